Source: an optimization exercise on an open RTL-to-GDS flow (aim: small area, a short achievable clock period and few clock cycles per item). Production flows keep margins and buffers that such runs may drop. The RTL was checked by simulation tests, not by an equivalence proof against the original design. Runs are listed by start time; runs that overlapped did not see each other's results, and the first one shown may already differ from the original design. The series may have gaps, and a smaller design here may also do less where the tests do not look. No activity file was given, so power comes from the tool's default toggle rates.

## flow/config.mk

```make
export PLATFORM = sky130hd
export DESIGN_NAME = nearest_free_value_allocator_top
export DESIGN_NICKNAME = nearest_free_value_allocator_top
export VERILOG_FILES = /design/flow/design.v
export SDC_FILE = /design/flow/constraint.sdc
export NUM_CORES = 4
export LEC_CHECK = 0
export CAP_MARGIN = 20
export CORE_MARGIN = 2
export CORE_UTILIZATION = 40
export SLEW_MARGIN = 20
```

## flow/constraint.sdc

```tcl
create_clock -name core_clock -period 10.0 [get_ports {clk}]
set_input_delay 2.0000 -clock core_clock [delete_from_list [all_inputs] [get_ports {clk}]]
set_output_delay 2.0000 -clock core_clock [all_outputs]
set_load 0.01 [all_outputs]
```

## flow/design.v

```verilog
`timescale 1ns / 1ps
package nfva_pkg;
	localparam int MaxRangesDefault = 64;
	localparam logic [1:0] ST_OK    = 2'd0;
	localparam logic [1:0] ST_EMPTY = 2'd1;
	localparam logic [1:0] ST_FULL  = 2'd2;
	localparam logic REQ_LOAD = 1'b0;
	localparam logic REQ_GET  = 1'b1;
	typedef struct packed {
		logic capture;    
		logic scan_rd;    
		logic scan_chk;   
		logic decide;     
		logic mv_rd;      
		logic mv_wr;      
		logic fin_wr;     
	} nfva_cmd_t;
	typedef struct packed {
		logic scan_last;   
		logic empty;       
		logic act_none;    
		logic act_open;    
		logic act_drop;    
		logic mv_done;     
	} nfva_sts_t;
endpackage
`timescale 1ns / 1ps
module nfva_ram #(
	parameter int Width = 32,
	parameter int Depth = 64
) (
	input  logic                     clk,
	input  logic                     we,
	input  logic [$clog2(Depth)-1:0] waddr,
	input  logic [Width-1:0]         wdata,
	input  logic [$clog2(Depth)-1:0] raddr,
	output logic [Width-1:0]         rdata
);
	logic [Width-1:0] mem_q [Depth];
	always_ff @(posedge clk) begin
		if (we) begin
			mem_q[waddr] <= wdata;
		end
		rdata <= mem_q[raddr];
	end
endmodule
`timescale 1ns / 1ps
module nfva_ctrl (
	input  logic                clk,
	input  logic                arst_n,
	input  logic                in_valid,
	output logic                in_stall,
	output logic                out_valid,
	input  logic                out_stall,
	input  logic                split_more,
	input  nfva_pkg::nfva_sts_t sts,
	output nfva_pkg::nfva_cmd_t cmd
);
	localparam logic [2:0] S_IDLE = 3'd0;
	localparam logic [2:0] S_SCAN = 3'd1;
	localparam logic [2:0] S_CHK  = 3'd2;
	localparam logic [2:0] S_DEC  = 3'd3;
	localparam logic [2:0] S_MVR  = 3'd4;
	localparam logic [2:0] S_MVW  = 3'd5;
	localparam logic [2:0] S_FIN  = 3'd6;
	logic [2:0] state_q, state_d;
	logic       busy_q;
	logic       last_q;
	logic       out_valid_q;
	logic       acc, shift_q;
	assign in_stall  = (state_q != S_IDLE) || (out_valid_q && out_stall);
	assign acc       = in_valid && !in_stall;
	assign out_valid = out_valid_q;
	always_comb begin
		cmd = '0;
		state_d = state_q;
		case (state_q)
			S_IDLE: if (acc) begin
				cmd.capture = 1'b1; state_d = S_SCAN;
			end
			S_SCAN: begin
				if (sts.empty) begin
					state_d = S_DEC;
				end else begin
					cmd.scan_rd = 1'b1; state_d = S_CHK;
				end
			end
			S_CHK: begin
				cmd.scan_chk = 1'b1;
				state_d = last_q ? S_DEC : S_SCAN;
			end
			S_DEC: begin
				cmd.decide = 1'b1;
				if (sts.act_none) state_d = S_IDLE;
				else if (sts.act_open || sts.act_drop) state_d = S_MVR;
				else state_d = S_FIN;
			end
			S_MVR: begin
				if (sts.mv_done) begin
					state_d = shift_q ? S_IDLE : S_FIN;
				end else begin
					cmd.mv_rd = 1'b1; state_d = S_MVW;
				end
			end
			S_MVW: begin
				cmd.mv_wr = 1'b1; state_d = S_MVR;
			end
			S_FIN: begin
				cmd.fin_wr = 1'b1;
				state_d = split_more ? S_FIN : S_IDLE;
			end
			default: state_d = S_IDLE;
		endcase
	end
	always_ff @(posedge clk or negedge arst_n) begin
		if (!arst_n) begin
			state_q <= S_IDLE;
			busy_q <= 1'b0;
			last_q <= 1'b0;
			out_valid_q <= 1'b0;
			shift_q <= 1'b0;
		end else begin
			state_q <= state_d;
			if (cmd.scan_rd) last_q <= sts.scan_last;
			if (cmd.decide) shift_q <= sts.act_drop;
			if (cmd.capture) busy_q <= 1'b1;
			if (out_valid_q && !out_stall) out_valid_q <= 1'b0;
			if (busy_q && state_q != S_IDLE && state_d == S_IDLE) begin
				out_valid_q <= 1'b1; busy_q <= 1'b0;
			end
		end
	end
endmodule
`timescale 1ns / 1ps
module nfva_datapath #(
	parameter int MaxRanges = nfva_pkg::MaxRangesDefault
) (
	input  logic                clk,
	input  logic                arst_n,
	input  nfva_pkg::nfva_cmd_t cmd,
	output nfva_pkg::nfva_sts_t sts,
	input  logic                req_type,
	input  logic [31:0]         range_low,
	input  logic [31:0]         range_high,
	input  logic [31:0]         wanted_value,
	output logic [31:0]         res_value,
	output logic [1:0]          res_status,
	output logic                split_more
);
	localparam int AW = $clog2(MaxRanges);
	localparam int CW = $clog2(MaxRanges + 1);
	logic [CW-1:0] count_q;
	logic          kind_q;
	logic [31:0]   lo_q, hi_q, w_q;
	logic [CW-1:0] idx_q;       
	logic [AW-1:0] chk_idx_q;   
	logic [CW-1:0] pos_q;       
	logic          ovl_q;
	logic [31:0]   plo_q, phi_q;  
	logic [31:0]   nlo_q, nhi_q;  
	logic          nseen_q;
	logic [CW-1:0] tgt_q;        
	logic [31:0]   flo_q, fhi_q;
	logic [CW-1:0] mv_q;         
	logic          open_q, drop_q;
	logic          we;
	logic [AW-1:0] waddr, raddr;
	logic [31:0]   wlo, whi, rlo, rhi;
	nfva_ram #(.Width(32), .Depth(MaxRanges)) u_lo (
		.clk(clk), .we(we), .waddr(waddr), .wdata(wlo), .raddr(raddr), .rdata(rlo));
	nfva_ram #(.Width(32), .Depth(MaxRanges)) u_hi (
		.clk(clk), .we(we), .waddr(waddr), .wdata(whi), .raddr(raddr), .rdata(rhi));
	logic [31:0] key;
	assign key = (kind_q == nfva_pkg::REQ_LOAD) ? lo_q : w_q;
	always_comb begin
		raddr = idx_q[AW-1:0];
		if (cmd.mv_rd) begin
			raddr = open_q ? AW'(mv_q - CW'(1)) : AW'(mv_q + CW'(1));
		end
	end
	always_comb begin
		we    = cmd.mv_wr | cmd.fin_wr;
		waddr = cmd.fin_wr ? tgt_q[AW-1:0] : mv_q[AW-1:0];
		wlo   = cmd.fin_wr ? flo_q : rlo;
		whi   = cmd.fin_wr ? fhi_q : rhi;
	end
	assign sts.scan_last = (idx_q + CW'(1) >= count_q);
	assign sts.empty     = (count_q == '0);
	assign sts.mv_done   = open_q ? (mv_q <= tgt_q)
	                              : (mv_q >= count_q);
	logic          d_none, d_open, d_drop, d_below;
	logic [1:0]    d_st;
	logic [31:0]   d_val, d_flo, d_fhi;
	logic [CW-1:0] d_tgt;
	logic          full;
	logic [32:0]   dbelow, dabove;
	assign full   = (count_q == CW'(MaxRanges));
	assign dbelow = {1'b0, w_q} - {1'b0, phi_q};
	assign dabove = {1'b0, nlo_q} - {1'b0, w_q};
	always_comb begin
		d_none = 1'b1; d_open = 1'b0; d_drop = 1'b0;
		d_st = nfva_pkg::ST_OK; d_val = '0;
		d_tgt = pos_q; d_flo = lo_q; d_fhi = hi_q;
		d_below = 1'b0;
		if (kind_q == nfva_pkg::REQ_LOAD) begin
			if (lo_q <= hi_q && !ovl_q) begin
				if (full) begin
					d_st = nfva_pkg::ST_FULL;
				end else begin
					d_none = 1'b0; d_open = 1'b1;
				end
			end
		end else if (count_q == '0) begin
			d_st = nfva_pkg::ST_EMPTY;
		end else if (pos_q != '0 && phi_q >= w_q) begin
			d_tgt = pos_q - CW'(1);
			if (plo_q == w_q && phi_q == w_q) begin
				d_none = 1'b0; d_drop = 1'b1; d_val = w_q;
			end else if (plo_q == w_q) begin
				d_none = 1'b0; d_flo = w_q + 32'd1; d_fhi = phi_q; d_val = w_q;
			end else if (phi_q == w_q) begin
				d_none = 1'b0; d_flo = plo_q; d_fhi = w_q - 32'd1; d_val = w_q;
			end else if (full) begin
				d_st = nfva_pkg::ST_FULL;
			end else begin
				d_none = 1'b0; d_open = 1'b1; d_tgt = pos_q;
				d_flo = w_q + 32'd1; d_fhi = phi_q; d_val = w_q;
			end
		end else begin
			if (pos_q == '0) d_below = 1'b0;
			else if (pos_q >= count_q) d_below = 1'b1;
			else d_below = (dbelow <= dabove);
			d_none = 1'b0;
			if (d_below) begin
				d_tgt = pos_q - CW'(1); d_val = phi_q;
				d_flo = plo_q; d_fhi = phi_q - 32'd1;
				d_drop = (plo_q == phi_q);
			end else begin
				d_tgt = pos_q; d_val = nlo_q;
				d_flo = nlo_q + 32'd1; d_fhi = nhi_q;
				d_drop = (nlo_q == nhi_q);
			end
		end
	end
	assign sts.act_none = d_none;
	assign sts.act_open = d_open;
	assign sts.act_drop = d_drop;
	logic split_q, split_fix_q;
	always_ff @(posedge clk or negedge arst_n) begin
		if (!arst_n) begin
			count_q <= '0;
			idx_q <= '0;
			split_q <= 1'b0;
			split_fix_q <= 1'b0;
		end else begin
			if (cmd.capture) begin
				idx_q <= '0;
				split_q <= 1'b0;
			end
			if (cmd.scan_rd) idx_q <= idx_q + CW'(1);
			if (cmd.decide) begin
				split_q <= (kind_q == nfva_pkg::REQ_GET) && d_open;
				if (d_open) count_q <= count_q + CW'(1);
				if (d_drop) count_q <= count_q - CW'(1);
			end
			if (cmd.fin_wr) split_fix_q <= split_q && !split_fix_q;
			if (cmd.capture) split_fix_q <= 1'b0;
		end
	end
	always_ff @(posedge clk) begin
		if (cmd.capture) begin
			kind_q <= req_type; lo_q <= range_low; hi_q <= range_high; w_q <= wanted_value;
			pos_q <= '0; ovl_q <= 1'b0; nseen_q <= 1'b0;
		end
		if (cmd.scan_rd) chk_idx_q <= idx_q[AW-1:0];
		if (cmd.scan_chk) begin
			if (rlo <= hi_q && lo_q <= rhi && kind_q == nfva_pkg::REQ_LOAD) ovl_q <= 1'b1;
			if (rlo <= key) begin
				pos_q <= CW'(chk_idx_q) + CW'(1);
				plo_q <= rlo; phi_q <= rhi;
			end else if (!nseen_q) begin
				nseen_q <= 1'b1; nlo_q <= rlo; nhi_q <= rhi;
			end
		end
		if (cmd.decide) begin
			res_value <= d_val; res_status <= d_st;
			tgt_q <= d_tgt; flo_q <= d_flo; fhi_q <= d_fhi;
			open_q <= d_open; drop_q <= d_drop;
			mv_q <= d_open ? count_q : d_tgt;
		end
		if (cmd.mv_wr) mv_q <= drop_q ? mv_q + CW'(1) : mv_q - CW'(1);
		if (cmd.fin_wr && split_q && !split_fix_q) begin
			tgt_q <= pos_q - CW'(1); flo_q <= plo_q; fhi_q <= w_q - 32'd1;
		end
	end
	assign split_more = split_q && !split_fix_q;
endmodule
`timescale 1ns / 1ps
module nearest_free_value_allocator_top #(
	parameter int MaxRanges = nfva_pkg::MaxRangesDefault
) (
	input  logic        clk,
	input  logic        arst_n,
	input  logic        in_valid,
	output logic        in_stall,
	input  logic        req_type,
	input  logic [31:0] range_low,
	input  logic [31:0] range_high,
	input  logic [31:0] wanted_value,
	output logic        out_valid,
	input  logic        out_stall,
	output logic [31:0] granted_value,
	output logic [1:0]  status
);
	nfva_pkg::nfva_cmd_t cmd;
	nfva_pkg::nfva_sts_t sts;
	logic      split_more;
	nfva_ctrl u_ctrl (
		.clk(clk), .arst_n(arst_n),
		.in_valid(in_valid), .in_stall(in_stall),
		.out_valid(out_valid), .out_stall(out_stall),
		.split_more(split_more), .sts(sts), .cmd(cmd));
	nfva_datapath #(.MaxRanges(MaxRanges)) u_dp (
		.clk(clk), .arst_n(arst_n), .cmd(cmd), .sts(sts),
		.req_type(req_type), .range_low(range_low), .range_high(range_high),
		.wanted_value(wanted_value),
		.res_value(granted_value), .res_status(status),
		.split_more(split_more));
endmodule
```

## flow/run.sh

```bash
#!/bin/bash
# synth_recipe.tcl (not shown) runs the flow's synth.tcl, then flattens the netlist and writes it again
# the make line also repeats each setting of config.mk as NAME=value (left out here)
make -C /OpenROAD-flow-scripts/flow DESIGN_CONFIG=/design/flow/config.mk WORK_HOME=/design/flow/orfs CLKGATE_MAP_FILE= SYNTH_SCRIPT=/design/flow/synth_recipe.tcl finish
```

==> results of run 1 <==
==> worst paths after layout <==
kind | startpoint | slack, ps | cells past startpoint | to
min in group asynchronous | arst_n | 930 | 1 | u_ctrl.out_valid_q
worst max register to register | u_dp.w_q[0] | 850 | 35 | u_dp.count_q[6]
worst min register to register | u_ctrl.shift_q | 490 | 2 | u_ctrl.shift_q
max in group asynchronous | arst_n | 8530 | 1 | u_dp.count_q[4]
worst max-delay path | u_dp.w_q[0] | 850 | 35 | u_dp.count_q[6]
worst min-delay path | u_ctrl.shift_q | 490 | 2 | u_ctrl.shift_q
==> flip-flops by register name, indices dropped and copies added, names as in the netlist, 32 cells and up <==
register         flops
u_dp.nlo_q          32
u_dp.u_hi.mem_q   2048
u_dp.w_q            32
u_dp.fhi_q          32
u_dp.hi_q           32
u_dp.u_hi.rdata     32
u_dp.u_lo.mem_q   2048
u_dp.res_value      32
u_dp.nhi_q          32
u_dp.phi_q          32
u_dp.u_lo.rdata     32
u_dp.flo_q          32
u_dp.lo_q           32
u_dp.plo_q          32
==> report_power, final <==
part	switching [mW]	leakage (nW)	internal (mW)	total [mW]
Sequential	1.21	40.9	24.7	26.0
Combinational	15.3	24.7	5.71	21.0
Clock	7.45	7.09	9.47	16.9
Total	23.9	72.6	39.9	63.8
==> through the flow <==
step	instances	setup WS [ps]	cell area (um^2)	total power, mW
2_1_floorplan	14700	2540	190000	38.4
3_3_place_gp	20600	1000	199000	46.6
3_5_place_dp	20600	1040	200000	46.8
4_1_cts	21400	1060	214000	63.5
5_1_grt	21400	469	214000	66.2
6_report	21400	846	214000	63.8
==> cell usage in the layout, fill, tap and decap left out, drive strengths merged, types with 75 or more instances in the layout <==
cell type,count
a21o,81
a21oi,580
a221o,75
a31oi,222
and3,181
buf,354
clkbuf,614
clkdlybuf4s50,135
clkinv,182
edfxtp,4441
ha,267
inv,182
mux2i,390
nand2,3558
nand3,1409
nand4,162
nor2,419
nor3,160
o21ai,319
o221ai,91
o22ai,161
xnor2,242
==> critical path, delay by kind of cell (launching register included) <==
family                     cells  cell delay, ps
AOI/OAI and AO/OA             19            4780
and+or+nand+nor                7            1620
adders and majority gates      4            1290
DFF                            1             540
buffers and inverters          3             540
xor gates and xnor gates       2             340
==> cell type report <==
class	count	area, um^2
diodes	21	52.6
clock inverters	234	2190
repair buffers	489	4620
flip-flops and latches	4537	135000
inverters	175	659
clock buffers	614	12400
fillers	42200	260000
multi-input cells	9120	51200
well taps	6247	7820
==> metal layers <==
layer / vias up / track usage [%] / share of wire [%]
li1: 54900 / - / -
met1: 65000 / 36.6 / 40
met2: 7388 / 41.8 / 45
met3: 1332 / 5.40 / 11
met4: 28 / 10.4 / 4.4
met5: - / 0 / 0.035
==> cells by family after synthesis <==
kind of cell | after synthesis | synth area share, %
muxes | 463 | 2.49
AOI/OAI and AO/OA | 2042 | 7.10
xor gates and xnor gates | 300 | 1.38
DFF | 4537 | 71.2
and+or+nand+nor | 6045 | 13.7
adders and majority gates | 270 | 1.79
buffers and inverters | 1081 | 2.38
==> results.py, run 1 <==
metrics = {
    "route": {
        "remaining_number_of_nets_flagged_by_the_antenna_check_after_routing": 0,
        "route.vias.total": 129000,
        "wl_um": 663000,
        "final_routed_drc_violation_total": 0,
        "post_drt_wl_per_cell_um": 30.9,
        "route.detailed.vias_per_inst": 6.00,
        "drtPass1Iterations": 9,
        "first_iter_violations": 19400,
    },
    "synth": {
        "ys_seq_elements": 4537,
        "number_of_nets_produced_by_synthesis": 15100,
        "unique_cell_type_count_in_the_yosys_netlist": 92,
        "yosys_most_used_dff": "sky130_fd_sc_hd__edfxtp_1",
        "synth_edf_count": 4441,
        "netlist_instances": 14700,
        "yosysWarningCount": 3,
        "post-synth-top-area-fraction_pct": 70.1,
        "post_synth_most_frequent_cells": "4441 x sky130_fd_sc_hd__edfxtp_1, 3558 x sky130_fd_sc_hd__nand2_1, 1409 x sky130_fd_sc_hd__nand3_1",
        "synth.avg_cell_area_um2": 12.9,
        "synth.area.top_cells": "sky130_fd_sc_hd__edfxtp_1 70%, sky130_fd_sc_hd__nand2_1 7.0%, sky130_fd_sc_hd__nand3_1 3.7%",
        "syn_area_mm2": 0.190,
        "yosys.cell_count.top_type": "sky130_fd_sc_hd__edfxtp_1",
        "post-synth-top-area-cell": "sky130_fd_sc_hd__edfxtp_1",
        "ys_seq_area_share_pct": 71.2,
        "asyncSetResetFlopFracSynth_pct": 0.507,
    },
    "placed_design": {
        "gpl_wtd_cong": 0.957,
        "place_hpwl_um": 377000,
        "buffer_ports.inserted": 136,
    },
    "critical_path": {
        "req_time_crit_path_ps": 11050,
        "worstSetupStartpointType": "flop",
        "critPathCaptureType": "flop",
        "cp_max_fo": 8,
        "max_stage_delay_ps": 750,
        "timing.critical_path.mode_cell": "sky130_fd_sc_hd__o21ai_0",
        "timing_worst_setup_path_type": "flop to flop",
        "critical_path_arrival_ps": 10200,
        "cpMaxStageDelayCell": "sky130_fd_sc_hd__nor4b_1",
    },
    "timing": {
        "fin_setup_tns_ps": 0,
        "final_min_period_over_clock_period_pct": 91.5,
        "post-route-min-period_ps": 9150,
        "tightest_slew_ps": 1260,
        "timing.final.hold_violations": 0,
        "report.final.setup_viol": 0,
        "grt_setup_unrepaired": "no",
        "timing_max_transition_violations_final": 0,
        "timing.hold.ws_ps": 492,
        "relSlewSlack_pct": 14.9,
        "final.setup_skew_ps": 113,
        "maxClockFrequency_ghz": 0.109,
    },
    "clock_tree": {
        "cts_resized": 0,
        "clock_insertion_delay_worst_skew_ps": 1130,
        "post_cts.repair.setup_buffers": 0,
        "deepest_level_of_the_cts_h_tree": 5,
        "clockRootBuffer": "sky130_fd_sc_hd__clkbuf_16",
        "cts_inserted_buffers": 456,
        "cts_sinks": 4537,
        "worst_setup_hold_path_clk_slew_ps": 70,
        "cts_tree": "built",
        "post_cts_hold_buffer_count": 0,
        "cts_max_path_buffers": 4,
    },
    "global_routing": {
        "pin_count_of_the_biggest_net_entering_global_routing": 165,
        "overflow": 0,
        "globalRouteTotalUtil_pct": 26.7,
        "number_of_global_route_vias_before_repair": 120000,
        "first_pass_grt_wire_length_um": 922000,
        "number_of_antenna_violations_at_the_first_check_in_global_routing": 44,
    },
    "final_layout": {
        "area_growth_syn_to_layout_pct": 12.7,
        "final_layout_size_suffix_gt1_share_pct": 7.96,
        "fin_util_pct": 45.2,
        "final_nets": 15200,
    },
    "power": {
        "cellLeakagePower_nw": 72.6,
        "cellPowerDensity_mw_per_mm2": 298,
        "power.ir.vdd_worst_mv": 0.587,
    },
    "floorplan": {
        "design.die.area_mm2": 0.481,
        "die_height_um": 693,
        "rows": 253,
        "core_mm2": 0.474,
        "floorplan.initialDensity_pct": 40.1,
        "boundaryPins": 137,
        "die_width_um": 693,
    },
    "hold_path": {
        "hp-class": "flop to flop",
    },
    "run": {
        "max_cap_viol_count": 0,
    },
    "outcome": {
        "run_status": "no timing/DRC/antenna violations",
    },
}
Testbench counts, summed over its fixed seeds: cycles 299,562, items 2,400.
==> run 2, diff against run 1 <==
==> flow/design.v (replaced) <==
`timescale 1ns / 1ps
package nfva_pkg;
	localparam int MaxRangesDefault = 64;
	localparam logic [1:0] ST_OK    = 2'd0;
	localparam logic [1:0] ST_EMPTY = 2'd1;
	localparam logic [1:0] ST_FULL  = 2'd2;
	localparam logic REQ_LOAD = 1'b0;
	localparam logic REQ_GET  = 1'b1;
	function automatic logic [1:0] cmp32(input logic [31:0] a, input logic [31:0] b);
		logic [31:0] g, l;
		g = a & ~b;
		l = ~a & b;
		for (int w = 16; w >= 1; w = w / 2) begin
			for (int j = 0; j < w; j++) begin
				logic gh, lh, gl, ll;
				gh = g[2*j+1]; lh = l[2*j+1]; gl = g[2*j]; ll = l[2*j];
				g[j] = gh | (~lh & gl);
				l[j] = lh | (~gh & ll);
			end
		end
		cmp32 = {g[0], l[0]};
	endfunction
	function automatic logic sum3_ge(input logic [32:0] a, input logic [32:0] b,
			input logic [32:0] c);
		logic [32:0] s;
		logic [33:0] cy;
		logic [63:0] g, p;
		s = a ^ b ^ c;
		cy = {(a & b) | (a & c) | (b & c), 1'b1};
		g = '0; p = '1;
		for (int i = 0; i < 33; i++) begin
			g[i] = s[i] & cy[i];
			p[i] = s[i] | cy[i];
		end
		for (int w = 32; w >= 1; w = w / 2) begin
			for (int j = 0; j < w; j++) begin
				g[j] = g[2*j+1] | (p[2*j+1] & g[2*j]);
				p[j] = p[2*j+1] & p[2*j];
			end
		end
		sum3_ge = cy[33] ^ g[0];
	endfunction
endpackage
`timescale 1ns / 1ps
module nfva_ram (
	input  logic        clk,
	input  logic        lo_left,
	input  logic        lo_bus,
	input  logic        hi_left,
	input  logic        hi_bus,
	input  logic [31:0] left_lo,
	input  logic [31:0] left_hi,
	input  logic [31:0] bus_lo,
	input  logic [31:0] bus_hi,
	output logic [31:0] lo,
	output logic [31:0] hi
);
	logic lo_hold, hi_hold;
	assign lo_hold = !lo_left && !lo_bus;
	assign hi_hold = !hi_left && !hi_bus;
	always_ff @(posedge clk) begin
		lo <= ({32{lo_hold}} & lo) | ({32{lo_left}} & left_lo) | ({32{lo_bus && !lo_left}} & bus_lo);
		hi <= ({32{hi_hold}} & hi) | ({32{hi_left}} & left_hi) | ({32{hi_bus && !hi_left}} & bus_hi);
	end
endmodule
`timescale 1ns / 1ps
module nfva_ctrl (
	input  logic        clk,
	input  logic        arst_n,
	input  logic        in_valid,
	output logic        in_stall,
	input  logic        req_type,
	input  logic [31:0] range_low,
	input  logic [31:0] range_high,
	input  logic [31:0] wanted_value,
	output logic        out_valid,
	input  logic        out_stall,
	output logic [31:0] granted_value,
	output logic [1:0]  status,
	output logic        adv,       
	output logic        proc,      
	output logic [31:0] w_key,
	output logic        d_kind,
	output logic [31:0] d_key,
	output logic [31:0] d_hi,
	input  logic [31:0] res_value,
	input  logic [1:0]  res_status
);
	logic        wv_q, dv_q, stall_q;
	logic [1:0]  cnt_q;
	logic        w_kind;
	logic [31:0] w_hi;
	logic [33:0] f0_q, f1_q;
	logic        acc, pop;
	logic [1:0]  cnt_d;
	logic        wv_d, dv_d;
	assign in_stall  = stall_q;
	assign acc       = in_valid && !stall_q;
	assign proc      = dv_q && !cnt_q[1];
	assign adv       = wv_q && (!dv_q || proc);
	assign out_valid = (cnt_q != 2'd0);
	assign pop       = out_valid && !out_stall;
	assign {status, granted_value} = f0_q;
	assign cnt_d = cnt_q + {1'b0, proc} - {1'b0, pop};
	assign wv_d  = acc || (wv_q && !adv);
	assign dv_d  = adv || (dv_q && !proc);
	always_ff @(posedge clk or negedge arst_n) begin
		if (!arst_n) begin
			wv_q <= 1'b0;
			dv_q <= 1'b0;
			stall_q <= 1'b0;
			cnt_q <= 2'd0;
		end else begin
			wv_q <= wv_d;
			dv_q <= dv_d;
			cnt_q <= cnt_d;
			stall_q <= wv_d && dv_d && (cnt_d == 2'd2);
		end
	end
	always_ff @(posedge clk) begin
		if (acc) begin
			w_kind <= req_type;
			w_key  <= req_type ? wanted_value : range_low;
			w_hi   <= range_high;
		end
		if (adv) begin
			d_kind <= w_kind;
			d_key  <= w_key;
			d_hi   <= w_hi;
		end
		if (pop && cnt_q == 2'd2) f0_q <= f1_q;
		if (proc) begin
			if (cnt_q == 2'd0 || (cnt_q == 2'd1 && pop)) f0_q <= {res_status, res_value};
			else f1_q <= {res_status, res_value};
		end
	end
endmodule
`timescale 1ns / 1ps
module nfva_datapath #(
	parameter int MaxRanges = nfva_pkg::MaxRangesDefault
) (
	input  logic        clk,
	input  logic        arst_n,
	input  logic        adv,
	input  logic        proc,
	input  logic [31:0] w_key,
	input  logic        d_kind,
	input  logic [31:0] d_key,
	input  logic [31:0] d_hi,
	output logic [31:0] res_value,
	output logic [1:0]  res_status
);
	localparam int N = MaxRanges;
	logic [N-1:0]    v_q;             
	logic [N-1:0]    st_q;            
	logic [31:0]     lo [N];
	logic [31:0]     hi [N];
	logic [N-1:0] traw_d, traw_q;     
	always_comb begin
		for (int i = 0; i < N; i++) begin
			logic [1:0] c;
			c = nfva_pkg::cmp32(lo[i], w_key);
			traw_d[i] = !c[1];
		end
	end
	logic [N-1:0] lo_left, lo_bus, hi_left, hi_bus;
	logic [N-1:0] lo_left_q, lo_bus_q;
	logic         bus_le_d, bus_le_q;    
	logic [N-1:0] tr;                 
	always_ff @(posedge clk) begin
		traw_q <= adv ? traw_d : tr;
		lo_left_q <= lo_left;
		lo_bus_q  <= lo_bus;
		bus_le_q  <= bus_le_d;
	end
	logic [N-1:0] t;                  
	logic [N-1:0] tp, tn, stn;        
	logic [N-1:0] bsel, asel, here;
	always_comb begin
		for (int i = 0; i < N; i++) begin
			tr[i] = lo_left_q[i] ? traw_q[(i + N - 1) % N] :
			        lo_bus_q[i]  ? bus_le_q : traw_q[i];
			t[i] = v_q[i] && tr[i];
		end
		for (int i = 0; i < N; i++) begin
			tp[i]  = t[(i + N - 1) % N];
			tn[i]  = t[(i + 1) % N];
			stn[i] = st_q[(i + 1) % N];
		end
		for (int i = 0; i < N; i++) begin
			bsel[i] = t[i] && (!tn[i] || stn[i]);
			here[i] = !t[i] && (st_q[i] || tp[i]);
			asel[i] = here[i] && v_q[i];
		end
	end
	logic [31:0] b_lo, b_hi, a_lo, a_hi;
	always_comb begin
		b_lo = '0; b_hi = '0; a_lo = '0; a_hi = '0;
		for (int i = 0; i < N; i++) begin
			b_lo |= {32{bsel[i]}} & lo[i];
			b_hi |= {32{bsel[i]}} & hi[i];
			a_lo |= {32{asel[i]}} & lo[i];
			a_hi |= {32{asel[i]}} & hi[i];
		end
	end
	logic has_b, has_a, full, empty, in_b;
	logic ge_bh, le_al, bad, b_eq_lo, b_eq_hi, b_single, a_single, below_wins;
	logic [1:0] c_bk, c_ah, c_kh;
	assign c_bk = nfva_pkg::cmp32(b_hi, d_key);
	assign c_ah = nfva_pkg::cmp32(a_lo, d_hi);
	assign c_kh = nfva_pkg::cmp32(d_key, d_hi);
	assign has_b = |t;
	assign has_a = |asel;
	assign full  = &v_q;
	assign empty = !(|v_q);
	assign ge_bh = !c_bk[0];
	assign le_al = !c_ah[1];
	assign bad   = c_kh[1];
	assign in_b  = has_b && ge_bh;
	assign b_eq_lo = (b_lo == d_key);
	assign b_eq_hi = (b_hi == d_key);
	assign b_single = (b_lo == b_hi);
	assign a_single = (a_lo == a_hi);
	assign below_wins = nfva_pkg::sum3_ge({1'b0, a_lo}, {1'b0, b_hi}, ~{d_key, 1'b0});
	logic op_ins, op_split, op_del_b, op_del_a, op_wlo_b, op_wlo_a, op_whi_b;
	logic [31:0] bus_lo, bus_hi;
	always_comb begin
		if (d_kind == nfva_pkg::REQ_LOAD) begin
			bus_lo = d_key;
			bus_hi = d_hi;
		end else if (in_b) begin
			bus_lo = d_key + 32'd1;
			bus_hi = d_key - 32'd1;
		end else begin
			bus_lo = a_lo + 32'd1;
			bus_hi = b_hi - 32'd1;
		end
	end
	always_comb begin
		op_ins = 1'b0; op_split = 1'b0; op_del_b = 1'b0; op_del_a = 1'b0;
		op_wlo_b = 1'b0; op_wlo_a = 1'b0; op_whi_b = 1'b0;
		res_status = nfva_pkg::ST_OK;
		res_value = '0;
		if (d_kind == nfva_pkg::REQ_LOAD) begin
			if (!bad && !in_b && !(has_a && le_al)) begin
				if (full) res_status = nfva_pkg::ST_FULL;
				else op_ins = 1'b1;
			end
		end else if (empty) begin
			res_status = nfva_pkg::ST_EMPTY;
		end else if (in_b) begin
			res_value = d_key;
			if (b_eq_lo && b_eq_hi) op_del_b = 1'b1;
			else if (b_eq_lo) op_wlo_b = 1'b1;
			else if (b_eq_hi) op_whi_b = 1'b1;
			else if (full) begin
				res_status = nfva_pkg::ST_FULL;
				res_value = '0;
			end else begin
				op_ins = 1'b1; op_split = 1'b1; op_whi_b = 1'b1;
			end
		end else if (has_b && (!has_a || below_wins)) begin
			res_value = b_hi;
			if (b_single) op_del_b = 1'b1;
			else op_whi_b = 1'b1;
		end else begin
			res_value = a_lo;
			if (a_single) op_del_a = 1'b1;
			else op_wlo_a = 1'b1;
		end
	end
	logic [1:0] c_kw, c_aw;
	assign c_kw = nfva_pkg::cmp32(d_key, w_key);
	assign c_aw = nfva_pkg::cmp32(a_lo, w_key);
	assign bus_le_d = (d_kind == nfva_pkg::REQ_LOAD) ? !c_kw[1] :
	                  in_b ? c_kw[0] : c_aw[0];
	logic [N-1:0] v_d, st_d, vp;
	logic         op_del;
	assign op_del = op_del_b || op_del_a;
	always_comb begin
		for (int i = 0; i < N; i++) vp[i] = v_q[(i + N - 1) % N];
		for (int i = 0; i < N; i++) begin
			logic sh;
			sh = (op_ins && vp[i] && !tp[i] && !st_q[i]) ||
			     (op_del_b && tp[i] && t[i] && !st_q[i]) ||
			     (op_del_a && tp[i] && !st_q[i]);
			lo_left[i] = proc && sh;
			hi_left[i] = proc && (sh || (op_split && here[i]));
			lo_bus[i]  = proc && ((op_ins && here[i]) || (op_wlo_b && bsel[i]) ||
			                      (op_wlo_a && asel[i]));
			hi_bus[i]  = proc && ((op_ins && !op_split && here[i]) || (op_whi_b && bsel[i]));
			v_d[i]  = v_q[i];
			st_d[i] = st_q[i];
			if (proc && op_ins) v_d[i] = v_q[i] || here[i] || sh;
			if (proc && op_del) begin
				v_d[i]  = v_q[i] && !st_q[i];
				st_d[i] = st_q[(i + N - 1) % N];
			end
		end
	end
	always_ff @(posedge clk or negedge arst_n) begin
		if (!arst_n) begin
			v_q  <= '0;
			st_q <= N'(1);
		end else begin
			v_q  <= v_d;
			st_q <= st_d;
		end
	end
	for (genvar i = 0; i < N; i++) begin : g_ent
		nfva_ram u_ent (
			.clk(clk), .lo_left(lo_left[i]), .lo_bus(lo_bus[i]),
			.hi_left(hi_left[i]), .hi_bus(hi_bus[i]),
			.left_lo(lo[(i + N - 1) % N]), .left_hi(hi[(i + N - 1) % N]),
			.bus_lo(bus_lo), .bus_hi(bus_hi),
			.lo(lo[i]), .hi(hi[i]));
	end
endmodule
`timescale 1ns / 1ps
module nearest_free_value_allocator_top #(
	parameter int MaxRanges = nfva_pkg::MaxRangesDefault
) (
	input  logic        clk,
	input  logic        arst_n,
	input  logic        in_valid,
	output logic        in_stall,
	input  logic        req_type,
	input  logic [31:0] range_low,
	input  logic [31:0] range_high,
	input  logic [31:0] wanted_value,
	output logic        out_valid,
	input  logic        out_stall,
	output logic [31:0] granted_value,
	output logic [1:0]  status
);
	logic        adv, proc, d_kind;
	logic [31:0] w_key, d_key, d_hi, res_value;
	logic [1:0]  res_status;
	nfva_ctrl u_ctrl (
		.clk(clk), .arst_n(arst_n),
		.in_valid(in_valid), .in_stall(in_stall), .req_type(req_type),
		.range_low(range_low), .range_high(range_high), .wanted_value(wanted_value),
		.out_valid(out_valid), .out_stall(out_stall),
		.granted_value(granted_value), .status(status),
		.adv(adv), .proc(proc), .w_key(w_key),
		.d_kind(d_kind), .d_key(d_key), .d_hi(d_hi),
		.res_value(res_value), .res_status(res_status));
	nfva_datapath #(.MaxRanges(MaxRanges)) u_dp (
		.clk(clk), .arst_n(arst_n), .adv(adv), .proc(proc), .w_key(w_key),
		.d_kind(d_kind), .d_key(d_key), .d_hi(d_hi),
		.res_value(res_value), .res_status(res_status));
endmodule
==> results.py, run 2 <==
metrics = {
    "outcome": {
        "run_status": "did not finish",
        "error_message": "[ERROR GRT-0116] Global routing finished with congestion. Check the congestion regions in the DRC Viewer.",
        "lastStage": "5_1_grt",
    },
    "synth": {
        "ys_seq_area_share_pct": 34.7,
        "ys_seq_elements": 4620,
        "yosys_most_used_dff": "sky130_fd_sc_hd__dfxtp_1",
        "yosys.cell_count.top_type": "sky130_fd_sc_hd__dfxtp_1",
        "netlist_instances": 32100,
        "number_of_nets_produced_by_synthesis": 32300,
        "post-synth-top-area-fraction_pct": 31.6,
        "post_synth_most_frequent_cells": "4323 x sky130_fd_sc_hd__dfxtp_1, 2844 x sky130_fd_sc_hd__nor2_1, 2748 x sky130_fd_sc_hd__nand2_1",
        "yosysWarningCount": 5,
        "synth.avg_cell_area_um2": 8.51,
        "synth.area.top_cells": "sky130_fd_sc_hd__dfxtp_1 32%, sky130_fd_sc_hd__a221o_1 9.6%, sky130_fd_sc_hd__maj3_1 6.9%",
        "synth_edf_count": 164,
        "unique_cell_type_count_in_the_yosys_netlist": 126,
        "post-synth-top-area-cell": "sky130_fd_sc_hd__dfxtp_1",
        "asyncSetResetFlopFracSynth_pct": 2.88,
        "syn_area_mm2": 0.274,
    },
    "global_routing": {
        "globalRouteTotalUtil_pct": 102,
        "pin_count_of_the_biggest_net_entering_global_routing": 143,
        "number_of_global_route_vias_before_repair": 416000,
        "first_pass_grt_wire_length_um": 4880000,
        "overflow": 42600,
    },
    "floorplan": {
        "die_height_um": 831,
        "die_width_um": 831,
        "floorplan.initialDensity_pct": 40.2,
        "boundaryPins": 137,
        "rows": 303,
    },
    "placed_design": {
        "place_hpwl_um": 2420000,
        "buffer_ports.inserted": 136,
        "pre_cts_ws_ps": -315,
        "placement.cell_area_mm2": 0.323,
        "gpl_wtd_cong": 1.48,
    },
    "clock_tree": {
        "cts_max_path_buffers": 4,
        "clockRootBuffer": "sky130_fd_sc_hd__clkbuf_16",
        "deepest_level_of_the_cts_h_tree": 6,
        "cts_sinks": 4620,
        "cts_inserted_buffers": 568,
        "post_cts_hold_buffer_count": 0,
    },
}
[run 2: cell count changes after synthesis, moves of 646 or more]
cell                       previous run  this run
sky130_fd_sc_hd__o311ai_0             2       864
sky130_fd_sc_hd__edfxtp_1          4441       164
sky130_fd_sc_hd__nor2_1             414      2844
sky130_fd_sc_hd__a22o_1               1       793
sky130_fd_sc_hd__dfxtp_1             73      4323
sky130_fd_sc_hd__a221o_1             75      2620
sky130_fd_sc_hd__a221oi_1            16       673
sky130_fd_sc_hd__clkbuf_1           508      2108
sky130_fd_sc_hd__buf_2              297       943
sky130_fd_sc_hd__maj3_1               0      1898
sky130_fd_sc_hd__nand2_1           3558      2748
sky130_fd_sc_hd__a22oi_1             39      1986
[run 2: power by group through the flow]
| stage | clock network [mW] | logic [mW] | registers (mW) |
|---|---|---|---|
| after floorplan | 0 | 4.63 | 19.5 |
| after global placement | 0 | 10.8 | 19.9 |
| after detailed placement | 0 | 10.9 | 19.9 |
| after CTS | 22.1 | 10.9 | 19.5 |
[run 2: stage by stage]
| stage | cells | hold slack [ps] |
|---|---|---|
| 3_3_place_gp | 41800 | 404 |
| 4_1_cts | 42800 | 414 |
| 3_5_place_dp | 41800 | 405 |
| 2_1_floorplan | 32100 | 400 |
[run 2: timing repair]
action,CTS
hold endpoints to repair,0
setup buffers,0
gates resized for setup,7
pin swaps,2
setup endpoints to repair,198
gates cloned,1
[run 2: per-layer routing]
layer,track usage [%],overflow
met3,95.0,4536
met2,113,23800
met4,102,8517
met1,97.9,5233
met5,84.8,451
[run 2: cells by family after synthesis]
kind of cell,Yosys count,share of synthesized area [%]
buf+inv,4131,6.26
simple gates,10600,18.4
compound gates,10500,32.1
flops,4620,34.7
fa+ha+maj,1998,7.49
mux,176,0.698
xor+xnor,128,0.410
[run 2: how the worst max path moves through the flow]
stage / start / to / slack (ps)
2_1_floorplan: u_dp.bus_le_q / u_dp.g_ent[2].u_ent.lo[24] / 830
3_3_place_gp: u_dp.bus_le_q / u_dp.g_ent[41].u_ent.hi[28] / -1860
3_5_place_dp: u_dp.bus_le_q / u_dp.g_ent[12].u_ent.lo[31] / -320
4_1_cts: u_dp.bus_le_q / u_dp.g_ent[28].u_ent.hi[4] / 20
Testbench counts for the RTL of run 2, summed over its fixed seeds: cycles 2,424, items 2,400.
==> run 3, diff against run 2 <==
--- a/flow/design.v
+++ b/flow/design.v
@@ -80,4 +80,7 @@
 	output logic        adv,       
 	output logic        proc,      
+	output logic        d_valid,
+	input  logic        hz,        
+	input  logic        hz_next,   
 	output logic [31:0] w_key,
 	output logic        d_kind,
@@ -97,5 +100,6 @@
 	assign in_stall  = stall_q;
 	assign acc       = in_valid && !stall_q;
-	assign proc      = dv_q && !cnt_q[1];
+	assign proc      = dv_q && !cnt_q[1] && !hz;
+	assign d_valid   = dv_q;
 	assign adv       = wv_q && (!dv_q || proc);
 	assign out_valid = (cnt_q != 2'd0);
@@ -115,5 +119,5 @@
 			dv_q <= dv_d;
 			cnt_q <= cnt_d;
-			stall_q <= wv_d && dv_d && (cnt_d == 2'd2);
+			stall_q <= wv_d && dv_d && (cnt_d == 2'd2 || hz_next);
 		end
 	end
@@ -144,4 +148,7 @@
 	input  logic        adv,
 	input  logic        proc,
+	input  logic        d_valid,
+	output logic        hz,        
+	output logic        hz_next,   
 	input  logic [31:0] w_key,
 	input  logic        d_kind,
@@ -156,53 +163,81 @@
 	logic [31:0]     lo [N];
 	logic [31:0]     hi [N];
-	logic [N-1:0] traw_d, traw_q;     
+	logic [N-1:0]    stn;             
+	always_comb for (int i = 0; i < N; i++) stn[i] = st_q[(i + 1) % N];
+	logic [31:0]  f_key;              
+	logic [N-1:0] fr;                 
+	logic [N-1:0] ft, fb, fh, fa;
+	assign f_key = hz ? d_key : w_key;
 	always_comb begin
 		for (int i = 0; i < N; i++) begin
 			logic [1:0] c;
-			c = nfva_pkg::cmp32(lo[i], w_key);
-			traw_d[i] = !c[1];
+			c = nfva_pkg::cmp32(lo[i], f_key);
+			fr[i] = !c[1];
+			ft[i] = v_q[i] && fr[i];
+		end
+		for (int i = 0; i < N; i++) begin
+			fb[i] = ft[i] && (!ft[(i + 1) % N] || stn[i]);
+			fh[i] = !ft[i] && (st_q[i] || ft[(i + N - 1) % N]);
+			fa[i] = fh[i] && v_q[i];
 		end
 	end
-	logic [N-1:0] lo_left, lo_bus, hi_left, hi_bus;
-	logic [N-1:0] lo_left_q, lo_bus_q;
-	logic         bus_le_d, bus_le_q;    
-	logic [N-1:0] tr;                 
-	always_ff @(posedge clk) begin
-		traw_q <= adv ? traw_d : tr;
-		lo_left_q <= lo_left;
-		lo_bus_q  <= lo_bus;
-		bus_le_q  <= bus_le_d;
-	end
-	logic [N-1:0] t;                  
-	logic [N-1:0] tp, tn, stn;        
-	logic [N-1:0] bsel, asel, here;
+	logic [31:0] fb_lo, fb_hi, fa_lo, fa_hi;
 	always_comb begin
+		fb_lo = '0; fb_hi = '0; fa_lo = '0; fa_hi = '0;
 		for (int i = 0; i < N; i++) begin
-			tr[i] = lo_left_q[i] ? traw_q[(i + N - 1) % N] :
-			        lo_bus_q[i]  ? bus_le_q : traw_q[i];
-			t[i] = v_q[i] && tr[i];
+			fb_lo |= {32{fb[i]}} & lo[i];
+			fb_hi |= {32{fb[i]}} & hi[i];
+			fa_lo |= {32{fa[i]}} & lo[i];
+			fa_hi |= {32{fa[i]}} & hi[i];
 		end
+	end
+	logic [N-1:0] dr_q;               
+	logic [31:0]  b_lo_q, b_hi_q, a_lo_q, a_hi_q;
+	logic         has_b_q, has_a_q;
+	logic [N-1:0] u_left_q, u_bus_q;  
+	logic         u_le_q;             
+	logic         u_ins_q, u_del_q, u_lo_q, u_hi_q;
+	logic         u_xb_q, u_xa_q, u_h_q;
+	logic [31:0]  u_lo_v_q, u_hi_v_q, u_e_hi_q;
+	logic [N-1:0] dr, t, tp, bsel, asel, here;
+	always_comb begin
 		for (int i = 0; i < N; i++) begin
-			tp[i]  = t[(i + N - 1) % N];
-			tn[i]  = t[(i + 1) % N];
-			stn[i] = st_q[(i + 1) % N];
+			dr[i] = u_left_q[i] ? dr_q[(i + N - 1) % N] :
+			        u_bus_q[i]  ? u_le_q : dr_q[i];
+			t[i] = v_q[i] && dr[i];
 		end
+		for (int i = 0; i < N; i++) tp[i] = t[(i + N - 1) % N];
 		for (int i = 0; i < N; i++) begin
-			bsel[i] = t[i] && (!tn[i] || stn[i]);
+			bsel[i] = t[i] && (!t[(i + 1) % N] || stn[i]);
 			here[i] = !t[i] && (st_q[i] || tp[i]);
 			asel[i] = here[i] && v_q[i];
 		end
 	end
+	logic        ins_e, e_below, e_above;
+	logic [31:0] bm_lo, bm_hi, am_lo, am_hi;
 	logic [31:0] b_lo, b_hi, a_lo, a_hi;
+	logic        has_b, has_a;
+	assign ins_e   = u_ins_q && u_h_q;
+	assign e_below = ins_e && u_le_q;
+	assign e_above = ins_e && !u_le_q;
+	assign hz = d_valid && ((u_del_q && (u_xb_q || u_xa_q)) ||
+	                                (u_lo_q && u_xb_q && !u_le_q));
+	assign bm_lo = (u_lo_q && u_xb_q) ? u_lo_v_q : b_lo_q;
+	assign bm_hi = (u_hi_q && u_xb_q) ? u_hi_v_q : b_hi_q;
+	assign am_lo = (u_lo_q && u_xa_q) ? u_lo_v_q : a_lo_q;
+	assign am_hi = (u_hi_q && u_xa_q) ? u_hi_v_q : a_hi_q;
 	always_comb begin
-		b_lo = '0; b_hi = '0; a_lo = '0; a_hi = '0;
-		for (int i = 0; i < N; i++) begin
-			b_lo |= {32{bsel[i]}} & lo[i];
-			b_hi |= {32{bsel[i]}} & hi[i];
-			a_lo |= {32{asel[i]}} & lo[i];
-			a_hi |= {32{asel[i]}} & hi[i];
+		if (e_below) begin
+			b_lo = u_lo_v_q; b_hi = u_e_hi_q; has_b = 1'b1;
+		end else begin
+			b_lo = bm_lo; b_hi = bm_hi; has_b = has_b_q;
+		end
+		if (e_above) begin
+			a_lo = u_lo_v_q; a_hi = u_e_hi_q; has_a = 1'b1;
+		end else begin
+			a_lo = am_lo; a_hi = am_hi; has_a = has_a_q;
 		end
 	end
-	logic has_b, has_a, full, empty, in_b;
+	logic full, empty, in_b;
 	logic ge_bh, le_al, bad, b_eq_lo, b_eq_hi, b_single, a_single, below_wins;
 	logic [1:0] c_bk, c_ah, c_kh;
@@ -210,6 +245,4 @@
 	assign c_ah = nfva_pkg::cmp32(a_lo, d_hi);
 	assign c_kh = nfva_pkg::cmp32(d_key, d_hi);
-	assign has_b = |t;
-	assign has_a = |asel;
 	assign full  = &v_q;
 	assign empty = !(|v_q);
@@ -270,10 +303,5 @@
 		end
 	end
-	logic [1:0] c_kw, c_aw;
-	assign c_kw = nfva_pkg::cmp32(d_key, w_key);
-	assign c_aw = nfva_pkg::cmp32(a_lo, w_key);
-	assign bus_le_d = (d_kind == nfva_pkg::REQ_LOAD) ? !c_kw[1] :
-	                  in_b ? c_kw[0] : c_aw[0];
-	logic [N-1:0] v_d, st_d, vp;
+	logic [N-1:0] lo_left, lo_bus, hi_left, hi_bus, v_d, st_d, vp;
 	logic         op_del;
 	assign op_del = op_del_b || op_del_a;
@@ -316,4 +344,46 @@
 			.lo(lo[i]), .hi(hi[i]));
 	end
+	logic r_bb, r_ba, r_ab, r_aa, r_h, x_is_a;
+	assign r_bb = |(bsel & fb);
+	assign r_ba = |(bsel & fa);
+	assign r_ab = |(asel & fb);
+	assign r_aa = |(asel & fa);
+	assign r_h  = |(here & fh);
+	assign x_is_a = op_del_a || op_wlo_a;
+	logic [1:0] c_kw, c_aw;
+	logic       le_w;
+	assign c_kw = nfva_pkg::cmp32(d_key, w_key);
+	assign c_aw = nfva_pkg::cmp32(a_lo, w_key);
+	assign le_w = (d_kind == nfva_pkg::REQ_LOAD) ? !c_kw[1] :
+	              in_b ? c_kw[0] : c_aw[0];
+	logic u_xb_d, u_xa_d;
+	assign u_xb_d = x_is_a ? r_ab : r_bb;
+	assign u_xa_d = x_is_a ? r_aa : r_ba;
+	assign hz_next = proc && ((op_del && (u_xb_d || u_xa_d)) ||
+	                          ((op_wlo_a || op_wlo_b) && u_xb_d && !le_w));
+	always_ff @(posedge clk) begin
+		if (adv || hz) begin
+			dr_q <= fr;
+			b_lo_q <= fb_lo; b_hi_q <= fb_hi; a_lo_q <= fa_lo; a_hi_q <= fa_hi;
+			has_b_q <= |fb; has_a_q <= |fa;
+		end else begin
+			dr_q <= dr;
+			b_lo_q <= b_lo; b_hi_q <= b_hi; a_lo_q <= a_lo; a_hi_q <= a_hi;
+			has_b_q <= has_b; has_a_q <= has_a;
+		end
+		u_left_q <= lo_left;
+		u_bus_q  <= lo_bus;
+		u_le_q   <= le_w;
+		u_ins_q  <= proc && op_ins;
+		u_del_q  <= proc && op_del;
+		u_lo_q   <= proc && (op_wlo_a || op_wlo_b);
+		u_hi_q   <= proc && op_whi_b;
+		u_xb_q   <= u_xb_d;
+		u_xa_q   <= u_xa_d;
+		u_h_q    <= r_h;
+		u_lo_v_q <= bus_lo;
+		u_hi_v_q <= bus_hi;
+		u_e_hi_q <= (d_kind == nfva_pkg::REQ_LOAD) ? d_hi : b_hi;
+	end
 endmodule
 `timescale 1ns / 1ps
@@ -334,5 +404,5 @@
 	output logic [1:0]  status
 );
-	logic        adv, proc, d_kind;
+	logic        adv, proc, d_valid, hz, hz_next, d_kind;
 	logic [31:0] w_key, d_key, d_hi, res_value;
 	logic [1:0]  res_status;
@@ -343,9 +413,10 @@
 		.out_valid(out_valid), .out_stall(out_stall),
 		.granted_value(granted_value), .status(status),
-		.adv(adv), .proc(proc), .w_key(w_key),
-		.d_kind(d_kind), .d_key(d_key), .d_hi(d_hi),
+		.adv(adv), .proc(proc), .d_valid(d_valid), .hz(hz), .hz_next(hz_next),
+		.w_key(w_key), .d_kind(d_kind), .d_key(d_key), .d_hi(d_hi),
 		.res_value(res_value), .res_status(res_status));
 	nfva_datapath #(.MaxRanges(MaxRanges)) u_dp (
-		.clk(clk), .arst_n(arst_n), .adv(adv), .proc(proc), .w_key(w_key),
+		.clk(clk), .arst_n(arst_n), .adv(adv), .proc(proc), .d_valid(d_valid),
+		.hz(hz), .hz_next(hz_next), .w_key(w_key),
 		.d_kind(d_kind), .d_key(d_key), .d_hi(d_hi),
 		.res_value(res_value), .res_status(res_status));
--- a/flow/config.mk
+++ b/flow/config.mk
@@ -8,4 +8,5 @@
 export CAP_MARGIN = 20
 export CORE_MARGIN = 2
-export CORE_UTILIZATION = 40
+export CORE_UTILIZATION = 30
+export SETUP_SLACK_MARGIN = 3
 export SLEW_MARGIN = 20
==> results.py, run 3 <==
metrics = {
    "synth": {
        "synth_edf_count": 164,
        "synth.area.top_cells": "sky130_fd_sc_hd__dfxtp_1 31%, sky130_fd_sc_hd__o21ai_0 8.0%, sky130_fd_sc_hd__a221o_1 7.3%",
        "ys_seq_elements": 4853,
        "asyncSetResetFlopFracSynth_pct": 2.74,
        "post-synth-top-area-fraction_pct": 31.1,
        "yosys.cell_count.top_type": "sky130_fd_sc_hd__nand2_1",
        "yosys_most_used_dff": "sky130_fd_sc_hd__dfxtp_1",
        "netlist_instances": 37500,
        "ys_seq_area_share_pct": 33.9,
        "synth.avg_cell_area_um2": 7.81,
        "synth_comb_area_leader": "compound AO/OA/AOI/OAI gates",
        "post_synth_most_frequent_cells": "4856 x sky130_fd_sc_hd__nand2_1, 4694 x sky130_fd_sc_hd__o21ai_0, 4556 x sky130_fd_sc_hd__dfxtp_1",
        "synth_simple_gate_area_share_pct": 15.7,
        "syn_area_mm2": 0.293,
        "yosysWarningCount": 5,
        "synthMuxAreaShare_pct": 4.56,
        "synth_compound_area_share_pct": 37.2,
        "synth-xor-area-share_pct": 0.410,
        "unique_cell_type_count_in_the_yosys_netlist": 128,
        "post-synth-top-area-cell": "sky130_fd_sc_hd__dfxtp_1",
        "synth-adder-area-share_pct": 1.21,
        "number_of_nets_produced_by_synthesis": 37700,
    },
    "outcome": {
        "lastStage": "5_1_grt",
        "run_status": "did not finish",
        "error_message": "[ERROR GRT-0232] Routing congestion too high. Check the congestion heatmap in the GUI.",
    },
    "clock_tree": {
        "clockRootBuffer": "sky130_fd_sc_hd__clkbuf_16",
        "deepest_level_of_the_cts_h_tree": 6,
        "cts_sinks": 4853,
        "cts_inserted_buffers": 649,
        "cts_max_path_buffers": 5,
    },
    "global_routing": {
        "pin_count_of_the_biggest_net_entering_global_routing": 76,
        "globalRouteTotalUtil_pct": 76.3,
        "overflow": 1,
    },
    "placed_design": {
        "place_hpwl_um": 2720000,
        "gpl_wtd_cong": 1.22,
        "buffer_ports.inserted": 136,
        "pre_cts_ws_ps": -223,
    },
    "floorplan": {
        "boundaryPins": 137,
        "floorplan.initialDensity_pct": 30.0,
        "die_height_um": 992,
        "die_width_um": 992,
        "rows": 363,
    },
}
[run 3: changes by cell type after synthesis, moves of 454 or more]
cell / previous run / this run
sky130_fd_sc_hd__o21ai_0: 562 / 4694
sky130_fd_sc_hd__nand2_1: 2748 / 4856
sky130_fd_sc_hd__maj3_1: 1898 / 202
sky130_fd_sc_hd__a21oi_1: 656 / 1867
sky130_fd_sc_hd__nand3_1: 1763 / 752
sky130_fd_sc_hd__mux2i_1: 69 / 1054
sky130_fd_sc_hd__o311ai_0: 864 / 26
sky130_fd_sc_hd__a222oi_1: 258 / 1035
sky130_fd_sc_hd__clkbuf_1: 2108 / 2767
sky130_fd_sc_hd__a221o_1: 2620 / 2130
sky130_fd_sc_hd__a22oi_1: 1986 / 1521
sky130_fd_sc_hd__nor2b_1: 559 / 105
[run 3: power by group through the flow]
stage	combinational, mW	clock [mW]	sequential [mW]
after floorplan	11.2	0	21.2
after global placement	26.3	0	22.2
after detailed placement	26.3	0	22.2
after CTS	27.2	25.3	21.8
[run 3: logic make-up after synthesis]
logic type               after synthesis
AO/OA/AOI/OAI                      15300
flip-flops                          4853
buffers and inverters               4996
multiplexers                        1303
XOR/XNOR                             137
adder cells (fa/ha/maj)              305
AND/OR/NAND/NOR                    10600
[run 3: per-layer routing]
layer  GRT overflow  global-route usage (%)
met1              0                    75.9
met2              0                    89.1
met3              1                    63.8
met4              0                    77.5
met5              0                    42.3
[run 3: worst max-delay path by stage]
stage                       startpoint                     endpoint  slack (ps)  cells after the start
after floorplan            u_dp.u_xb_q  u_dp.g_ent[44].u_ent.hi[24]        2990                     38
after global placement    u_dp.u_del_q               u_dp.b_hi_q[9]       -8970                     21
after detailed placement   u_ctrl.dv_q              u_dp.b_lo_q[21]        -220                     22
after CTS                 u_dp.u_ins_q  u_dp.g_ent[61].u_ent.lo[22]        2580                     30
[run 3: through the flow]
stage | area [um^2] | cells
2_1_floorplan | 293000 | 37500
3_3_place_gp | 345000 | 50600
3_5_place_dp | 346000 | 50600
4_1_cts | 376000 | 52200
[run 3: repair_timing]
action                     in CTS
pin swaps                     184
setup buffers                 396
gates cloned                   25
gates resized for setup       604
hold buffers                    0
setup endpoints to repair    4519
Testbench counts for the RTL of run 3, summed over its fixed seeds: cycles 2,448, items 2,400.
==> run 4, diff against run 3 <==
--- a/flow/design.v
+++ b/flow/design.v
@@ -41,4 +41,10 @@
 		sum3_ge = cy[33] ^ g[0];
 	endfunction
+	function automatic logic [31:0] inc32(input logic [31:0] a);
+		for (int i = 0; i < 32; i++) inc32[i] = a[i] ^ (i == 0 ? 1'b1 : &(a | ~((32'd1 << i) - 32'd1)));
+	endfunction
+	function automatic logic [31:0] dec32(input logic [31:0] a);
+		for (int i = 0; i < 32; i++) dec32[i] = a[i] ^ (i == 0 ? 1'b1 : !(|(a & ((32'd1 << i) - 32'd1))));
+	endfunction
 endpackage
 `timescale 1ns / 1ps
@@ -80,7 +86,7 @@
 	output logic        adv,       
 	output logic        proc,      
-	output logic        d_valid,
-	input  logic        hz,        
+	output logic        hz,        
 	input  logic        hz_next,   
+	output logic [31:0] f_key,     
 	output logic [31:0] w_key,
 	output logic        d_kind,
@@ -90,5 +96,6 @@
 	input  logic [1:0]  res_status
 );
-	logic        wv_q, dv_q, stall_q;
+	logic        wv_q, dv_q, stall_q, hz_q;
+	logic [31:0] in_key;
 	logic [1:0]  cnt_q;
 	logic        w_kind;
@@ -100,6 +107,7 @@
 	assign in_stall  = stall_q;
 	assign acc       = in_valid && !stall_q;
-	assign proc      = dv_q && !cnt_q[1] && !hz;
-	assign d_valid   = dv_q;
+	assign hz        = hz_q;
+	assign proc      = dv_q && !cnt_q[1] && !hz_q;
+	assign in_key    = req_type ? wanted_value : range_low;
 	assign adv       = wv_q && (!dv_q || proc);
 	assign out_valid = (cnt_q != 2'd0);
@@ -115,4 +123,5 @@
 			stall_q <= 1'b0;
 			cnt_q <= 2'd0;
+			hz_q <= 1'b0;
 		end else begin
 			wv_q <= wv_d;
@@ -120,4 +129,5 @@
 			cnt_q <= cnt_d;
 			stall_q <= wv_d && dv_d && (cnt_d == 2'd2 || hz_next);
+			hz_q <= hz_next && adv;
 		end
 	end
@@ -125,7 +135,8 @@
 		if (acc) begin
 			w_kind <= req_type;
-			w_key  <= req_type ? wanted_value : range_low;
+			w_key  <= in_key;
 			w_hi   <= range_high;
 		end
+		f_key <= (acc && !(hz_next && adv)) ? in_key : w_key;
 		if (adv) begin
 			d_kind <= w_kind;
@@ -148,8 +159,8 @@
 	input  logic        adv,
 	input  logic        proc,
-	input  logic        d_valid,
-	output logic        hz,        
+	input  logic        hz,        
 	output logic        hz_next,   
 	input  logic [31:0] w_key,
+	input  logic [31:0] f_key,     
 	input  logic        d_kind,
 	input  logic [31:0] d_key,
@@ -165,8 +176,6 @@
 	logic [N-1:0]    stn;             
 	always_comb for (int i = 0; i < N; i++) stn[i] = st_q[(i + 1) % N];
-	logic [31:0]  f_key;              
 	logic [N-1:0] fr;                 
 	logic [N-1:0] ft, fb, fh, fa;
-	assign f_key = hz ? d_key : w_key;
 	always_comb begin
 		for (int i = 0; i < N; i++) begin
@@ -197,6 +206,5 @@
 	logic [N-1:0] u_left_q, u_bus_q;  
 	logic         u_le_q;             
-	logic         u_ins_q, u_del_q, u_lo_q, u_hi_q;
-	logic         u_xb_q, u_xa_q, u_h_q;
+	logic         e_below_q, e_above_q, bm_lo_q, bm_hi_q, am_lo_q, am_hi_q;
 	logic [31:0]  u_lo_v_q, u_hi_v_q, u_e_hi_q;
 	logic [N-1:0] dr, t, tp, bsel, asel, here;
@@ -214,46 +222,61 @@
 		end
 	end
-	logic        ins_e, e_below, e_above;
-	logic [31:0] bm_lo, bm_hi, am_lo, am_hi;
-	logic [31:0] b_lo, b_hi, a_lo, a_hi;
+	logic [31:0] b_lo, b_hi, a_lo, a_hi, b_hi_m1, a_lo_p1;
 	logic        has_b, has_a;
-	assign ins_e   = u_ins_q && u_h_q;
-	assign e_below = ins_e && u_le_q;
-	assign e_above = ins_e && !u_le_q;
-	assign hz = d_valid && ((u_del_q && (u_xb_q || u_xa_q)) ||
-	                                (u_lo_q && u_xb_q && !u_le_q));
-	assign bm_lo = (u_lo_q && u_xb_q) ? u_lo_v_q : b_lo_q;
-	assign bm_hi = (u_hi_q && u_xb_q) ? u_hi_v_q : b_hi_q;
-	assign am_lo = (u_lo_q && u_xa_q) ? u_lo_v_q : a_lo_q;
-	assign am_hi = (u_hi_q && u_xa_q) ? u_hi_v_q : a_hi_q;
 	always_comb begin
-		if (e_below) begin
+		if (e_below_q) begin
 			b_lo = u_lo_v_q; b_hi = u_e_hi_q; has_b = 1'b1;
+			b_hi_m1 = nfva_pkg::dec32(u_e_hi_q);
 		end else begin
-			b_lo = bm_lo; b_hi = bm_hi; has_b = has_b_q;
+			b_lo = bm_lo_q ? u_lo_v_q : b_lo_q;
+			b_hi = bm_hi_q ? u_hi_v_q : b_hi_q;
+			b_hi_m1 = bm_hi_q ? nfva_pkg::dec32(u_hi_v_q) : nfva_pkg::dec32(b_hi_q);
+			has_b = has_b_q;
 		end
-		if (e_above) begin
+		if (e_above_q) begin
 			a_lo = u_lo_v_q; a_hi = u_e_hi_q; has_a = 1'b1;
 		end else begin
-			a_lo = am_lo; a_hi = am_hi; has_a = has_a_q;
+			a_lo = am_lo_q ? u_lo_v_q : a_lo_q;
+			a_hi = am_hi_q ? u_hi_v_q : a_hi_q;
+			has_a = has_a_q;
 		end
+		a_lo_p1 = (e_above_q || am_lo_q) ? nfva_pkg::inc32(u_lo_v_q) : nfva_pkg::inc32(a_lo_q);
 	end
 	logic full, empty, in_b;
 	logic ge_bh, le_al, bad, b_eq_lo, b_eq_hi, b_single, a_single, below_wins;
-	logic [1:0] c_bk, c_ah, c_kh;
-	assign c_bk = nfva_pkg::cmp32(b_hi, d_key);
-	assign c_ah = nfva_pkg::cmp32(a_lo, d_hi);
+	logic [1:0] c_kh;
+	logic [1:0] c_bk_q, c_bk_u, c_bk_e, c_ah_q, c_ah_u;
+	logic       a_u;                  
+	logic       bw_qq, bw_qe, bw_uq, bw_qu, bw_uu;
+	logic [32:0] nk2;
+	assign c_bk_q = nfva_pkg::cmp32(b_hi_q, d_key);
+	assign c_bk_u = nfva_pkg::cmp32(u_hi_v_q, d_key);
+	assign c_bk_e = nfva_pkg::cmp32(u_e_hi_q, d_key);
+	assign c_ah_q = nfva_pkg::cmp32(a_lo_q, d_hi);
+	assign c_ah_u = nfva_pkg::cmp32(u_lo_v_q, d_hi);
 	assign c_kh = nfva_pkg::cmp32(d_key, d_hi);
+	assign a_u = e_above_q || am_lo_q;
 	assign full  = &v_q;
 	assign empty = !(|v_q);
-	assign ge_bh = !c_bk[0];
-	assign le_al = !c_ah[1];
+	assign ge_bh = e_below_q ? !c_bk_e[0] : bm_hi_q ? !c_bk_u[0] : !c_bk_q[0];
+	assign le_al = a_u ? !c_ah_u[1] : !c_ah_q[1];
 	assign bad   = c_kh[1];
 	assign in_b  = has_b && ge_bh;
-	assign b_eq_lo = (b_lo == d_key);
-	assign b_eq_hi = (b_hi == d_key);
-	assign b_single = (b_lo == b_hi);
-	assign a_single = (a_lo == a_hi);
-	assign below_wins = nfva_pkg::sum3_ge({1'b0, a_lo}, {1'b0, b_hi}, ~{d_key, 1'b0});
+	assign b_eq_lo = (e_below_q || bm_lo_q) ? (u_lo_v_q == d_key) : (b_lo_q == d_key);
+	assign b_eq_hi = e_below_q ? (u_e_hi_q == d_key) : bm_hi_q ? (u_hi_v_q == d_key) :
+	                 (b_hi_q == d_key);
+	assign b_single = e_below_q ? (u_lo_v_q == u_e_hi_q) : bm_lo_q ? (u_lo_v_q == b_hi_q) :
+	                  bm_hi_q ? (b_lo_q == u_hi_v_q) : (b_lo_q == b_hi_q);
+	assign a_single = e_above_q ? (u_lo_v_q == u_e_hi_q) : am_lo_q ? (u_lo_v_q == a_hi_q) :
+	                  am_hi_q ? (a_lo_q == u_hi_v_q) : (a_lo_q == a_hi_q);
+	assign nk2   = ~{d_key, 1'b0};
+	assign bw_qq = nfva_pkg::sum3_ge({1'b0, a_lo_q}, {1'b0, b_hi_q}, nk2);
+	assign bw_qe = nfva_pkg::sum3_ge({1'b0, a_lo_q}, {1'b0, u_e_hi_q}, nk2);
+	assign bw_qu = nfva_pkg::sum3_ge({1'b0, a_lo_q}, {1'b0, u_hi_v_q}, nk2);
+	assign bw_uq = nfva_pkg::sum3_ge({1'b0, u_lo_v_q}, {1'b0, b_hi_q}, nk2);
+	assign bw_uu = nfva_pkg::sum3_ge({1'b0, u_lo_v_q}, {1'b0, u_hi_v_q}, nk2);
+	assign below_wins = e_below_q ? bw_qe :
+	                    a_u ? (bm_hi_q ? bw_uu : bw_uq) :
+	                    (bm_hi_q ? bw_qu : bw_qq);
 	logic op_ins, op_split, op_del_b, op_del_a, op_wlo_b, op_wlo_a, op_whi_b;
 	logic [31:0] bus_lo, bus_hi;
@@ -263,9 +286,9 @@
 			bus_hi = d_hi;
 		end else if (in_b) begin
-			bus_lo = d_key + 32'd1;
-			bus_hi = d_key - 32'd1;
+			bus_lo = nfva_pkg::inc32(d_key);
+			bus_hi = nfva_pkg::dec32(d_key);
 		end else begin
-			bus_lo = a_lo + 32'd1;
-			bus_hi = b_hi - 32'd1;
+			bus_lo = a_lo_p1;
+			bus_hi = b_hi_m1;
 		end
 	end
@@ -357,9 +380,9 @@
 	assign le_w = (d_kind == nfva_pkg::REQ_LOAD) ? !c_kw[1] :
 	              in_b ? c_kw[0] : c_aw[0];
-	logic u_xb_d, u_xa_d;
+	logic u_xb_d, u_xa_d, op_wlo;
 	assign u_xb_d = x_is_a ? r_ab : r_bb;
 	assign u_xa_d = x_is_a ? r_aa : r_ba;
-	assign hz_next = proc && ((op_del && (u_xb_d || u_xa_d)) ||
-	                          ((op_wlo_a || op_wlo_b) && u_xb_d && !le_w));
+	assign op_wlo = op_wlo_a || op_wlo_b;
+	assign hz_next = proc && ((op_del && (u_xb_d || u_xa_d)) || (op_wlo && u_xb_d && !le_w));
 	always_ff @(posedge clk) begin
 		if (adv || hz) begin
@@ -375,11 +398,10 @@
 		u_bus_q  <= lo_bus;
 		u_le_q   <= le_w;
-		u_ins_q  <= proc && op_ins;
-		u_del_q  <= proc && op_del;
-		u_lo_q   <= proc && (op_wlo_a || op_wlo_b);
-		u_hi_q   <= proc && op_whi_b;
-		u_xb_q   <= u_xb_d;
-		u_xa_q   <= u_xa_d;
-		u_h_q    <= r_h;
+		e_below_q <= proc && op_ins && r_h && le_w;
+		e_above_q <= proc && op_ins && r_h && !le_w;
+		bm_lo_q  <= proc && op_wlo && u_xb_d;
+		bm_hi_q  <= proc && op_whi_b && u_xb_d;
+		am_lo_q  <= proc && op_wlo && u_xa_d;
+		am_hi_q  <= proc && op_whi_b && u_xa_d;
 		u_lo_v_q <= bus_lo;
 		u_hi_v_q <= bus_hi;
@@ -404,6 +426,6 @@
 	output logic [1:0]  status
 );
-	logic        adv, proc, d_valid, hz, hz_next, d_kind;
-	logic [31:0] w_key, d_key, d_hi, res_value;
+	logic        adv, proc, hz, hz_next, d_kind;
+	logic [31:0] w_key, f_key, d_key, d_hi, res_value;
 	logic [1:0]  res_status;
 	nfva_ctrl u_ctrl (
@@ -413,10 +435,10 @@
 		.out_valid(out_valid), .out_stall(out_stall),
 		.granted_value(granted_value), .status(status),
-		.adv(adv), .proc(proc), .d_valid(d_valid), .hz(hz), .hz_next(hz_next),
-		.w_key(w_key), .d_kind(d_kind), .d_key(d_key), .d_hi(d_hi),
+		.adv(adv), .proc(proc), .hz(hz), .hz_next(hz_next),
+		.w_key(w_key), .f_key(f_key), .d_kind(d_kind), .d_key(d_key), .d_hi(d_hi),
 		.res_value(res_value), .res_status(res_status));
 	nfva_datapath #(.MaxRanges(MaxRanges)) u_dp (
-		.clk(clk), .arst_n(arst_n), .adv(adv), .proc(proc), .d_valid(d_valid),
-		.hz(hz), .hz_next(hz_next), .w_key(w_key),
+		.clk(clk), .arst_n(arst_n), .adv(adv), .proc(proc), 
+		.hz(hz), .hz_next(hz_next), .w_key(w_key), .f_key(f_key),
 		.d_kind(d_kind), .d_key(d_key), .d_hi(d_hi),
 		.res_value(res_value), .res_status(res_status));
--- a/flow/config.mk
+++ b/flow/config.mk
@@ -8,5 +8,8 @@
 export CAP_MARGIN = 20
 export CORE_MARGIN = 2
-export CORE_UTILIZATION = 30
+export CORE_UTILIZATION = 28
+export MIN_ROUTING_LAYER = met2
+export PLACE_DENSITY = 0.45
 export SETUP_SLACK_MARGIN = 3
 export SLEW_MARGIN = 20
+export TNS_END_PERCENT = 5
==> results.py, run 4 <==
metrics = {
    "synth": {
        "ys_seq_elements": 4885,
        "yosys_most_used_dff": "sky130_fd_sc_hd__dfxtp_1",
        "unique_cell_type_count_in_the_yosys_netlist": 137,
        "synth.area.top_cells": "sky130_fd_sc_hd__dfxtp_1 30%, sky130_fd_sc_hd__mux2i_1 6.7%, sky130_fd_sc_hd__a221o_1 6.6%",
        "netlist_instances": 35900,
        "synth.avg_cell_area_um2": 8.38,
        "ys_seq_area_share_pct": 33.5,
        "yosys.cell_count.top_type": "sky130_fd_sc_hd__dfxtp_1",
        "asyncSetResetFlopFracSynth_pct": 2.74,
        "syn_area_mm2": 0.301,
        "yosysWarningCount": 5,
        "post-synth-top-area-fraction_pct": 30.1,
        "synth_edf_count": 228,
        "post_synth_most_frequent_cells": "4523 x sky130_fd_sc_hd__dfxtp_1, 3527 x sky130_fd_sc_hd__nand2_1, 2725 x sky130_fd_sc_hd__nor2_1",
        "post-synth-top-area-cell": "sky130_fd_sc_hd__dfxtp_1",
        "number_of_nets_produced_by_synthesis": 36200,
    },
    "global_routing": {
        "globalRouteTotalUtil_pct": 110,
        "number_of_global_route_vias_before_repair": 593000,
        "first_pass_grt_wire_length_um": 5320000,
        "overflow": 71100,
        "pin_count_of_the_biggest_net_entering_global_routing": 84,
    },
    "placed_design": {
        "place_hpwl_um": 2680000,
        "pre_cts_ws_ps": 625,
        "placement.cell_area_mm2": 0.343,
        "gpl_wtd_cong": 1.56,
        "buffer_ports.inserted": 136,
    },
    "clock_tree": {
        "cts_inserted_buffers": 660,
        "cts_sinks": 4885,
        "cts_max_path_buffers": 5,
        "clockRootBuffer": "sky130_fd_sc_hd__clkbuf_16",
        "post_cts_hold_buffer_count": 0,
        "deepest_level_of_the_cts_h_tree": 6,
    },
    "floorplan": {
        "boundaryPins": 137,
        "die_width_um": 1040,
        "die_height_um": 1040,
        "rows": 380,
        "floorplan.initialDensity_pct": 28.1,
    },
    "outcome": {
        "lastStage": "5_1_grt",
        "run_status": "did not finish",
        "error_message": "[ERROR GRT-0116] Global routing finished with congestion. Check the congestion regions in the DRC Viewer.",
    },
}
run 4: changes by cell type after synthesis, sizes merged, moves of 499 or more:
| cell | previous run | this run |
|---|---|---|
| inv | 663 | 1162 |
| nor2b | 105 | 775 |
| nand2b | 146 | 778 |
| nand2 | 4857 | 3528 |
| maj3 | 206 | 1268 |
| o21ai | 4772 | 2885 |
| a21oi | 1875 | 1059 |
| mux2i | 1060 | 2013 |
run 4: timing repair:
item | 4_1_cts
setup endpoints to repair | 4466
pin swaps | 141
gates resized for setup | 680
cloned | 14
setup buffers | 256
run 4: kinds of logic after synthesis:
group	Yosys count	synth area share [%]
AOI/OAI and AO/OA	12300	30.9
xor gates and xnor gates	308	0.897
adders and majority gates	1496	5.56
buffers and inverters	4876	6.50
DFF	4885	33.5
muxes	2109	7.10
and+or+nand+nor	9948	15.5
run 4: worst max-delay path by stage:
stage	start	endpoint	cells after the start
detailed placement	u_ctrl.f_key[3]	u_ctrl.f_key[11]	22
floorplan	in_valid	u_ctrl.f_key[10]	4
CTS	u_ctrl.d_key[19]	u_dp.g_ent[0].u_ent.lo[30]	25
global placement	u_ctrl.f_key[18]	u_dp.a_lo_q[14]	16
run 4: power groups by stage:
stage	Clock [mW]	Sequential [mW]	Combinational (mW)
3_5_place_dp	0	23.7	33.4
3_3_place_gp	0	23.8	33.5
2_1_floorplan	0	21.9	15.5
4_1_cts	26.2	23.2	34.5
run 4: layer usage:
layer  GRT usage [%]  GRT overflow
met1               -             -
met2             106         19700
met3             120         39100
met4             102          8680
met5             108          3594
run 4: metrics by stage:
step	cells	power (mW)	setup TNS (ps)
2_1_floorplan	35900	37.4	0
3_3_place_gp	49700	57.3	-262990
3_5_place_dp	49700	57.1	0
4_1_cts	51200	83.9	0
Testbench counts for the RTL of run 4, summed over its fixed seeds: cycles 2,448, items 2,400.

-- re-timing with driven ports --
No port has a modelled driver above. Below, the same layout with a new extraction and two added sets of constraints. Step 1 sets driving cells, clkbuf_16 on the clock port and buf_2 on the other inputs (assumed; they add their load-dependent delay and slew). Step 2 also shifts input and output timing later by t, the mid clock arrival at the registers, as if the neighbouring blocks saw the same clock. a / b / c = ideal ports / drivers / drivers and shift; a / b = the first two.
run: run 1
t (ns): 1.175
setup WS [ns]: 0.846 / 0.846 / 0.846
hold WS [ns]: 0.492 / 0.492 / 0.492
worst setup path at the end: register to register
cell pins on the clock port's net: 1
After both steps run 1 still meets setup and hold. The setup slack of run 1 moves by 0.000 ns with the drivers and by 0.000 ns with both steps.
